What follows belongs to an exercise in optimizing a design on an open flow for small area, a short achievable clock period and few clock cycles per item; a production flow would make more cautious choices.
The RTL was checked by simulation tests, not by an equivalence proof against the original design.
Order is by start time. A run may have started before the one above it ended, and the first run may already hold edits.
The series may have gaps, and a smaller design here may also do less where the tests do not look.
Power is estimated from default activity; no workload was simulated.

File: design/flow/run.sh
#!/bin/bash
# synth_recipe.tcl (not shown) runs the flow's synth.tcl, then flattens the netlist and writes it again
# the make line also repeats each setting of config.mk as NAME=value (left out here)
make -C /OpenROAD-flow-scripts/flow DESIGN_CONFIG=/design/flow/config.mk WORK_HOME=/design/flow/orfs CLKGATE_MAP_FILE= SYNTH_SCRIPT=/design/flow/synth_recipe.tcl finish
File: design/flow/config.mk
export PLATFORM = sky130hd
export DESIGN_NAME = l2_mesi_cache
export DESIGN_NICKNAME = l2_mesi_cache
export VERILOG_FILES = /design/flow/design.v
export SDC_FILE = /design/flow/constraint.sdc
export NUM_CORES = 4
export LEC_CHECK = 0
export CAP_MARGIN = 20
export CORE_MARGIN = 2
export CORE_UTILIZATION = 30
export PLACE_DENSITY = 0.5
export SLEW_MARGIN = 20
File: design/flow/constraint.sdc
create_clock -name core_clock -period 10.0 [get_ports {clk}]
set_input_delay 2.0000 -clock core_clock [delete_from_list [all_inputs] [get_ports {clk}]]
set_output_delay 2.0000 -clock core_clock [all_outputs]
set_load 0.01 [all_outputs]
File: design/flow/design.v
package cache_pkg;
	localparam int ADDR_W     = 32;
	localparam int NUM_SETS   = 16;
	localparam int NUM_WAYS   = 8;
	localparam int OFFSET_W   = 6;
	localparam int INDEX_W    = 4;
	localparam int TAG_W      = 22;
	localparam int WAY_W      = 3;
	localparam int RESP_DEPTH = 4;
	localparam int RESP_PTR_W = 2;
	localparam int CNT_W      = 16;
	typedef enum logic [3:0] {
		READ_DATA   = 4'd0,
		WRITE_DATA  = 4'd1,
		READ_INSTR  = 4'd2,
		SNOOP_INVAL = 4'd3,
		SNOOP_READ  = 4'd4,
		SNOOP_RWIM  = 4'd6,
		CLEAR_ALL   = 4'd8
	} cache_op_e;
	typedef enum logic [1:0] {MODIFIED, EXCLUSIVE, SHARED, INVALID} mesi_e;
	typedef enum logic [1:0] {SNP_HIT, SNP_HITM, SNP_MISS} snoop_e;
	typedef enum logic [1:0] {IDLE, LOOKUP, UPDATE, CLEAR} ctrl_state_e;
	typedef logic [TAG_W-1:0]   tag_t;
	typedef logic [INDEX_W-1:0] index_t;
	typedef logic [WAY_W-1:0]   way_t;
	typedef struct packed {
		cache_op_e         op;
		logic              hit;
		way_t              way;
		snoop_e            snoop;
		mesi_e             state;
		logic [ADDR_W-1:0] addr;
	} resp_t;
endpackage
`timescale 1ns/100ps
module l2_mesi_cache (
	input  logic                          clk,
	input  logic                          arst_n,
	input  logic                          req_valid,
	output logic                          req_ready,
	input  logic [3:0]                    req_op,
	input  logic [cache_pkg::ADDR_W-1:0]  req_addr,
	output logic                          resp_valid,
	input  logic                          resp_ready,
	output logic [3:0]                    resp_op,
	output logic                          resp_hit,
	output logic [2:0]                    resp_way,
	output logic [1:0]                    resp_snoop,
	output logic [1:0]                    resp_state,
	output logic [cache_pkg::ADDR_W-1:0]  resp_addr,
	output logic [cache_pkg::CNT_W-1:0]   hit_count,
	output logic [cache_pkg::CNT_W-1:0]   miss_count
);
	localparam int NS   = 16;
	localparam int NW   = 8;
	localparam int TW   = 22;
	localparam int AW   = 19;    
	localparam int RW   = 44;    
	localparam logic [1:0] ST_M = 2'd0;
	localparam logic [1:0] ST_E = 2'd1;
	localparam logic [1:0] ST_S = 2'd2;
	localparam logic [1:0] ST_I = 2'd3;
	localparam logic [1:0] SN_HIT  = 2'd0;
	localparam logic [1:0] SN_HITM = 2'd1;
	localparam logic [1:0] SN_MISS = 2'd2;
	logic [TW-1:0]   tag_q   [NS][NW];
	logic [2*NW-1:0] st_q    [NS];
	logic [AW-1:0]   age_q   [NS];
	logic [NS-1:0]   fresh_q;
	logic        c_v;
	logic [3:0]  c_op;
	logic [31:0] c_addr;
	logic        s_v;
	logic [3:0]  s_op;
	logic [31:0] s_addr;
	logic [NW-1:0]   s_hit;
	logic [2*NW-1:0] s_st;
	logic [3*NW-1:0] s_age;
	logic          o_v;
	logic [RW-1:0] o_data;
	logic          k_v;
	logic [RW-1:0] k_data;
	logic [15:0] hit_q;
	logic [15:0] miss_q;
	logic go2, fire2, acc, pop;
	assign go2       = !k_v;
	assign fire2     = s_v && go2;
	assign req_ready = !c_v || go2;
	assign acc       = req_valid && req_ready;
	assign pop       = o_v && resp_ready;
	logic          op_clr, op_l1, op_snp, op_wr, op_sinv, op_srd;
	logic [NW-1:0] hit_v, inv_v, zero_v, first_inv, vict, upd;
	logic          hit_any, inv_any, wr;
	logic [1:0]    hit_st, bus, own, new_state;
	logic [2:0]    au;
	logic [2:0]    upd_way;
	logic [2*NW-1:0] new_st;
	logic [3*NW-1:0] new_age;
	logic [RW-1:0]   resp_w;
	logic [3:0]    s_set;
	logic [TW-1:0] s_tag;
	assign s_set = s_addr[9:6];
	assign s_tag = s_addr[31:10];
	always_comb
	begin
		op_clr  = s_op[3];
		op_l1   = !s_op[3] && !s_op[2] && !(s_op[1] && s_op[0]);
		op_snp  = !op_clr && !op_l1;
		op_wr   = (s_op == 4'd1);
		op_sinv = !s_op[2];
		op_srd  = s_op[2] && !s_op[1];
		hit_v   = op_clr ? '0 : s_hit;
		hit_any = |hit_v;
		hit_st  = '0;
		for (int w = 0; w < NW; w++)
		begin
			if (hit_v[w])
				hit_st = hit_st | s_st[2*w +: 2];
			inv_v[w]  = (s_st[2*w +: 2] == ST_I);
			zero_v[w] = (s_age[3*w +: 3] == 3'd0);
		end
		inv_any = |inv_v;
		for (int w = 0; w < NW; w++)
			first_inv[w] = inv_v[w] && !(|(inv_v & ((8'd1 << w) - 8'd1)));
		vict = inv_any ? first_inv : zero_v;
		upd  = hit_any ? hit_v : vict;
		upd_way = '0;
		au      = '0;
		for (int w = 0; w < NW; w++)
			if (upd[w])
			begin
				upd_way = upd_way | 3'(w);
				au      = au | s_age[3*w +: 3];
			end
		case (s_addr[1:0])
			2'b00:   bus = SN_HIT;
			2'b10:   bus = SN_HITM;
			default: bus = SN_MISS;
		endcase
		if (!hit_any)
			own = SN_MISS;
		else if (hit_st == ST_M)
			own = SN_HITM;
		else
			own = SN_HIT;
		if (op_l1)
		begin
			if (op_wr)
				new_state = ST_M;
			else if (hit_any)
				new_state = hit_st;
			else
				new_state = (bus == SN_MISS) ? ST_E : ST_S;
		end
		else if (!hit_any || op_clr)
			new_state = ST_I;
		else if (op_srd)
			new_state = ST_S;
		else if (op_sinv)
			new_state = (hit_st == ST_S) ? ST_I : hit_st;
		else
			new_state = ST_I;
		wr = op_l1 || (op_snp && hit_any);
		for (int w = 0; w < NW; w++)
		begin
			new_st[2*w +: 2] = (upd[w] && wr) ? new_state : s_st[2*w +: 2];
			if (upd[w])
				new_age[3*w +: 3] = 3'd7;
			else if (s_age[3*w +: 3] > au)
				new_age[3*w +: 3] = s_age[3*w +: 3] - 3'd1;
			else
				new_age[3*w +: 3] = s_age[3*w +: 3];
		end
		resp_w = {s_op, hit_any, op_clr ? 3'd0 : upd_way, op_l1 ? bus : own, new_state, s_addr};
	end
	logic [AW-1:0] new_age_enc;
	assign new_age_enc = {new_age[3*6 +: 3] > new_age[3*7 +: 3], new_age[17:0]};
	logic [3:0]      c_set;
	logic [TW-1:0]   c_tag;
	logic [NS-1:0]   c_sel;
	logic [TW-1:0]   rd_tag [NW];
	logic [2*NW-1:0] rd_st;
	logic [AW-1:0]   rd_age;
	logic            rd_fresh;
	logic [2*NW-1:0] st1;
	logic [3*NW-1:0] age1;
	logic [NW-1:0]   hit1;
	logic [7:0]      used, missing;
	logic [2:0]      m_lo, m_hi;
	logic            hz, hz_clr, teq;
	logic [NW-1:0]   hit_n;
	logic [2*NW-1:0] st_n;
	logic [3*NW-1:0] age_n;
	localparam logic [3*NW-1:0] AGE_RST = {3'd7, 3'd6, 3'd5, 3'd4, 3'd3, 3'd2, 3'd1, 3'd0};
	assign c_set = c_addr[9:6];
	assign c_tag = c_addr[31:10];
	always_comb
	begin
		for (int s = 0; s < NS; s++)
			c_sel[s] = (c_set == 4'(s));
		for (int w = 0; w < NW; w++)
		begin
			rd_tag[w] = '0;
			for (int s = 0; s < NS; s++)
				rd_tag[w] = rd_tag[w] | ({TW{c_sel[s]}} & tag_q[s][w]);
		end
		rd_st    = '0;
		rd_age   = '0;
		rd_fresh = 1'b0;
		for (int s = 0; s < NS; s++)
		begin
			rd_st    = rd_st | ({2*NW{c_sel[s]}} & st_q[s]);
			rd_age   = rd_age | ({AW{c_sel[s]}} & age_q[s]);
			rd_fresh = rd_fresh | (c_sel[s] & fresh_q[s]);
		end
		used = '0;
		for (int w = 0; w < 6; w++)
			used = used | (8'd1 << rd_age[3*w +: 3]);
		missing = ~used;
		m_lo = '0;
		for (int i = 7; i >= 0; i--)
			if (missing[i])
				m_lo = 3'(i);
		m_hi = '0;
		for (int i = 0; i < 8; i++)
			if (missing[i])
				m_hi = 3'(i);
		st1  = rd_fresh ? rd_st : '1;
		age1 = rd_fresh ? {rd_age[18] ? m_lo : m_hi, rd_age[18] ? m_hi : m_lo, rd_age[17:0]} : AGE_RST;
		for (int w = 0; w < NW; w++)
			hit1[w] = (rd_tag[w] == c_tag) && (st1[2*w +: 2] != ST_I);
		teq    = (s_tag == c_tag);
		hz_clr = fire2 && op_clr;
		hz     = fire2 && (s_set == c_set);
		hit_n  = hit1;
		st_n   = st1;
		age_n  = age1;
		if (hz_clr)
		begin
			hit_n = '0;
			st_n  = '1;
			age_n = AGE_RST;
		end
		else if (hz)
		begin
			for (int w = 0; w < NW; w++)
				if (upd[w] && wr)
					hit_n[w] = teq && (new_state != ST_I);
			st_n  = new_st;
			age_n = op_l1 ? new_age : s_age;
		end
	end
	always_ff @(posedge clk or negedge arst_n)
	begin
		if (!arst_n)
		begin
			c_v     <= 1'b0;
			s_v     <= 1'b0;
			o_v     <= 1'b0;
			k_v     <= 1'b0;
			hit_q   <= '0;
			miss_q  <= '0;
			fresh_q <= '0;
		end
		else
		begin
			c_v <= acc || (c_v && !go2);
			if (go2)
				s_v <= c_v;
			if (k_v)
			begin
				if (pop)
					k_v <= 1'b0;
			end
			else if (fire2)
			begin
				o_v <= 1'b1;
				if (o_v && !pop)
					k_v <= 1'b1;
			end
			else if (pop)
				o_v <= 1'b0;
			if (fire2 && op_l1)
			begin
				if (hit_any)
					hit_q <= hit_q + 16'd1;
				else
					miss_q <= miss_q + 16'd1;
			end
			if (fire2 && op_clr)
				fresh_q <= '0;
			else if (fire2 && op_l1)
				fresh_q <= fresh_q | (16'd1 << s_set);
		end
	end
	always_ff @(posedge clk)
	begin
		if (acc)
		begin
			c_op   <= req_op;
			c_addr <= req_addr;
		end
		if (go2)
		begin
			s_op   <= c_op;
			s_addr <= c_addr;
			s_hit  <= hit_n;
			s_st   <= st_n;
			s_age  <= age_n;
		end
		if (k_v)
		begin
			if (pop)
				o_data <= k_data;
		end
		else if (fire2)
		begin
			if (!o_v || pop)
				o_data <= resp_w;
			else
				k_data <= resp_w;
		end
	end
	logic [NS-1:0] s_sel;
	always_comb
		for (int s = 0; s < NS; s++)
			s_sel[s] = (s_set == 4'(s));
	for (genvar s = 0; s < NS; s++)
	begin : g_set
		always_ff @(posedge clk)
		begin
			if (fire2 && wr && s_sel[s])
				st_q[s] <= new_st;
			if (fire2 && op_l1 && s_sel[s])
				age_q[s] <= new_age_enc;
		end
		for (genvar w = 0; w < NW; w++)
		begin : g_way
			always_ff @(posedge clk)
				if (fire2 && op_l1 && s_sel[s] && upd[w])
					tag_q[s][w] <= s_tag;
		end
	end
	assign resp_valid = o_v;
	assign {resp_op, resp_hit, resp_way, resp_snoop, resp_state, resp_addr} = o_data;
	assign hit_count  = hit_q;
	assign miss_count = miss_q;
endmodule
==> impl_metrics.csv, run 1 <==
group,metric,value,unit
synth,netlist_area,0.136,mm^2
pwr,clkPwrFrac,34.2,%
sta,setup_viol,0,
setup_path,cp_cell_sequence,"buf_4 -> nor4b_4 -> buf_4 -> buf_4 -> buf_12 -> a22o_1 -> a221oi_1 -> nand4_1 -> xor2_1 -> nor4_1 -> nand4_1 -> o32a_1 -> nor2_1",
floorplanning,die_height,678,um
setup_path,worstPathRequired,10810,ps
synth,synth.most_common_cell,"edfxtp_1",
final_layout,seqCellArea,0.109,mm^2
pwr,power.total,40500,uW
sta,hold_viol,0,
synth,synthesis.nets,7495,
sta,min_period_over_period,66.2,%
final_layout,layout.filler_cells,42200,
pwr,p_sw,11800,uW
synth,synthTopCellsByArea,"edfxtp_1 (79%), a22o_1 (4.7%), a221oi_1 (4.4%)",
sta,finalSetupTns,0,ps
drt,routed_via_density,5.75,
setup_path,arrival,7430,ps
cts,cts_setup_buffers,0,
floorplanning,pin_count,118,
cts,clockBufferDepth,4,
sta,worst-slew-pin-transition,1200,ps
sta,drv_slew,0,
setup_path,crit_end,"s_hit[4]",
setup_path,crit_buf_inv,4,
final_layout,drive_gt1_share,14.2,%
drt,drc,0,
pwr,leakagePower,0.0491,uW
global_route,overflow,0,
floorplanning,dieArea,0.460,mm^2
final_layout,syn_to_final_growth,16.8,%
placed_design,routabilityCongestion,0.858,
run_status,status,"complete, no violations",
placed_design,dpl.hpwl,271,mm
synth,seq_area_frac_synth,80.0,%
synth,ys.flop_type,"edfxtp_1",
setup_path,crit_family,"simple AND/OR/NAND/NOR gates",
setup_path,r2r_cells,13,
cts,postCtsHoldBufs,0,
global_route,grt_pass1_vias,78900,
pwr,pwr-share-seq,47.5,%
setup_path,cpMostUsedCell,"buf_4",
floorplanning,die_x,678,um
cts,tritoncts,"done",
drt,wl,491,mm
global_route,grt_use_total,20.6,%
cts,cts-htree-levels,5,
setup_path,crit_path_start_kind,"flop",
sta,finalClockSkew,62.8,ps
setup_path,reg2reg_slack,3380,ps
global_route,use_met3,3.41,%
pwr,intPower,28700,uW
setup_path,crit_slowest_cell,"nor4b_4",
setup_path,worst-setup-path-type,"flop to flop",
synth,yosysTopAreaCell,"edfxtp_1",
min_path,min_path_cells,0,
pwr,power_frac_comb,18.3,%
setup_path,cpPeakStageDelay,900,ps
floorplanning,start_util,30.1,%
synth,yosysTopAreaCellShare,79.0,%
cts,cts_root_buf,"clkbuf_16",
min_path,min_path_type,"flop to flop",
synth,synth_cell_types,82,
synth,synthArstFlopShare,1.43,%
floorplanning,rows,247,
synth,synthTopCellsByCount,"edfxtp_1 (3584), a22o_1 (733), a221oi_1 (682)",
synth,synth-edff-count,3584,
drt,vias,80800,
setup_path,endpoint_kind,"flop",
global_route,grt_pass1_wl,668,mm
global_route,use_met1,28.0,%
final_layout,fin_nets,7855,
cts,cts_buffers,378,
cts,clkLatencyLatePin,990,ps
sta,grt_setup_unrepaired,"false",
synth,ys_ff_latch,3636,
setup_path,r2r_start,"c_addr[7]",
setup_path,worstSetupStartpoint,"c_addr[7]",
global_route,grt_max_degree,95,
final_layout,multi_input_area,0.0262,mm^2
pwr,power_density,254,mW/mm^2
synth,yosysWarnings,5,
cts,cts_resized,0,
drt,ant_nets,0,
pwr,ir_drop,0.175,mV
flow_run,drv_cap,0,
placed_design,io_buffers,117,
synth,syn_avg_cell_area,18.4,um^2
cts,clkTransAtPathRegs,60,ps
global_route,antenna_found_initial,21,
sta,period_needed,6620,ps
sta,max_slew_margin,19.6,%
setup_path,crit_cells,13,
synth,syn_inst,7410,
drt,drt-initial-drc-count,10900,
cts,cts.sinks,3636,
setup_path,r2r_end,"s_hit[4]",
pwr,swShare,29.2,%
global_route,grtUsageMet2,33.4,%
floorplanning,coreArea,0.452,mm^2
drt,firstDrtPassIters,6,
setup_path,cp_max_fo,70,
global_route,top_usage_layer,"met2",
drt,wl_per_cell,34.9,um
sta,fmax,151,MHz
[state kept, by name, indices dropped and copies added, names as in the netlist, 4 cells and up]
signal,flops
s_st,16
c_op,4
tag_q,2816
s_age,24
s_addr,32
k_data,44
fresh_q,16
c_addr,32
hit_q,16
s_op,4
miss_q,16
age_q,304
s_hit,8
o_data,44
st_q,256
[worst min-delay path by stage]
stage | from | endpoint | slack (ps)
6_report | c_addr[3] | s_addr[3] | 420
5_1_grt | c_addr[5] | s_addr[5] | 440
4_1_cts | c_addr[5] | s_addr[5] | 420
3_5_place_dp | c_addr[5] | s_addr[5] | 410
3_3_place_gp | c_addr[5] | s_addr[5] | 400
2_1_floorplan | c_addr[0] | s_addr[0] | 400
[layout by cell type, fill, tap and decap left out, types with 69 or more instances in the layout]
cell and count:
xnor2_1 109, clkdlybuf4s50_1 116, mux2_2 69, a221oi_1 682
nor2_1 104, a21oi_1 79, nand4_1 208, edfxtp_1 3584
nand2_1 142, clkbuf_1 78, clkinv_2 74, xor2_1 137
clkinv_1 82, buf_4 294, a22oi_1 184, a22o_1 733
clkbuf_16 385, nor2_4 102
[cells by family (layout without fill, tap and decap cells)]
logic type               Yosys count  count (layout)  share of synthesized area (%)
buffers and inverters            533            1197                           1.68
adder cells (fa/ha/maj)           45              45                          0.413
multiplexers                     136             136                           1.10
other                              0               8                              0
XOR/XNOR                         247             247                           1.59
flip-flops                      3636            3636                           80.0
AO/OA/AOI/OAI                   1925            1925                           11.9
AND/OR/NAND/NOR                  888             888                           3.40
[routing by layer]
layer,vias to the layer above,wire length [um]
met5,-,27
met4,4,17800
met3,770,43100
met2,4379,230000
met1,43600,201000
li1,32000,-
[power groups by stage]
stage	combinational (uW)	sequential [uW]	clock (uW)
floorplan	3050	20100	0
global placement	7170	19500	0
detailed placement	7290	19500	0
CTS	7310	19200	14000
global route	7740	19300	14600
finish	7400	19200	13900
[metrics by stage]
step / util, % / cell area [um^2] / worst slack, ps / std cells / hold slack (ps)
4_1_cts: 35.1 / 159000 / 3590 / 14000 / 424
3_3_place_gp: 32.4 / 147000 / 3330 / 13400 / 404
2_1_floorplan: - / 136000 / 5120 / 7410 / 400
6_report: 35.2 / 159000 / 3380 / 14100 / 421
5_1_grt: 35.2 / 159000 / 3290 / 14100 / 436
3_5_place_dp: 32.5 / 147000 / 3620 / 13400 / 410
[area by class of cell]
cell class	count	area share, %
Tap cell	5976	4.70
Timing Repair Buffer	452	2.68
Sequential cell	3636	68.5
Inverter	61	0.145
Clock buffer	466	6.26
Antenna cell	8	0.0126
Clock inverter	218	1.27
Multi-Input combinational cell	3241	16.5
Testbench counts, summed over its fixed seeds: cycles 32,024, items 32,000.
==> run 2, diff against run 1 <==
--- a/design/flow/design.v
+++ b/design/flow/design.v
@@ -56,5 +56,5 @@
 	localparam int NW   = 8;
 	localparam int TW   = 22;
-	localparam int AW   = 19;    
+	localparam int PW   = 28;    
 	localparam int RW   = 44;    
 	localparam logic [1:0] ST_M = 2'd0;
@@ -65,9 +65,13 @@
 	localparam logic [1:0] SN_HITM = 2'd1;
 	localparam logic [1:0] SN_MISS = 2'd2;
+	function automatic integer pidx(input integer w, input integer v);
+		pidx = w * (w - 1) / 2 + v;
+	endfunction
 	logic [TW-1:0]   tag_q   [NS][NW];
 	logic [2*NW-1:0] st_q    [NS];
-	logic [AW-1:0]   age_q   [NS];
+	logic [PW-1:0]   lru_q   [NS];
 	logic [NS-1:0]   fresh_q;
 	logic        c_v;
+	logic [NS-1:0] c_sel_a, c_sel_b, c_nsel_c, c_nsel_d;
 	logic [3:0]  c_op;
 	logic [31:0] c_addr;
@@ -77,9 +81,10 @@
 	logic [NW-1:0]   s_hit;
 	logic [2*NW-1:0] s_st;
-	logic [3*NW-1:0] s_age;
+	logic [PW-1:0]   s_lru;
 	logic          o_v;
 	logic [RW-1:0] o_data;
 	logic          k_v;
 	logic [RW-1:0] k_data;
+	logic          rdy_q;
 	logic [15:0] hit_q;
 	logic [15:0] miss_q;
@@ -87,18 +92,18 @@
 	assign go2       = !k_v;
 	assign fire2     = s_v && go2;
-	assign req_ready = !c_v || go2;
-	assign acc       = req_valid && req_ready;
+	assign req_ready = rdy_q;
+	assign acc       = req_valid && rdy_q;
 	assign pop       = o_v && resp_ready;
 	logic          op_clr, op_l1, op_snp, op_wr, op_sinv, op_srd;
-	logic [NW-1:0] hit_v, inv_v, zero_v, first_inv, vict, upd;
+	logic [NW-1:0] inv_v, lru_v, first_inv, vict, upd;
 	logic          hit_any, inv_any, wr;
 	logic [1:0]    hit_st, bus, own, new_state;
-	logic [2:0]    au;
 	logic [2:0]    upd_way;
 	logic [2*NW-1:0] new_st;
-	logic [3*NW-1:0] new_age;
+	logic [PW-1:0]   new_lru;
 	logic [RW-1:0]   resp_w;
 	logic [3:0]    s_set;
 	logic [TW-1:0] s_tag;
+	logic [NW*NW-1:0] newer;
 	assign s_set = s_addr[9:6];
 	assign s_tag = s_addr[31:10];
@@ -111,27 +116,36 @@
 		op_sinv = !s_op[2];
 		op_srd  = s_op[2] && !s_op[1];
-		hit_v   = op_clr ? '0 : s_hit;
-		hit_any = |hit_v;
+		hit_any = |s_hit;
 		hit_st  = '0;
 		for (int w = 0; w < NW; w++)
 		begin
-			if (hit_v[w])
+			if (s_hit[w])
 				hit_st = hit_st | s_st[2*w +: 2];
-			inv_v[w]  = (s_st[2*w +: 2] == ST_I);
-			zero_v[w] = (s_age[3*w +: 3] == 3'd0);
+			inv_v[w] = (s_st[2*w +: 2] == ST_I);
 		end
 		inv_any = |inv_v;
 		for (int w = 0; w < NW; w++)
+			for (int v = 0; v < NW; v++)
+				if (w > v)
+					newer[w*NW+v] = s_lru[pidx(w, v)];
+				else if (w < v)
+					newer[w*NW+v] = !s_lru[pidx(v, w)];
+				else
+					newer[w*NW+v] = 1'b0;
+		for (int w = 0; w < NW; w++)
+		begin
+			lru_v[w] = 1'b1;
+			for (int v = 0; v < NW; v++)
+				if (newer[w*NW+v])
+					lru_v[w] = 1'b0;
+		end
+		for (int w = 0; w < NW; w++)
 			first_inv[w] = inv_v[w] && !(|(inv_v & ((8'd1 << w) - 8'd1)));
-		vict = inv_any ? first_inv : zero_v;
-		upd  = hit_any ? hit_v : vict;
+		vict = inv_any ? first_inv : lru_v;
+		upd  = hit_any ? s_hit : vict;
 		upd_way = '0;
-		au      = '0;
 		for (int w = 0; w < NW; w++)
 			if (upd[w])
-			begin
 				upd_way = upd_way | 3'(w);
-				au      = au | s_age[3*w +: 3];
-			end
 		case (s_addr[1:0])
 			2'b00:   bus = SN_HIT;
@@ -164,69 +178,59 @@
 		wr = op_l1 || (op_snp && hit_any);
 		for (int w = 0; w < NW; w++)
-		begin
 			new_st[2*w +: 2] = (upd[w] && wr) ? new_state : s_st[2*w +: 2];
-			if (upd[w])
-				new_age[3*w +: 3] = 3'd7;
-			else if (s_age[3*w +: 3] > au)
-				new_age[3*w +: 3] = s_age[3*w +: 3] - 3'd1;
-			else
-				new_age[3*w +: 3] = s_age[3*w +: 3];
-		end
+		for (int w = 1; w < NW; w++)
+			for (int v = 0; v < w; v++)
+				new_lru[pidx(w, v)] = upd[w] || (!upd[v] && s_lru[pidx(w, v)]);
 		resp_w = {s_op, hit_any, op_clr ? 3'd0 : upd_way, op_l1 ? bus : own, new_state, s_addr};
 	end
-	logic [AW-1:0] new_age_enc;
-	assign new_age_enc = {new_age[3*6 +: 3] > new_age[3*7 +: 3], new_age[17:0]};
 	logic [3:0]      c_set;
 	logic [TW-1:0]   c_tag;
-	logic [NS-1:0]   c_sel;
 	logic [TW-1:0]   rd_tag [NW];
 	logic [2*NW-1:0] rd_st;
-	logic [AW-1:0]   rd_age;
+	logic [PW-1:0]   rd_lru;
 	logic            rd_fresh;
 	logic [2*NW-1:0] st1;
-	logic [3*NW-1:0] age1;
+	logic [PW-1:0]   lru1;
 	logic [NW-1:0]   hit1;
-	logic [7:0]      used, missing;
-	logic [2:0]      m_lo, m_hi;
 	logic            hz, hz_clr, teq;
 	logic [NW-1:0]   hit_n;
 	logic [2*NW-1:0] st_n;
-	logic [3*NW-1:0] age_n;
-	localparam logic [3*NW-1:0] AGE_RST = {3'd7, 3'd6, 3'd5, 3'd4, 3'd3, 3'd2, 3'd1, 3'd0};
+	logic [PW-1:0]   lru_n;
 	assign c_set = c_addr[9:6];
 	assign c_tag = c_addr[31:10];
+	function automatic logic sel_for(input integer w, input integer s,
+		input logic [NS-1:0] a, input logic [NS-1:0] b,
+		input logic [NS-1:0] nc, input logic [NS-1:0] nd);
+		case (w / 2)
+			0:       sel_for = a[s];
+			1:       sel_for = b[s];
+			2:       sel_for = !nc[s];
+			default: sel_for = !nd[s];
+		endcase
+	endfunction
 	always_comb
 	begin
-		for (int s = 0; s < NS; s++)
-			c_sel[s] = (c_set == 4'(s));
 		for (int w = 0; w < NW; w++)
 		begin
 			rd_tag[w] = '0;
 			for (int s = 0; s < NS; s++)
-				rd_tag[w] = rd_tag[w] | ({TW{c_sel[s]}} & tag_q[s][w]);
+				rd_tag[w] = rd_tag[w]
+					| ({TW{sel_for(w, s, c_sel_a, c_sel_b, c_nsel_c, c_nsel_d)}} & tag_q[s][w]);
 		end
 		rd_st    = '0;
-		rd_age   = '0;
+		rd_lru   = '0;
 		rd_fresh = 1'b0;
 		for (int s = 0; s < NS; s++)
 		begin
-			rd_st    = rd_st | ({2*NW{c_sel[s]}} & st_q[s]);
-			rd_age   = rd_age | ({AW{c_sel[s]}} & age_q[s]);
-			rd_fresh = rd_fresh | (c_sel[s] & fresh_q[s]);
-		end
-		used = '0;
-		for (int w = 0; w < 6; w++)
-			used = used | (8'd1 << rd_age[3*w +: 3]);
-		missing = ~used;
-		m_lo = '0;
-		for (int i = 7; i >= 0; i--)
-			if (missing[i])
-				m_lo = 3'(i);
-		m_hi = '0;
-		for (int i = 0; i < 8; i++)
-			if (missing[i])
-				m_hi = 3'(i);
+			for (int w = 0; w < NW; w++)
+				rd_st[2*w +: 2] = rd_st[2*w +: 2]
+					| ({2{sel_for(w, s, c_sel_a, c_sel_b, c_nsel_c, c_nsel_d)}} & st_q[s][2*w +: 2]);
+			for (int i = 0; i < PW; i++)
+				rd_lru[i] = rd_lru[i]
+					| (sel_for(i % NW, s, c_sel_a, c_sel_b, c_nsel_c, c_nsel_d) & lru_q[s][i]);
+			rd_fresh = rd_fresh | (sel_for(7, s, c_sel_a, c_sel_b, c_nsel_c, c_nsel_d) & fresh_q[s]);
+		end
 		st1  = rd_fresh ? rd_st : '1;
-		age1 = rd_fresh ? {rd_age[18] ? m_lo : m_hi, rd_age[18] ? m_hi : m_lo, rd_age[17:0]} : AGE_RST;
+		lru1 = rd_fresh ? rd_lru : '1;
 		for (int w = 0; w < NW; w++)
 			hit1[w] = (rd_tag[w] == c_tag) && (st1[2*w +: 2] != ST_I);
@@ -234,26 +238,33 @@
 		hz_clr = fire2 && op_clr;
 		hz     = fire2 && (s_set == c_set);
-		hit_n  = hit1;
+		hit_n  = c_op[3] ? '0 : hit1;
 		st_n   = st1;
-		age_n  = age1;
+		lru_n  = lru1;
 		if (hz_clr)
 		begin
 			hit_n = '0;
 			st_n  = '1;
-			age_n = AGE_RST;
+			lru_n = '1;
 		end
 		else if (hz)
 		begin
 			for (int w = 0; w < NW; w++)
-				if (upd[w] && wr)
+				if (upd[w] && wr && !c_op[3])
 					hit_n[w] = teq && (new_state != ST_I);
 			st_n  = new_st;
-			age_n = op_l1 ? new_age : s_age;
+			lru_n = op_l1 ? new_lru : s_lru;
 		end
 	end
+	logic c_v_d, k_v_d;
+	always_comb
+	begin
+		c_v_d = acc || (c_v && !go2);
+		k_v_d = k_v ? !pop : (fire2 && o_v && !pop);
+	end
 	always_ff @(posedge clk or negedge arst_n)
 	begin
 		if (!arst_n)
 		begin
+			rdy_q   <= 1'b1;
 			c_v     <= 1'b0;
 			s_v     <= 1'b0;
@@ -266,19 +277,12 @@
 		else
 		begin
-			c_v <= acc || (c_v && !go2);
+			rdy_q <= !c_v_d || !k_v_d;
+			c_v   <= c_v_d;
+			k_v   <= k_v_d;
 			if (go2)
 				s_v <= c_v;
-			if (k_v)
-			begin
-				if (pop)
-					k_v <= 1'b0;
-			end
-			else if (fire2)
-			begin
+			if (!k_v && fire2)
 				o_v <= 1'b1;
-				if (o_v && !pop)
-					k_v <= 1'b1;
-			end
-			else if (pop)
+			else if (!k_v && pop)
 				o_v <= 1'b0;
 			if (fire2 && op_l1)
@@ -299,6 +303,13 @@
 		if (acc)
 		begin
-			c_op   <= req_op;
-			c_addr <= req_addr;
+			c_op     <= req_op;
+			c_addr   <= req_addr;
+			c_sel_a  <= 16'd1 << req_addr[9:6];
+			c_nsel_c <= ~(16'd1 << req_addr[9:6]);
+		end
+		if (rdy_q)
+		begin
+			c_sel_b  <= 16'd1 << req_addr[9:6];
+			c_nsel_d <= ~(16'd1 << req_addr[9:6]);
 		end
 		if (go2)
@@ -308,5 +319,5 @@
 			s_hit  <= hit_n;
 			s_st   <= st_n;
-			s_age  <= age_n;
+			s_lru  <= lru_n;
 		end
 		if (k_v)
@@ -334,5 +345,5 @@
 				st_q[s] <= new_st;
 			if (fire2 && op_l1 && s_sel[s])
-				age_q[s] <= new_age_enc;
+				lru_q[s] <= new_lru;
 		end
 		for (genvar w = 0; w < NW; w++)
--- a/design/flow/config.mk
+++ b/design/flow/config.mk
@@ -8,5 +8,5 @@
 export CAP_MARGIN = 20
 export CORE_MARGIN = 2
-export CORE_UTILIZATION = 30
-export PLACE_DENSITY = 0.5
+export CORE_UTILIZATION = 60
+export PLACE_DENSITY = 0.7
 export SLEW_MARGIN = 20
==> run 2 against run 1 <==
  * Clock power is essentially flat
  * Core utilization grew 33 points
  * Register-to-register slack gained 2000 ps
  * Fmax grew 37%
  * Power shrank 0.39%
  * Synthesized area grew 4.4%
  * Still clean on timing, DRC and antenna
  * Routed wire length shrank 8.4%
  * Via count grew 4.7%
  * Sequential power grew 4%
  * Cell count shrank 18%
==> impl_metrics.csv, run 2 <==
group,metric,value,unit
synth,synth-edff-count,3796,
cts,cts_resized,0,
cts,cts.sinks,3849,
sta,worst-slew-pin-transition,1220,ps
final_layout,layout_common_cells,"edfxtp_1 (3796), a22o_1 (643), a221oi_1 (530)",
pwr,power_density,251,mW/mm^2
setup_path,arrival,2820,ps
placed_design,io_buffers,117,
global_route,grt_max_degree,132,
cts,postCtsHoldBufs,0,
cts,tritoncts,"done",
synth,synth_cell_types,66,
pwr,leakagePower,0.0506,uW
final_layout,syn_to_final_growth,13.1,%
final_layout,top_register,"tag_q",
sta,grt_setup_unrepaired,"false",
sta,max_slew_margin,18.5,%
sta,setup_viol,0,
synth,yosysTopAreaCell,"edfxtp_1",
min_path,min_path_type,"flop to flop",
synth,synth.most_common_cell,"edfxtp_1",
synth,synthArstFlopShare,1.38,%
drt,wl,450,mm
synth,synth_xor_area_share,1.43,%
drt,wl_met3,73.4,mm
cts,cts_root_buf,"clkbuf_16",
flow_run,drv_cap,0,
cts,cts_setup_buffers,0,
sta,period_needed,4820,ps
synth,yosysWarnings,5,
setup_path,r2r_end,"s_hit[4]",
synth,synthTopCellsByCount,"edfxtp_1 (3796), a22o_1 (643), a221oi_1 (530)",
setup_path,r2r_cells,9,
final_layout,reg_top3,"tag_q x2816, lru_q x448, st_q x256",
drt,wl_per_cell,39.1,um
floorplanning,pin_count,118,
placed_design,dpl.hpwl,239,mm
setup_path,reg2reg_slack,5400,ps
setup_path,crit_end,"req_ready",
final_layout,layout_commonest_cell,"edfxtp_1",
global_route,grt_pass1_vias,81200,
floorplanning,start_util,60.4,%
setup_path,r2r_start,"c_nsel_c[2]",
setup_path,crit_path_start_kind,"flop",
setup_path,worstPathRequired,8000,ps
final_layout,drive_gt1_share,13.5,%
synth,synth-simple-area-share,5.13,%
sta,min_period_over_period,48.2,%
sta,finalSetupTns,0,ps
synth,synth_comb_area_leader,"compound AO/OA/AOI/OAI gates",
sta,fmax,207,MHz
cts,clockBufferDepth,4,
global_route,grt_pass1_wl,620,mm
floorplanning,die_x,491,um
sta,finalClockSkew,63.5,ps
sta,setup_ws,5180,ps
drt,ant_nets,0,
floorplanning,dieArea,0.241,mm^2
drt,wl_met1,158,mm
setup_path,worstSetupStartpoint,"rdy_q",
final_layout,layout.filler_cells,14800,
final_layout,fin_nets,8099,
synth,synthAdderAreaFrac,0.0176,%
cts,cts_buffers,386,
floorplanning,coreArea,0.235,mm^2
setup_path,worst-setup-path-type,"flop to output pin",
synth,netlist_area,0.142,mm^2
placed_design,dp_slack,5730,ps
run_status,status,"complete, no violations",
synth,yosysTopAreaCellShare,80.1,%
synth,synthTopCellsByArea,"edfxtp_1 (80%), a22o_1 (4.0%), a221oi_1 (3.3%)",
global_route,grt_use_total,36.8,%
global_route,antenna_found_initial,33,
drt,drc,0,
drt,firstDrtPassIters,6,
drt,routed_via_density,7.35,
global_route,overflow,0,
cts,cts-htree-levels,5,
drt,topRoutingLayerUsed,"met5",
synth,syn_avg_cell_area,18.5,um^2
drt,vias,84600,
synth,ys.flop_type,"edfxtp_1",
cts,clkLatencyLatePin,1010,ps
cts,clkTransAtPathRegs,60,ps
drt,drt-initial-drc-count,15500,
synth,ys_ff_latch,3849,
setup_path,cp_max_fo,34,
placed_design,routabilityCongestion,0.959,
synth,synthesis.nets,7712,
floorplanning,rows,178,
drt,met2_length,198,mm
sta,hold_viol,0,
floorplanning,die_height,491,um
synth,syn_inst,7670,
final_layout,largest_reg_flops,2816,
sta,drv_slew,0,
pwr,ir_drop,0.191,mV
synth,synth_compound_area_share,10.4,%
setup_path,endpoint_kind,"output pin",
synth,seq_area_frac_synth,81.1,%
synth,synth_mux_area_share,0.511,%
-- run 2: where the power goes --
part	internal [uW]	switching [uW]	total, uW
sequential	19700	254	19900
clock	8100	5940	14000
combinational	1500	4880	6370
-- run 2: area by class of cell --
class                      count  area [um^2]  share of cell area, %
antenna                       19         47.5                 0.0296
clock buffer                 465        10100                   6.28
clock inverter               207         1920                   1.20
inverter                      76          293                  0.182
multi-input combinational   3319        25700                   16.0
sequential                  3849       115000                   71.7
tap                         3150         3940                   2.45
timing repair buffer         425         3530                   2.20
-- run 2: kinds of logic after synthesis --
logic type | Yosys count
xor gates and xnor gates | 232
muxes | 65
buffers and inverters | 502
adders and majority gates | 2
AOI/OAI and AO/OA | 1722
and+or+nand+nor | 1298
DFF | 3849
-- run 2: through the flow --
stage / cell area [um^2] / total power [uW] / std cells / utilization, % / hold WS (ps)
CTS: 161000 / 40000 / 11500 / 68.3 / 423
global route: 161000 / 41100 / 11500 / 68.3 / 425
global placement: 149000 / 26100 / 10800 / 63.2 / 401
finish: 161000 / 40300 / 11500 / 68.3 / 422
floorplan: 142000 / 23300 / 7670 / - / 400
detailed placement: 149000 / 26300 / 10800 / 63.2 / 406
-- run 2: critical path, cell delays in order (launching register included) --
cell and delay, ps:
dfstp_2 520, buf_4 540, clkdlybuf4s50_1 670
-- run 2: worst min path at each step --
stage | start | to | slack (ps) | depth (start not counted)
6_report | c_addr[2] | s_addr[2] | 420 | 0
3_5_place_dp | c_addr[2] | s_addr[2] | 410 | 0
4_1_cts | c_addr[1] | s_addr[1] | 420 | 0
2_1_floorplan | c_addr[0] | s_addr[0] | 400 | 0
3_3_place_gp | c_addr[2] | s_addr[2] | 400 | 0
5_1_grt | c_addr[2] | s_addr[2] | 430 | 0
-- run 2: metal layers --
| layer | vias to the layer above | track usage, % |
|---|---|---|
| li1 | 32600 | - |
| met3 | 1212 | 12.3 |
| met1 | 42900 | 51.0 |
| met4 | 20 | 15.5 |
| met2 | 7854 | 53.8 |
| met5 | - | 0 |
Testbench counts for the RTL of run 2, summed over its fixed seeds: cycles 32,024, items 32,000.
==> run 3, diff against run 2 <==
--- a/design/flow/design.v
+++ b/design/flow/design.v
@@ -92,6 +92,8 @@
 	assign go2       = !k_v;
 	assign fire2     = s_v && go2;
+	logic rdy;
+	assign rdy       = !c_v || !k_v;
 	assign req_ready = rdy_q;
-	assign acc       = req_valid && rdy_q;
+	assign acc       = req_valid && rdy;
 	assign pop       = o_v && resp_ready;
 	logic          op_clr, op_l1, op_snp, op_wr, op_sinv, op_srd;
@@ -308,5 +310,5 @@
 			c_nsel_c <= ~(16'd1 << req_addr[9:6]);
 		end
-		if (rdy_q)
+		if (rdy)
 		begin
 			c_sel_b  <= 16'd1 << req_addr[9:6];
==> design/flow/flow/run.sh (new file) <==
#!/bin/bash
# The standard layout, with the timing repair asked to leave 6.3 ns of setup
# slack at the design's 10 ns clock, i.e. to optimise paths down to about
# 3.7 ns. Constraints, clock period and all other steps are the standard flow's own.
set -euo pipefail
bash standard.sh finish SETUP_SLACK_MARGIN=6.3 > run_standard.log 2>&1
==> design/flow/standard.sh (new file) <==
#!/bin/bash
# synth_recipe.tcl (not shown) runs the flow's synth.tcl, then flattens the netlist and writes it again
# the make line also repeats each setting of config.mk as NAME=value (left out here)
make -C /OpenROAD-flow-scripts/flow DESIGN_CONFIG=/design/flow/config.mk WORK_HOME=/design/flow/orfs CLKGATE_MAP_FILE= SYNTH_SCRIPT=/design/flow/synth_recipe.tcl "${@:-finish}"
removed: design/flow/run.sh
==> run 3 against run 2 <==
  * Sequential share of layout area down 1.4 points
  * Highest routed layer unchanged
  * Non-clock buffer count up 48
  * Critical path depth up 6
  * Global-route usage up 1.2 points
  * Clock power up 3%
  * Via count up 1.7%
  * Clock-buffer cell count down 3
==> impl_metrics.csv, run 3 <==
group,metric,value,unit
run_status,status,"complete, no violations",
synth,netlist_area,0.144,mm^2
placed_design,dp_slack,5720,ps
placed_design,io_buffers,117,
synth,ys_ff_latch,3849,
final_layout,top_register,"tag_q",
floorplanning,pin_count,118,
setup_path,crit_buf_inv,2,
min_path,min_path_cells,0,
sta,finalClockSkew,79.3,ps
synth,syn_avg_cell_area,18.2,um^2
cts,cts-htree-levels,5,
global_route,grt_max_degree,83,
flow_run,drv_cap,0,
sta,min_period_over_period,40.7,%
global_route,antenna_found_initial,23,
synth,synth.most_common_cell,"edfxtp_1",
drt,wl_per_cell,39.6,um
setup_path,r2r_end,"s_hit[3]",
sta,grt_setup_unrepaired,"true",
sta,max_slew_margin,14.8,%
synth,synthTopCellsByArea,"edfxtp_1 (79%), nor2b_1 (3.9%), a22o_1 (3.1%)",
setup_path,crit_family,"simple AND/OR/NAND/NOR gates",
drt,wl,469,mm
floorplanning,coreArea,0.238,mm^2
pwr,power.total,41400,uW
synth,yosysWarnings,5,
sta,drv_slew,0,
final_layout,syn_to_final_growth,13.9,%
final_layout,drive_gt1_share,14.2,%
cts,tritoncts,"done",
final_layout,layout_common_cells,"edfxtp_1 (3796), nor2b_1 (908), a22o_1 (511)",
global_route,grt_pass1_wl,639,mm
global_route,overflow,0,
final_layout,fin_nets,8421,
sta,hold_viol,0,
synth,synthTopCellsByCount,"edfxtp_1 (3796), nor2b_1 (908), a22o_1 (511)",
synth,ys.flop_type,"edfxtp_1",
sta,setup_ws,5930,ps
sta,setup_viol,0,
drt,routed_via_density,7.27,
min_path,holdPathEnd,"s_addr[1]",
setup_path,r2r_start,"s_v",
floorplanning,die_height,494,um
setup_path,crit_slowest_cell,"nor4_2",
setup_path,crit_path_start_kind,"flop",
pwr,power_density,253,mW/mm^2
sta,period_needed,4070,ps
setup_path,cp_cell_sequence,"nor2b_1 -> nand2_1 -> buf_4 -> nand2b_2 -> nor4_2 -> nand4_1 -> buf_6 -> o22ai_1",
drt,ant_nets,0,
pwr,ir_drop,0.184,mV
placed_design,dpl.hpwl,249,mm
sta,worst-slew-pin-transition,1280,ps
setup_path,worst-setup-path-type,"flop to flop",
setup_path,reg2reg_slack,5930,ps
placed_design,routabilityCongestion,0.984,
setup_path,r2r_cells,8,
cts,clkTransAtPathRegs,60,ps
global_route,grt_use_total,37.9,%
drt,drc,0,
placed_design,place_inst,11100,
drt,drt-initial-drc-count,16300,
synth,syn_inst,7916,
setup_path,worstPathRequired,10740,ps
final_layout,layout_commonest_cell,"edfxtp_1",
floorplanning,rows,179,
sta,finalSetupTns,0,ps
cts,postCtsHoldBufs,0,
cts,cts_buffers,385,
setup_path,cpPeakStageDelay,990,ps
synth,seq_area_frac_synth,80.1,%
floorplanning,die_x,494,um
setup_path,arrival,4810,ps
cts,clockBufferDepth,4,
drt,firstDrtPassIters,8,
synth,yosysTopAreaCellShare,79.1,%
global_route,grt_pass1_vias,82000,
min_path,min_path_type,"flop to flop",
setup_path,endpoint_kind,"flop",
final_layout,stdcell_count,11800,
sta,fmax,246,MHz
final_layout,largest_reg_flops,2816,
synth,synth-edff-count,3796,
final_layout,reg_top3,"tag_q x2816, lru_q x448, st_q x256",
floorplanning,dieArea,0.244,mm^2
synth,synth_cell_types,71,
synth,synthesis.nets,7958,
cts,cts_root_buf,"clkbuf_16",
synth,synthArstFlopShare,1.38,%
cts,cts.sinks,3849,
synth,yosysTopAreaCell,"edfxtp_1",
setup_path,cp_max_fo,23,
cts,clkLatencyLatePin,1020,ps
min_path,hp-start,"c_addr[1]",
pwr,leakagePower,0.0531,uW
final_layout,layout.filler_cells,15000,
drt,vias,86100,
floorplanning,start_util,60.4,%
==> run 3: cell types whose count changed in the layout (fill, tap and decap cells not counted), sizes merged, moves of 43 or more <==
| cell | delta |
|---|---|
| a2111o | +255 |
| a22oi | -63 |
| buf | +59 |
| a22o | -132 |
| nand4 | -73 |
| a2111oi | -120 |
| clkdlybuf4s50 | -78 |
| dlygate4sd2 | +43 |
| nor2b | +410 |
| nor4 | +52 |
| a221o | -58 |
==> run 3: layer usage <==
metal | routed length (um) | share of wire [%] | GRT usage [%] | vias to the layer above
met2 | 206000 | 44 | 55.4 | 7633
met4 | 30900 | 6.6 | 21.5 | 10
met5 | 83 | 0.018 | 0 | -
met3 | 69400 | 15 | 11.5 | 1419
li1 | - | - | - | 33300
met1 | 163000 | 35 | 51.1 | 43700
==> run 3: worst max path at each step <==
stage | start | to | slack, ps | cells after the start
detailed placement | s_hit[4] | s_hit[3] | 5720 | 9
CTS | c_nsel_d[12] | s_hit[3] | 6040 | 10
floorplan | resp_ready | k_data[0] | 6370 | 2
global placement | s_op[3] | lru_q[12][23] | 5530 | 5
finish | s_v | s_hit[3] | 5930 | 8
global route | c_nsel_d[12] | s_hit[3] | 6050 | 10
==> run 3: cell type report <==
cell class / count / area (um^2) / area share [%]
Timing Repair Buffer: 473 / 3930 / 2.40
Sequential cell: 3849 / 115000 / 70.3
Inverter: 76 / 334 / 0.204
Tap cell: 3167 / 3960 / 2.42
Antenna cell: 15 / 37.5 / 0.0229
Multi-Input combinational cell: 3594 / 28000 / 17.1
Clock inverter: 211 / 2210 / 1.35
Clock buffer: 462 / 10200 / 6.19
==> run 3: timing repair <==
action,in CTS,in global routing
gates cloned,19,8
pin swaps,21,15
gates resized for setup,184,44
endpoints found under the setup margin,2514,1762
setup buffers,26,11
==> run 3: power by group <==
part | switching (uW) | internal, uW | total (uW)
registers | 306 | 19800 | 20100
clock network | 6000 | 8380 | 14400
logic | 5420 | 1580 | 7010
==> run 3: stage by stage <==
stage | hold slack, ps | util (%) | instance area [um^2]
after detailed placement | 405 | 63.3 | 151000
final | 420 | 68.8 | 164000
after floorplan | 400 | - | 144000
after global routing | 425 | 68.8 | 164000
after CTS | 419 | 68.7 | 164000
after global placement | 404 | 63.2 | 151000
==> run 3: cells by family after synthesis <==
group	synth area share [%]
flops	80.1
simple gates	6.78
compound gates	9.89
buf+inv	1.37
xor+xnor	1.40
mux	0.475
fa+ha+maj	0.0174
==> run 3: worst reg2reg max path, cell delays in order (launching register included) <==
cell and delay [ps]:
dfrtp_1 410, nor2b_1 230, nand2_1 100, buf_4 320, nand2b_2 790, nor4_2 1010
nand4_1 200, buf_6 310, o22ai_1 460
Testbench counts for the RTL of run 3, summed over its fixed seeds: cycles 32,024, items 32,000.
==> run 4, diff against run 3 <==
==> design/flow/run.sh (new file) <==
#!/bin/bash
# synth_recipe.tcl (not shown) runs the flow's synth.tcl, then flattens the netlist and writes it again
# the make line also repeats each setting of config.mk as NAME=value (left out here)
make -C /OpenROAD-flow-scripts/flow DESIGN_CONFIG=/design/flow/config.mk WORK_HOME=/design/flow/orfs CLKGATE_MAP_FILE= SYNTH_SCRIPT=/design/flow/synth_recipe.tcl finish
--- a/design/flow/config.mk
+++ b/design/flow/config.mk
@@ -9,4 +9,6 @@
 export CORE_MARGIN = 2
 export CORE_UTILIZATION = 60
+export CTS_CLUSTER_DIAMETER = 60
+export CTS_CLUSTER_SIZE = 30
 export PLACE_DENSITY = 0.7
 export SLEW_MARGIN = 20
removed: design/flow/flow/run.sh
removed: design/flow/standard.sh
==> run 4 against run 3 <==
  * Largest cell class unchanged
  * Setup slack worse by 490 ps
  * Global-route usage fell by 0.75 points
  * Sequential power is essentially flat
  * Core utilization is 2.5 points lower
  * Largest power group unchanged
  * Sequential share of layout area up 2.6 points
  * Synthesized area unchanged
  * Critical path type unchanged
  * Still clean on timing, DRC and antenna
  * Cell count fell by 3.3%
==> impl_metrics.csv, run 4 <==
group,metric,value,unit
cts,tritoncts,"done",
final_layout,drive_gt1_share,11.3,%
placed_design,dpl.hpwl,249,mm
cts,cts_setup_buffers,0,
min_path,min_path_type,"flop to flop",
setup_path,crit_slowest_cell,"a211oi_1",
cts,clockBufferDepth,3,
setup_path,crit_path_start_kind,"flop",
setup_path,endpoint_kind,"flop",
final_layout,layout_common_cells,"edfxtp_1 (3796), nor2b_1 (908), a22o_1 (511)",
synth,synthTopCellsByCount,"edfxtp_1 (3796), nor2b_1 (908), a22o_1 (511)",
synth,synth.most_common_cell,"edfxtp_1",
synth,ys.flop_type,"edfxtp_1",
pwr,power.total,37000,uW
synth,yosysTopAreaCellShare,79.1,%
synth,syn_inst,7916,
drt,firstDrtPassIters,7,
final_layout,layout_commonest_cell,"edfxtp_1",
sta,finalSetupTns,0,ps
floorplanning,dieArea,0.244,mm^2
drt,vias,84000,
synth,yosysTopAreaCell,"edfxtp_1",
sta,drv_slew,0,
pwr,swShare,30.9,%
setup_path,cp_cell_sequence,"a211oi_1 -> nand2_1 -> nor3_1 -> nand3_1 -> buf_4 -> nor2_4",
global_route,grt_pass1_wl,625,mm
cts,clkLatencyLatePin,930,ps
final_layout,syn_to_final_growth,9.78,%
cts,cts_buffers,198,
sta,setup_viol,0,
placed_design,io_buffers,117,
sta,fmax,219,MHz
synth,synth_cell_types,71,
global_route,use_met1,52.1,%
sta,finalClockSkew,53.6,ps
cts,cts.sinks,3849,
setup_path,crit_family,"simple AND/OR/NAND/NOR gates",
synth,synth-edff-count,3796,
global_route,grt_pass1_vias,79200,
sta,worst-slew-pin-transition,1210,ps
pwr,intPower,25600,uW
floorplanning,die_x,494,um
drt,wl_per_cell,40.0,um
drt,drc,0,
run_status,status,"complete, no violations",
synth,synthTopCellsByArea,"edfxtp_1 (79%), nor2b_1 (3.9%), a22o_1 (3.1%)",
setup_path,worstPathRequired,10540,ps
cts,cts-htree-levels,4,
cts,postCtsHoldBufs,0,
sta,max_slew_margin,18.9,%
synth,netlist_area,0.144,mm^2
final_layout,largest_reg_flops,2816,
pwr,pwr-share-seq,54.3,%
floorplanning,pin_count,118,
final_layout,stdcell_count,11500,
pwr,leakagePower,0.0501,uW
sta,grt_setup_unrepaired,"false",
global_route,top_usage_layer,"met2",
cts,cts_resized,0,
drt,routed_via_density,7.33,
placed_design,place_inst,11100,
synth,seq_area_frac_synth,80.1,%
global_route,grt_use_total,37.2,%
final_layout,top_register,"tag_q",
global_route,overflow,0,
floorplanning,die_height,494,um
sta,min_period_over_period,45.6,%
synth,ys_ff_latch,3849,
setup_path,worst-setup-path-type,"flop to flop",
synth,syn_avg_cell_area,18.2,um^2
pwr,power_density,234,mW/mm^2
setup_path,arrival,5100,ps
pwr,clkPwrFrac,27.0,%
sta,period_needed,4560,ps
flow_run,drv_cap,0,
synth,synthesis.nets,7958,
synth,synthArstFlopShare,1.38,%
final_layout,reg_top3,"tag_q x2816, lru_q x448, st_q x256",
global_route,grt_max_degree,99,
cts,cts_root_buf,"clkbuf_16",
floorplanning,start_util,60.4,%
cts,clkTransAtPathRegs,100,ps
drt,ant_nets,0,
pwr,power_frac_comb,18.7,%
pwr,ir_drop,0.209,mV
setup_path,cp_max_fo,22,
floorplanning,rows,179,
floorplanning,coreArea,0.238,mm^2
drt,drt-initial-drc-count,14900,
placed_design,routabilityCongestion,0.953,
global_route,use_met3,9.08,%
final_layout,fin_nets,8159,
setup_path,crit_buf_inv,1,
sta,hold_viol,0,
pwr,p_sw,11400,uW
drt,wl,459,mm
global_route,grtUsageMet2,55.1,%
setup_path,cpPeakStageDelay,930,ps
synth,yosysWarnings,5,
global_route,antenna_found_initial,20,
## run 4: cell count changes in the layout (fill, tap and decap cells not counted), sizes merged
cell,before,now
inv,65,140
clkdlybuf4s50,38,116
buf,368,309
bufinv,46,4
nor2,246,219
clkinv,159,78
dlygate4sd2,43,0
clkdlybuf4s15,23,0
clkbuf,463,206
clkinvlp,17,7
diode,15,16
## run 4: path summary, 6_finish.rpt
kind	depth (start not counted)	endpoint	slack, ps	start
worst max register to register	6	tag_q[110][5]	5440	s_op[0]
min in group asynchronous	2	miss_q[8]	1220	arst_n
max in group asynchronous	2	k_v	8210	arst_n
worst min register to register	0	s_addr[2]	410	c_addr[2]
worst min-delay path	0	s_addr[2]	410	c_addr[2]
worst max-delay path	6	tag_q[110][5]	5440	s_op[0]
## run 4: metal layers
metal,wire (um),part of all wire (%)
met5,36,0.0078
met4,25400,5.5
met3,65700,14
met2,205000,45
met1,163000,36
## run 4: cell type report
cell class / count / area (um^2)
clock inverters: 153 / 2170
inverters: 76 / 293
well taps: 3167 / 3960
multi-input cells: 3567 / 27700
fillers: 15600 / 80200
repair buffers: 425 / 3560
diodes: 16 / 40.0
flip-flops and latches: 3849 / 115000
clock buffers: 206 / 5090
## run 4: worst reg2reg max path: stages, from the launching register on
cell      delay [ps]
edfxtp_1         500
a211oi_1         930
nand2_1          310
nor3_1           400
nand3_1          680
buf_4            510
nor2_4           830
## run 4: stage by stage
| step | setup slack (ps) | area (um^2) | util (%) | hold WS [ps] |
|---|---|---|---|---|
| 2_1_floorplan | 5350 | 144000 | - | 400 |
| 4_1_cts | 5270 | 158000 | 66.3 | 421 |
| 5_1_grt | 5390 | 158000 | 66.3 | 421 |
| 3_5_place_dp | 5300 | 151000 | 63.3 | 409 |
| 3_3_place_gp | 3510 | 151000 | 63.2 | 402 |
| 6_report | 5440 | 158000 | 66.3 | 413 |
## run 4: cells by family after synthesis
family,count (synthesis),synth area share [%]
AOI/OAI and AO/OA,1584,9.89
DFF,3849,80.1
muxes,61,0.475
adders and majority gates,2,0.0174
xor gates and xnor gates,230,1.40
buffers and inverters,500,1.37
and+or+nand+nor,1690,6.78
## run 4: power groups by stage
stage                     registers, uW  logic (uW)  clock network, uW
after detailed placement          20400        6650                  0
after global routing              20100        7060              10500
final                             20100        6930               9970
after floorplan                   21000        2730                  0
after global placement            20400        6520                  0
after CTS                         20100        6670               9950
==> run 5, diff against run 4 <==
--- a/design/flow/design.v
+++ b/design/flow/design.v
@@ -73,5 +73,5 @@
 	logic [NS-1:0]   fresh_q;
 	logic        c_v;
-	logic [NS-1:0] c_sel_a, c_sel_b, c_nsel_c, c_nsel_d;
+	logic [NS-1:0] c_sel_a, c_sel_b;
 	logic [3:0]  c_op;
 	logic [31:0] c_addr;
@@ -79,5 +79,7 @@
 	logic [3:0]  s_op;
 	logic [31:0] s_addr;
-	logic [NW-1:0]   s_hit;
+	logic [NW-1:0]   s_hit1;    
+	logic [NW-1:0]   s_fmask;   
+	logic            s_fval;
 	logic [2*NW-1:0] s_st;
 	logic [PW-1:0]   s_lru;
@@ -108,4 +110,5 @@
 	logic [TW-1:0] s_tag;
 	logic [NW*NW-1:0] newer;
+	logic [NW-1:0] s_hit;
 	assign s_set = s_addr[9:6];
 	assign s_tag = s_addr[31:10];
@@ -118,4 +121,5 @@
 		op_sinv = !s_op[2];
 		op_srd  = s_op[2] && !s_op[1];
+		s_hit   = (s_hit1 & ~s_fmask) | (s_fmask & {NW{s_fval}});
 		hit_any = |s_hit;
 		hit_st  = '0;
@@ -196,5 +200,5 @@
 	logic [NW-1:0]   hit1;
 	logic            hz, hz_clr, teq;
-	logic [NW-1:0]   hit_n;
+	logic [NW-1:0]   hit_n, fmask_n;
 	logic [2*NW-1:0] st_n;
 	logic [PW-1:0]   lru_n;
@@ -202,12 +206,6 @@
 	assign c_tag = c_addr[31:10];
 	function automatic logic sel_for(input integer w, input integer s,
-		input logic [NS-1:0] a, input logic [NS-1:0] b,
-		input logic [NS-1:0] nc, input logic [NS-1:0] nd);
-		case (w / 2)
-			0:       sel_for = a[s];
-			1:       sel_for = b[s];
-			2:       sel_for = !nc[s];
-			default: sel_for = !nd[s];
-		endcase
+		input logic [NS-1:0] a, input logic [NS-1:0] b);
+		sel_for = (w < NW / 2) ? a[s] : b[s];
 	endfunction
 	always_comb
@@ -218,5 +216,5 @@
 			for (int s = 0; s < NS; s++)
 				rd_tag[w] = rd_tag[w]
-					| ({TW{sel_for(w, s, c_sel_a, c_sel_b, c_nsel_c, c_nsel_d)}} & tag_q[s][w]);
+					| ({TW{sel_for(w, s, c_sel_a, c_sel_b)}} & tag_q[s][w]);
 		end
 		rd_st    = '0;
@@ -227,33 +225,30 @@
 			for (int w = 0; w < NW; w++)
 				rd_st[2*w +: 2] = rd_st[2*w +: 2]
-					| ({2{sel_for(w, s, c_sel_a, c_sel_b, c_nsel_c, c_nsel_d)}} & st_q[s][2*w +: 2]);
+					| ({2{sel_for(w, s, c_sel_a, c_sel_b)}} & st_q[s][2*w +: 2]);
 			for (int i = 0; i < PW; i++)
 				rd_lru[i] = rd_lru[i]
-					| (sel_for(i % NW, s, c_sel_a, c_sel_b, c_nsel_c, c_nsel_d) & lru_q[s][i]);
-			rd_fresh = rd_fresh | (sel_for(7, s, c_sel_a, c_sel_b, c_nsel_c, c_nsel_d) & fresh_q[s]);
+					| (sel_for(i % NW, s, c_sel_a, c_sel_b) & lru_q[s][i]);
+			rd_fresh = rd_fresh | (sel_for(7, s, c_sel_a, c_sel_b) & fresh_q[s]);
 		end
 		st1  = rd_fresh ? rd_st : '1;
-		lru1 = rd_fresh ? rd_lru : '1;
+		lru1 = rd_lru;
 		for (int w = 0; w < NW; w++)
-			hit1[w] = (rd_tag[w] == c_tag) && (st1[2*w +: 2] != ST_I);
+			hit1[w] = (rd_tag[w] == c_tag) && rd_fresh && (rd_st[2*w +: 2] != ST_I);
 		teq    = (s_tag == c_tag);
 		hz_clr = fire2 && op_clr;
 		hz     = fire2 && (s_set == c_set);
-		hit_n  = c_op[3] ? '0 : hit1;
-		st_n   = st1;
-		lru_n  = lru1;
+		hit_n   = (c_op[3] || hz_clr) ? '0 : hit1;
+		fmask_n = '0;
+		st_n    = st1;
+		lru_n   = lru1;
 		if (hz_clr)
-		begin
-			hit_n = '0;
-			st_n  = '1;
-			lru_n = '1;
-		end
+			st_n = '1;
 		else if (hz)
 		begin
-			for (int w = 0; w < NW; w++)
-				if (upd[w] && wr && !c_op[3])
-					hit_n[w] = teq && (new_state != ST_I);
+			if (wr && !c_op[3])
+				fmask_n = upd;
 			st_n  = new_st;
-			lru_n = op_l1 ? new_lru : s_lru;
+			if (op_l1)
+				lru_n = new_lru;
 		end
 	end
@@ -308,16 +303,14 @@
 			c_addr   <= req_addr;
 			c_sel_a  <= 16'd1 << req_addr[9:6];
-			c_nsel_c <= ~(16'd1 << req_addr[9:6]);
 		end
 		if (rdy)
-		begin
 			c_sel_b  <= 16'd1 << req_addr[9:6];
-			c_nsel_d <= ~(16'd1 << req_addr[9:6]);
-		end
 		if (go2)
 		begin
 			s_op   <= c_op;
 			s_addr <= c_addr;
-			s_hit  <= hit_n;
+			s_hit1  <= hit_n;
+			s_fmask <= fmask_n;
+			s_fval  <= teq && (new_state != ST_I);
 			s_st   <= st_n;
 			s_lru  <= lru_n;
==> design/flow/flow/run.sh (new file) <==
#!/bin/bash
# The standard layout, with the timing repair asked to leave 6.5 ns of setup
# slack at the design's 10 ns clock, i.e. to optimise paths down to about
# 3.5 ns. Constraints, clock period and all other steps are the standard flow's own.
set -euo pipefail
bash standard.sh finish SETUP_SLACK_MARGIN=6.5 > run_standard.log 2>&1
==> design/flow/standard.sh (new file) <==
#!/bin/bash
# synth_recipe.tcl (not shown) runs the flow's synth.tcl, then flattens the netlist and writes it again
# the make line also repeats each setting of config.mk as NAME=value (left out here)
make -C /OpenROAD-flow-scripts/flow DESIGN_CONFIG=/design/flow/config.mk WORK_HOME=/design/flow/orfs CLKGATE_MAP_FILE= SYNTH_SCRIPT=/design/flow/synth_recipe.tcl "${@:-finish}"
--- a/design/flow/config.mk
+++ b/design/flow/config.mk
@@ -9,6 +9,4 @@
 export CORE_MARGIN = 2
 export CORE_UTILIZATION = 60
-export CTS_CLUSTER_DIAMETER = 60
-export CTS_CLUSTER_SIZE = 30
 export PLACE_DENSITY = 0.7
 export SLEW_MARGIN = 20
removed: design/flow/run.sh
==> run 5 against run 4 <==
  * Still clean
  * Cell count is 3.1% lower
  * Clock power grew 39%
  * Sequential power barely moved
  * Power increased by 16%
  * Design area increased by 0.85%
  * First-iteration DRC count up 9.5%
  * Sequential cell count decreased by 23
  * Global-route usage barely moved
  * Core utilization up 2.8 points
  * Combinational power increased by 29%
  * Critical endpoint is now resp_addr[9]
  * Highest routed layer unchanged
==> impl_metrics.csv, run 5 <==
group,metric,value,unit
sta,worst-slew-pin-transition,1220,ps
global_route,grt_max_degree,132,
cts,cts-htree-levels,5,
setup_path,crit_family,"flip-flops",
cts,cts_root_buf,"clkbuf_16",
drt,wl,445,mm
cts,clockBufferDepth,4,
pwr,power.total,43000,uW
run_status,status,"complete, no violations",
drt,wl_per_cell,40.1,um
synth,seq_area_frac_synth,82.2,%
synth,yosysTopAreaCellShare,81.2,%
drt,routed_via_density,7.52,
sta,setup_viol,0,
synth,synthTopCellsByArea,"edfxtp_1 (81%), a221oi_1 (4.8%), a22o_1 (4.8%)",
drt,firstDrtPassIters,7,
cts,cts.sinks,3826,
drt,drc,0,
placed_design,dpl.hpwl,221,mm
drt,vias,83500,
final_layout,largest_reg_flops,2816,
flow_run,drv_cap,0,
synth,netlist_area,0.139,mm^2
drt,ant_nets,0,
final_layout,syn_to_final_growth,14.3,%
setup_path,cp_max_fo,1,
placed_design,place_inst,10300,
setup_path,worst-setup-path-type,"flop to output pin",
final_layout,top_register,"tag_q",
final_layout,layout_common_cells,"edfxtp_1 (3773), a22o_1 (771), a221oi_1 (771)",
synth,synth_comb_area_leader,"compound AO/OA/AOI/OAI gates",
synth,synth_compound_area_share,11.5,%
setup_path,crit_path_start_kind,"flop",
cts,clkLatencyLatePin,980,ps
global_route,antenna_found_initial,13,
placed_design,io_buffers,117,
sta,fmax,271,MHz
sta,finalClockSkew,54.7,ps
setup_path,cp_cell_sequence,"buf_6",
sta,min_period_over_period,36.9,%
setup_path,crit_buf_inv,1,
drt,drt-initial-drc-count,16300,
min_path,min_path_type,"flop to flop",
global_route,grt_use_total,37.1,%
cts,cts_buffers,383,
global_route,overflow,0,
final_layout,drive_gt1_share,16.2,%
synth,synth_cell_types,67,
sta,finalSetupTns,0,ps
sta,hold_viol,0,
synth,yosysWarnings,5,
synth,syn_inst,7317,
setup_path,cpPeakStageDelay,550,ps
synth,synth-simple-area-share,3.01,%
sta,period_needed,3690,ps
final_layout,stdcell_count,11100,
floorplanning,rows,176,
floorplanning,pin_count,118,
cts,clkTransAtPathRegs,60,ps
sta,holdWs,421,ps
cts,tritoncts,"done",
pwr,ir_drop,0.239,mV
synth,ys.flop_type,"edfxtp_1",
synth,synth_xor_area_share,1.44,%
setup_path,endpoint_kind,"output pin",
final_layout,final_area,0.159,mm^2
global_route,grt_pass1_wl,614,mm
final_layout,reg_top3,"tag_q x2816, lru_q x448, st_q x256",
synth,synth-edff-count,3773,
setup_path,reg2reg_slack,6440,ps
final_layout,fin_nets,7835,
synth,synthTopCellsByCount,"edfxtp_1 (3773), a221oi_1 (771), a22o_1 (771)",
setup_path,crit_slowest_cell,"edfxtp_1",
floorplanning,die_x,486,um
synth,syn_avg_cell_area,19.1,um^2
placed_design,routabilityCongestion,0.927,
sta,max_slew_margin,18.6,%
synth,yosysTopAreaCell,"edfxtp_1",
setup_path,worstPathRequired,8000,ps
placed_design,place_area,0.146,mm^2
floorplanning,start_util,60.5,%
setup_path,arrival,1690,ps
final_layout,layout_commonest_cell,"edfxtp_1",
floorplanning,coreArea,0.231,mm^2
final_layout,layout.filler_cells,14000,
synth,synthesis.nets,7359,
pwr,power_density,270,mW/mm^2
pwr,leakagePower,0.0505,uW
floorplanning,dieArea,0.236,mm^2
synth,synth_mux_area_share,0.482,%
global_route,grt_pass1_vias,80400,
synth,ys_ff_latch,3826,
synth,synthArstFlopShare,1.39,%
floorplanning,die_height,486,um
sta,drv_slew,0,
sta,grt_setup_unrepaired,"true",
synth,synth.most_common_cell,"edfxtp_1",
synth,synthAdderAreaFrac,0.0179,%
run 5: changes by cell type in the layout (fill, tap and decap cells not counted), sizes merged, moves of 77 or more:
cell | previous run | this run
nor2b | 908 | 7
clkbuf | 206 | 484
a2111o | 270 | 0
a221oi | 503 | 772
a22o | 511 | 771
buf | 309 | 474
inv | 140 | 28
a22oi | 139 | 236
clkdlybuf4s50 | 116 | 38
nand4 | 167 | 244
run 5: cells by family (layout without fill, tap and decap cells):
kind of cell    after synthesis  count (layout)
flops                      3826            3826
compound gates             1889            1889
simple gates                828             857
buf+inv                     483            1209
xor+xnor                    230             230
mux                          59              59
fa+ha+maj                     2               2
other cells                   0               6
run 5: metal layers:
layer,global-route usage [%],vias up,wire length (um)
met5,0,-,17
met4,19.3,2,28200
met3,9.74,1433,66100
met2,56.9,7779,201000
met1,49.6,42300,149000
li1,-,32000,-
run 5: stage by stage:
stage | util (%) | setup WS (ps)
after floorplan | - | 6580
after global placement | 63.3 | 5090
after detailed placement | 63.3 | 5580
after CTS | 69.0 | 6290
after global routing | 69.1 | 6290
final | 69.2 | 6310
run 5: what timing repair did:
action,CTS,global route
hold buffers,0,0
cloned,30,2
pin swaps,40,9
endpoints found under the setup margin,2911,2099
resized for setup,463,39
setup buffers,72,21
run 5: path summary, 6_finish.rpt:
check / end / cells past startpoint / from
worst max-delay path: resp_addr[9] / 1 / o_data[9]
worst min-delay path: s_addr[1] / 0 / c_addr[1]
worst max register to register: s_hit1[6] / 9 / c_sel_b[9]
worst min register to register: s_addr[1] / 0 / c_addr[1]
max in group asynchronous: o_v / 2 / arst_n
min in group asynchronous: miss_q[14] / 2 / arst_n
run 5: report_power, final:
group	switching, uW	internal [uW]
Combinational	6730	2220
Sequential	358	19800
Clock	5880	8000
Total	13000	30000
run 5: layout make-up:
| class | count | area, um^2 | share of cell area [%] |
|---|---|---|---|
| antenna | 6 | 15.0 | 0.00942 |
| clock buffer | 484 | 10200 | 6.37 |
| clock inverter | 180 | 1730 | 1.09 |
| inverter | 30 | 138 | 0.0863 |
| multi-input combinational | 3037 | 24300 | 15.3 |
| sequential | 3826 | 115000 | 71.9 |
| tap | 3026 | 3790 | 2.37 |
| timing repair buffer | 514 | 4630 | 2.90 |
| timing repair inverter | 1 | 7.51 | 0.00471 |
Testbench counts for the RTL of run 5, summed over its fixed seeds: cycles 32,024, items 32,000.
==> run 6, diff against run 5 <==
==> design/flow/flow/run.sh (replaced) <==
#!/bin/bash
# The standard layout, with the timing repair asked to leave 6.8 ns of setup
# slack at the design's 10 ns clock, i.e. to optimise paths down to about
# 3.2 ns. Constraints, clock period and all other steps are the standard flow's own.
set -euo pipefail
bash standard.sh finish SETUP_SLACK_MARGIN=6.8 > run_standard.log 2>&1
--- a/design/flow/config.mk
+++ b/design/flow/config.mk
@@ -9,4 +9,6 @@
 export CORE_MARGIN = 2
 export CORE_UTILIZATION = 60
+export CTS_CLUSTER_DIAMETER = 60
+export CTS_CLUSTER_SIZE = 30
 export PLACE_DENSITY = 0.7
 export SLEW_MARGIN = 20
==> run 6 against run 5 <==
  * Still clean on timing, DRC and antenna
  * Synthesized cell count stayed put
  * Via count is 0.98% higher
  * Clock power is 31% lower
  * Synthesized area stayed put
  * Sequential cell count stayed put
  * Combinational power is 15% higher
  * Global-route usage is 0.60 points higher
  * Design area is 0.84% lower
  * Worst hold slack better by 13 ps
  * Clock-buffer cell count is 281 lower
  * Core utilization is 0.58 points lower
  * Register-to-register slack better by 80 ps
  * Highest routed layer unchanged
==> impl_metrics.csv, run 6 <==
group,metric,value,unit
run_status,status,"complete, no violations",
pwr,leakagePower,0.0496,uW
final_layout,fin_util,68.6,%
drt,ant_nets,0,
sta,grt_setup_unrepaired,"true",
synth,syn_avg_cell_area,19.1,um^2
synth,synth_comb_area_leader,"compound AO/OA/AOI/OAI gates",
synth,synth_xor_area_share,1.44,%
floorplanning,rows,176,
synth,netlist_area,0.139,mm^2
setup_path,crit_end,"resp_way[2]",
sta,finalClockSkew,69.1,ps
synth,synth_cell_types,67,
floorplanning,dieArea,0.236,mm^2
min_path,min_path_type,"flop to flop",
setup_path,worst-setup-path-type,"flop to output pin",
cts,postCtsHoldBufs,0,
global_route,grt_pass1_vias,78600,
sta,setup_viol,0,
floorplanning,die_height,486,um
setup_path,r2r_end,"s_hit1[6]",
sta,holdWs,435,ps
global_route,grt_pass1_wl,618,mm
placed_design,dpl.hpwl,215,mm
final_layout,reg_top3,"tag_q x2816, lru_q x448, st_q x256",
pwr,ir_drop,0.247,mV
floorplanning,start_util,60.5,%
sta,min_period_over_period,36.5,%
final_layout,syn_to_final_growth,13.4,%
pwr,power_density,253,mW/mm^2
drt,vias,84300,
synth,synthTopCellsByArea,"edfxtp_1 (81%), a221oi_1 (4.8%), a22o_1 (4.8%)",
synth,yosysTopAreaCellShare,81.2,%
cts,cts_buffers,190,
synth,synth-edff-count,3773,
synth,synthesis.nets,7359,
synth,synthTopCellsByCount,"edfxtp_1 (3773), a221oi_1 (771), a22o_1 (771)",
sta,drv_slew,0,
min_path,min_path_cells,0,
sta,hold_viol,0,
synth,synthArstFlopShare,1.39,%
sta,finalSetupTns,0,ps
setup_path,endpoint_kind,"output pin",
drt,routed_via_density,7.70,
drt,firstDrtPassIters,9,
drt,wl,463,mm
cts,cts_root_buf,"clkbuf_16",
global_route,grt_max_degree,101,
setup_path,cpPeakStageDelay,560,ps
cts,cts.sinks,3826,
synth,synth_compound_area_share,11.5,%
floorplanning,die_x,486,um
floorplanning,pin_count,118,
setup_path,cp_max_fo,1,
final_layout,largest_reg_flops,2816,
placed_design,routabilityCongestion,0.928,
drt,wl_per_cell,42.3,um
setup_path,worstPathRequired,8000,ps
cts,cts-htree-levels,4,
synth,synthAdderAreaFrac,0.0179,%
setup_path,crit_slowest_cell,"edfxtp_1",
synth,yosysWarnings,5,
synth,yosysTopAreaCell,"edfxtp_1",
sta,period_needed,3650,ps
global_route,antenna_found_initial,12,
synth,synth.most_common_cell,"edfxtp_1",
cts,tritoncts,"done",
drt,drt-initial-drc-count,17500,
cts,clkTransAtPathRegs,110,ps
final_layout,layout_commonest_cell,"edfxtp_1",
setup_path,cp_cell_sequence,"buf_2",
synth,ys_ff_latch,3826,
flow_run,drv_cap,0,
sta,fmax,274,MHz
setup_path,reg2reg_slack,6520,ps
synth,ys.flop_type,"edfxtp_1",
placed_design,io_buffers,117,
setup_path,crit_cells,1,
final_layout,layout_common_cells,"edfxtp_1 (3773), a22o_1 (770), a221oi_1 (712)",
synth,seq_area_frac_synth,82.2,%
synth,syn_inst,7317,
final_layout,stdcell_count,10900,
final_layout,drive_gt1_share,17.1,%
cts,clkLatencyLatePin,890,ps
cts,clockBufferDepth,3,
sta,max_slew_margin,19.2,%
final_layout,fin_nets,7800,
setup_path,crit_buf_inv,1,
global_route,overflow,0,
placed_design,place_inst,10300,
synth,synth-simple-area-share,3.01,%
synth,synth_mux_area_share,0.482,%
setup_path,arrival,1650,ps
setup_path,crit_family,"flip-flops",
floorplanning,coreArea,0.231,mm^2
setup_path,crit_path_start_kind,"flop",
drt,drc,0,
sta,worst-slew-pin-transition,1210,ps
setup_path,r2r_cells,8,
setup_path,worstSetupStartpoint,"o_data[38]",
setup_path,r2r_start,"c_sel_b[10]",
final_layout,top_register,"tag_q",
global_route,grt_use_total,37.7,%
[run 6: changes by cell type in the layout (fill, tap and decap cells not counted), sizes merged, moves of 11 or more]
cell and change:
clkbuf -261, bufinv -27, clkinv -66, buf +124, inv +58, diode +11
[run 6: area by class of cell]
type / instances / area (um^2)
sequential: 3826 / 115000
fill: 14200 / 72500
multi-input combinational: 3047 / 25200
timing repair buffer: 663 / 7510
clock buffer: 203 / 4890
tap: 3026 / 3790
clock inverter: 136 / 1930
inverter: 30 / 125
antenna: 17 / 42.5
[run 6: per-stage QoR]
stage	total power, uW	setup WS [ps]	area [um^2]
2_1_floorplan	24800	6660	140000
3_3_place_gp	28600	5260	146000
3_5_place_dp	28800	5430	146000
4_1_cts	39000	6360	156000
5_1_grt	40500	6330	158000
6_report	40000	6350	158000
[run 6: where the power goes]
group / switching (uW) / internal (uW)
Clock: 5560 / 4040
Sequential: 284 / 19800
Combinational: 7530 / 2790
[run 6: kinds of logic (layout without fill, tap and decap cells)]
group                    Yosys count  after routing
flip-flops                      3826           3826
AO/OA/AOI/OAI                   1889           1889
AND/OR/NAND/NOR                  828            867
buffers and inverters            483           1032
XOR/XNOR                         230            230
multiplexers                      59             59
adder cells (fa/ha/maj)            2              2
other                              0             17
[run 6: worst min-delay path by stage]
stage	start	to	slack, ps
after floorplan	c_addr[0]	s_addr[0]	400
after global placement	c_addr[4]	s_addr[4]	410
after detailed placement	c_addr[3]	s_addr[3]	410
after CTS	c_addr[3]	s_addr[3]	430
after global routing	c_addr[3]	s_addr[3]	440
final	c_addr[3]	s_addr[3]	430
[run 6: repair_timing]
action                                  in CTS  in global routing
endpoints found under the setup margin    3845               1612
endpoints found under the hold margin        0                  0
setup buffers                              129                 75
pin swaps                                   75                 60
cloned                                      64                 21
resized for setup                          601                202
[run 6: routing by layer]
layer	vias up	global-route usage [%]	routed length, um
li1	31900	-	-
met1	42400	50.7	150000
met2	8445	57.8	209000
met3	1505	9.94	74900
met4	2	18.7	29900
met5	-	0.286	104
==> run 7, diff against run 6 <==
==> design/flow/flow/run.sh (replaced) <==
#!/bin/bash
# The standard layout, with the timing repair asked to leave 6.5 ns of setup
# slack at the design's 10 ns clock, i.e. to optimise paths down to about
# 3.5 ns. Constraints, clock period and all other steps are the standard flow's own.
set -euo pipefail
bash standard.sh finish SETUP_SLACK_MARGIN=6.5 > run_standard.log 2>&1
--- a/design/flow/config.mk
+++ b/design/flow/config.mk
@@ -8,7 +8,7 @@
 export CAP_MARGIN = 20
 export CORE_MARGIN = 2
-export CORE_UTILIZATION = 60
+export CORE_UTILIZATION = 70
 export CTS_CLUSTER_DIAMETER = 60
 export CTS_CLUSTER_SIZE = 30
-export PLACE_DENSITY = 0.7
+export PLACE_DENSITY = 0.78
 export SLEW_MARGIN = 20
==> run 7 against run 6 <==
  * Die area fell by 14%
  * Setup slack improved by 64 ps
  * Clock-buffer cell count fell by 2
  * Worst hold slack got worse by 9.7 ps
  * Design area fell by 3.1%
  * Routed wire length fell by 8.6%
  * Still clean on timing, DRC and antenna
  * Fmax rose by 1.8%
  * Register-to-register slack got worse by 70 ps
  * Non-clock buffer count fell by 157
  * Clock power fell by 1%
  * Power fell by 3.7%
  * Cell count fell by 5.4%
==> impl_metrics.csv, run 7 <==
group,metric,value,unit
floorplanning,coreArea,0.198,mm^2
floorplanning,die_x,450,um
global_route,grt_pass1_wl,580,mm
setup_path,crit_path_start_kind,"flop",
global_route,antenna_found_initial,21,
sta,grt_setup_unrepaired,"true",
pwr,clkPwrFrac,24.6,%
drt,vias,82800,
synth,synthesis.nets,7359,
pwr,power_density,251,mW/mm^2
cts,tritoncts,"done",
final_layout,drive_gt1_share,13.9,%
synth,ys_ff_latch,3826,
final_layout,layout.filler_cells,9878,
pwr,p_sw,12500,uW
final_layout,top_register,"tag_q",
setup_path,endpoint_kind,"output pin",
drt,drc,0,
global_route,grt_max_degree,113,
sta,hold_viol,0,
final_layout,fin_util,77.5,%
drt,wl_per_cell,40.9,um
synth,syn_avg_cell_area,19.1,um^2
sta,finalSetupTns,0,ps
pwr,power_frac_comb,23.3,%
synth,synthTopCellsByArea,"edfxtp_1 (81%), a221oi_1 (4.8%), a22o_1 (4.8%)",
final_layout,largest_reg_flops,2816,
final_layout,reg_top3,"tag_q x2816, lru_q x448, st_q x256",
drt,drt-initial-drc-count,17100,
synth,ys.flop_type,"edfxtp_1",
synth,yosysWarnings,5,
global_route,overflow,0,
sta,finalClockSkew,48.1,ps
setup_path,crit_slowest_cell,"dfstp_2",
placed_design,dpl.hpwl,206,mm
setup_path,cp_cell_sequence,"buf_6",
drt,ant_nets,0,
drt,firstDrtPassIters,8,
min_path,min_path_type,"flop to flop",
global_route,grt_use_total,40.8,%
cts,postCtsHoldBufs,0,
synth,synthTopCellsByCount,"edfxtp_1 (3773), a221oi_1 (771), a22o_1 (771)",
floorplanning,pin_count,118,
drt,wl,424,mm
sta,fmax,279,MHz
pwr,ir_drop,0.237,mV
final_layout,fin_nets,7604,
synth,yosysTopAreaCellShare,81.2,%
synth,netlist_area,0.139,mm^2
setup_path,cp_max_fo,1,
sta,worst-slew-pin-transition,1180,ps
flow_run,drv_cap,0,
floorplanning,rows,163,
cts,cts_root_buf,"clkbuf_16",
placed_design,io_buffers,117,
synth,synthArstFlopShare,1.39,%
synth,synth-edff-count,3773,
sta,max_slew_margin,21.5,%
cts,cts_buffers,187,
final_layout,syn_to_final_growth,9.86,%
cts,clkLatencyLatePin,950,ps
cts,cts-htree-levels,4,
pwr,pwr-share-seq,52.1,%
floorplanning,dieArea,0.203,mm^2
cts,clkTransAtPathRegs,110,ps
setup_path,cpPeakStageDelay,560,ps
sta,min_period_over_period,35.9,%
setup_path,arrival,1590,ps
setup_path,worstPathRequired,8000,ps
sta,period_needed,3590,ps
pwr,leakagePower,0.0479,uW
synth,yosysTopAreaCell,"edfxtp_1",
synth,seq_area_frac_synth,82.2,%
global_route,grt_pass1_vias,79600,
run_status,status,"complete, no violations",
setup_path,worst-setup-path-type,"flop to output pin",
sta,drv_slew,0,
cts,clockBufferDepth,3,
setup_path,crit_family,"flip-flops",
synth,synth.most_common_cell,"edfxtp_1",
final_layout,layout_commonest_cell,"edfxtp_1",
synth,synth_cell_types,67,
drt,routed_via_density,8.00,
floorplanning,start_util,70.6,%
placed_design,routabilityCongestion,0.933,
pwr,power.total,38500,uW
floorplanning,die_height,450,um
synth,syn_inst,7317,
final_layout,layout_common_cells,"edfxtp_1 (3773), a22o_1 (771), a221oi_1 (770)",
sta,setup_viol,0,
pwr,intPower,26000,uW
cts,cts.sinks,3826,
pwr,swShare,32.4,%
setup_path,crit_buf_inv,1,
==> run 7: changes by cell type in the layout (fill, tap and decap cells not counted), sizes merged <==
cell,change
buf,-144
nor2,-36
clkinv,-25
inv,+13
clkbuf,-11
clkinvlp,+9
diode,-5
bufbuf,-4
bufinv,+2
==> run 7: layout make-up <==
cell class                      count  area, um^2  share of cell area (%)
Timing Repair Buffer              506        4530                    2.96
Clock buffer                      201        4870                    3.18
Sequential cell                  3826      115000                    74.8
Antenna cell                       12        30.0                  0.0196
Tap cell                         2640        3300                    2.16
Inverter                           30         120                  0.0784
Clock inverter                    135        1830                    1.19
Multi-Input combinational cell   3011       23900                    15.6
==> run 7: power by group through the flow <==
stage	clock network [uW]	registers, uW	logic [uW]
2_1_floorplan	0	21000	3840
3_3_place_gp	0	20400	7910
3_5_place_dp	0	20400	8140
4_1_cts	9410	20000	8270
5_1_grt	9940	20100	9090
6_report	9470	20100	8950
==> run 7: metrics by stage <==
step	instances	setup slack, ps	instance area, um^2	hold slack [ps]
final	10400	6410	153000	425
after global placement	9931	5400	145000	406
after CTS	10300	6280	152000	426
after detailed placement	9931	5910	145000	405
after global routing	10400	6410	153000	446
after floorplan	7317	6580	140000	400
==> run 7: kinds of logic after synthesis <==
| kind of cell | synth area share [%] |
|---|---|
| muxes | 0.482 |
| xor gates and xnor gates | 1.44 |
| and+or+nand+nor | 3.01 |
| DFF | 82.2 |
| AOI/OAI and AO/OA | 11.5 |
| buffers and inverters | 1.33 |
| adders and majority gates | 0.0179 |
==> run 7: worst paths after layout <==
kind                       startpoint         to  slack [ps]  cells past startpoint
setup reg to reg           c_sel_a[7]  s_hit1[2]        6450                      8
min in group asynchronous      arst_n  miss_q[3]        1240                      2
max in group asynchronous      arst_n        k_v        8180                      2
setup / recovery                rdy_q  req_ready        6410                      1
hold reg to reg             c_addr[5]  s_addr[5]         430                      0
hold / removal              c_addr[5]  s_addr[5]         430                      0
==> run 7: repair_timing <==
action / in CTS / in global routing
setup buffers: 36 / 26
endpoints found under the setup margin: 2048 / 1720
pin swaps: 4 / 3
gates cloned: 6 / 11
gates resized for setup: 379 / 69
==> run 7: layer usage <==
layer  wire, um  global-route usage [%]  vias up
met3      70300                    11.3     1626
li1           -                       -    31400
met5        193                       0        -
met4      30000                    23.6       12
met2     192000                    62.3     8854
met1     131000                    53.5    40900
==> run 8, diff against run 7 <==
--- a/design/flow/design.v
+++ b/design/flow/design.v
@@ -73,5 +73,5 @@
 	logic [NS-1:0]   fresh_q;
 	logic        c_v;
-	logic [NS-1:0] c_sel_a, c_sel_b;
+	logic [NS-1:0] c_sel_a, c_sel_b, c_sel_c, c_sel_d;
 	logic [3:0]  c_op;
 	logic [31:0] c_addr;
@@ -88,4 +88,7 @@
 	logic          k_v;
 	logic [RW-1:0] k_data;
+	logic [RW-1:0] p_data;
+	logic [RW-1:0] o_new;
+	logic          o_en;
 	logic          rdy_q;
 	logic [15:0] hit_q;
@@ -206,6 +209,12 @@
 	assign c_tag = c_addr[31:10];
 	function automatic logic sel_for(input integer w, input integer s,
-		input logic [NS-1:0] a, input logic [NS-1:0] b);
-		sel_for = (w < NW / 2) ? a[s] : b[s];
+		input logic [NS-1:0] a, input logic [NS-1:0] b,
+		input logic [NS-1:0] c, input logic [NS-1:0] d);
+		case (w / 2)
+			0:       sel_for = a[s];
+			1:       sel_for = b[s];
+			2:       sel_for = c[s];
+			default: sel_for = d[s];
+		endcase
 	endfunction
 	always_comb
@@ -216,5 +225,5 @@
 			for (int s = 0; s < NS; s++)
 				rd_tag[w] = rd_tag[w]
-					| ({TW{sel_for(w, s, c_sel_a, c_sel_b)}} & tag_q[s][w]);
+					| ({TW{sel_for(w, s, c_sel_a, c_sel_b, c_sel_c, c_sel_d)}} & tag_q[s][w]);
 		end
 		rd_st    = '0;
@@ -225,9 +234,9 @@
 			for (int w = 0; w < NW; w++)
 				rd_st[2*w +: 2] = rd_st[2*w +: 2]
-					| ({2{sel_for(w, s, c_sel_a, c_sel_b)}} & st_q[s][2*w +: 2]);
+					| ({2{sel_for(w, s, c_sel_a, c_sel_b, c_sel_c, c_sel_d)}} & st_q[s][2*w +: 2]);
 			for (int i = 0; i < PW; i++)
 				rd_lru[i] = rd_lru[i]
-					| (sel_for(i % NW, s, c_sel_a, c_sel_b) & lru_q[s][i]);
-			rd_fresh = rd_fresh | (sel_for(7, s, c_sel_a, c_sel_b) & fresh_q[s]);
+					| (sel_for(i % NW, s, c_sel_a, c_sel_b, c_sel_c, c_sel_d) & lru_q[s][i]);
+			rd_fresh = rd_fresh | (sel_for(7, s, c_sel_a, c_sel_b, c_sel_c, c_sel_d) & fresh_q[s]);
 		end
 		st1  = rd_fresh ? rd_st : '1;
@@ -256,4 +265,6 @@
 	always_comb
 	begin
+		o_new = k_v ? k_data : resp_w;
+		o_en  = k_v ? pop : (fire2 && (!o_v || pop));
 		c_v_d = acc || (c_v && !go2);
 		k_v_d = k_v ? !pop : (fire2 && o_v && !pop);
@@ -264,4 +275,6 @@
 		begin
 			rdy_q   <= 1'b1;
+			c_sel_c <= '0;
+			c_sel_d <= '0;
 			c_v     <= 1'b0;
 			s_v     <= 1'b0;
@@ -275,4 +288,8 @@
 		begin
 			rdy_q <= !c_v_d || !k_v_d;
+			if (acc)
+				c_sel_c <= 16'd1 << req_addr[9:6];
+			if (rdy)
+				c_sel_d <= 16'd1 << req_addr[9:6];
 			c_v   <= c_v_d;
 			k_v   <= k_v_d;
@@ -316,16 +333,9 @@
 			s_lru  <= lru_n;
 		end
-		if (k_v)
-		begin
-			if (pop)
-				o_data <= k_data;
-		end
-		else if (fire2)
-		begin
-			if (!o_v || pop)
-				o_data <= resp_w;
-			else
-				k_data <= resp_w;
-		end
+		if (o_en || !o_v)
+			o_data <= o_new;
+		p_data <= o_en ? o_new : o_data;
+		if (!k_v && fire2 && o_v && !pop)
+			k_data <= resp_w;
 	end
 	logic [NS-1:0] s_sel;
@@ -350,5 +360,5 @@
 	end
 	assign resp_valid = o_v;
-	assign {resp_op, resp_hit, resp_way, resp_snoop, resp_state, resp_addr} = o_data;
+	assign {resp_op, resp_hit, resp_way, resp_snoop, resp_state, resp_addr} = p_data;
 	assign hit_count  = hit_q;
 	assign miss_count = miss_q;
==> design/flow/flow/run.sh (replaced) <==
#!/bin/bash
# The standard layout, with the timing repair asked to leave 6.6 ns of setup
# slack at the design's 10 ns clock, i.e. to optimise paths down to about
# 3.4 ns. Constraints, clock period and all other steps are the standard flow's own.
set -euo pipefail
bash standard.sh finish SETUP_SLACK_MARGIN=6.6 > run_standard.log 2>&1
==> run 8 against run 7 <==
  * Still clean on timing, DRC and antenna
  * First-iteration DRC count rose by 0.97%
  * Core utilization fell by 0.16 points
  * Fmax is 0.63% higher
  * Power grew 0.24%
  * Sequential cell count up 76
  * Routed wire length grew 0.74%
  * Die area up 1.9%
  * Critical path type unchanged
  * Critical endpoint unchanged
==> impl_metrics.csv, run 8 <==
group,metric,value,unit
synth,yosysTopAreaCell,"edfxtp_1",
cts,cts_root_buf,"clkbuf_16",
cts,cts_buffers,189,
drt,wl_per_cell,39.8,um
setup_path,cp_max_fo,1,
final_layout,top_register,"tag_q",
cts,clockBufferDepth,3,
pwr,power.total,38600,uW
pwr,power_frac_comb,21.4,%
run_status,status,"complete, no violations",
drt,routed_via_density,7.89,
sta,setup_viol,0,
final_layout,syn_to_final_growth,9.93,%
sta,fmax,280,MHz
drt,drc,0,
drt,wl,427,mm
cts,clkTransAtPathRegs,110,ps
floorplanning,rows,165,
final_layout,layout.filler_cells,10500,
final_layout,final_area,0.156,mm^2
sta,drv_slew,0,
pwr,leakagePower,0.0492,uW
final_layout,largest_reg_flops,2816,
cts,clkLatencyLatePin,900,ps
cts,cts-htree-levels,4,
cts,postCtsHoldBufs,0,
synth,syn_inst,7598,
sta,worst-slew-pin-transition,1240,ps
synth,synth_cell_types,71,
floorplanning,start_util,70.4,%
final_layout,fin_nets,7920,
flow_run,drv_cap,0,
synth,yosysTopAreaCellShare,79.7,%
drt,ant_nets,0,
cts,tritoncts,"done",
setup_path,worst-setup-path-type,"flop to output pin",
setup_path,cpPeakStageDelay,570,ps
setup_path,cp_cell_sequence,"buf_6",
synth,yosysWarnings,5,
sta,finalSetupTns,0,ps
floorplanning,pin_count,118,
drt,drt-initial-drc-count,17300,
cts,cts.sinks,3902,
floorplanning,dieArea,0.207,mm^2
synth,synthTopCellsByArea,"edfxtp_1 (80%), a22o_1 (4.8%), a221oi_1 (4.8%)",
setup_path,crit_buf_inv,1,
setup_path,arrival,1570,ps
placed_design,place_inst,10300,
floorplanning,coreArea,0.202,mm^2
pwr,swShare,31.2,%
sta,max_slew_margin,17.0,%
placed_design,place_area,0.148,mm^2
sta,hold_viol,0,
synth,synth.most_common_cell,"edfxtp_1",
pwr,ir_drop,0.213,mV
synth,syn_avg_cell_area,18.7,um^2
setup_path,crit_path_start_kind,"flop",
global_route,grt_pass1_wl,590,mm
pwr,clkPwrFrac,24.9,%
synth,synthArstFlopShare,2.18,%
synth,netlist_area,0.142,mm^2
global_route,grt_pass1_vias,79800,
min_path,min_path_type,"flop to flop",
placed_design,dpl.hpwl,220,mm
setup_path,reg2reg_slack,6550,ps
sta,grt_setup_unrepaired,"true",
sta,finalClockSkew,31.4,ps
setup_path,crit_slowest_cell,"dfstp_2",
pwr,power_density,247,mW/mm^2
final_layout,layout_common_cells,"edfxtp_1 (3773), a22o_1 (774), a221oi_1 (771)",
drt,firstDrtPassIters,8,
synth,seq_area_frac_synth,81.9,%
synth,ys_ff_latch,3902,
pwr,p_sw,12000,uW
pwr,intPower,26500,uW
global_route,grt_use_total,41.2,%
final_layout,layout_commonest_cell,"edfxtp_1",
synth,synthesis.nets,7640,
sta,period_needed,3570,ps
setup_path,endpoint_kind,"output pin",
sta,holdWs,433,ps
global_route,grt_max_degree,99,
synth,synth-edff-count,3773,
placed_design,io_buffers,117,
setup_path,worstPathRequired,8000,ps
sta,min_period_over_period,35.7,%
synth,synthTopCellsByCount,"edfxtp_1 (3773), a22o_1 (774), a221oi_1 (771)",
setup_path,crit_family,"flip-flops",
final_layout,drive_gt1_share,15.0,%
pwr,pwr-share-seq,53.6,%
global_route,antenna_found_initial,19,
drt,vias,84600,
global_route,overflow,0,
final_layout,stdcell_count,10700,
synth,ys.flop_type,"edfxtp_1",
floorplanning,die_x,455,um
final_layout,reg_top3,"tag_q x2816, lru_q x448, st_q x256",
floorplanning,die_height,455,um
placed_design,routabilityCongestion,0.978,
==> run 8: cell families (layout without fill, tap and decap cells) <==
logic type / count (synthesis) / count (layout) / share of synthesized area [%]
flops: 3902 / 3902 / 81.9
compound gates: 1944 / 1944 / 11.6
simple gates: 936 / 955 / 3.23
buf+inv: 523 / 941 / 1.41
xor+xnor: 230 / 230 / 1.42
mux: 61 / 61 / 0.486
fa+ha+maj: 2 / 2 / 0.0176
other cells: 0 / 8 / 0
==> run 8: what timing repair did <==
action,in CTS,in global routing
gates cloned,17,2
gates resized for setup,441,70
pin swaps,25,10
setup buffers,43,24
endpoints found under the setup margin,1287,2609
==> run 8: metrics by stage <==
step	util, %	setup WS [ps]
final	77.4	6430
after global routing	77.4	6390
after CTS	77.0	6360
after detailed placement	73.4	5650
after global placement	73.4	5690
after floorplan	-	6540
==> run 8: metal layers <==
layer	GRT usage (%)	up-vias	routed length [um]
met4	18.0	26	21800
met5	0	-	469
met1	57.3	42100	140000
met2	60.2	8771	188000
li1	-	32400	-
met3	14.1	1337	77000
==> run 8: path summary, 6_finish.rpt <==
kind | startpoint | to | depth (start not counted)
setup / recovery | rdy_q | req_ready | 1
hold / removal | c_addr[1] | s_addr[1] | 0
setup reg to reg | c_sel_d[12] | s_hit1[7] | 8
hold reg to reg | c_addr[1] | s_addr[1] | 0
max in group asynchronous | arst_n | c_sel_d[0] | 2
min in group asynchronous | arst_n | hit_q[3] | 1
==> run 8: power by group through the flow <==
stage                     combinational [uW]  clock, uW  sequential [uW]
after floorplan                         3700          0            21500
after CTS                               7810       9590            20700
after global placement                  7460          0            21000
final                                   8270       9620            20700
after detailed placement                7700          0            21000
after global routing                    8520      10100            20700
==> run 8: area by class of cell <==
cell class              count  area (um^2)  share of cell area [%]
flip-flops and latches   3902       116000                    74.5
multi-input cells        3192        25000                    16.0
clock buffers             206         5010                    3.20
repair buffers            545         4490                    2.88
well taps                2672         3340                    2.14
clock inverters           142         1810                    1.16
inverters                  48          199                   0.127
diodes                      8         20.0                  0.0128
Testbench counts for the RTL of run 8, summed over its fixed seeds: cycles 32,024, items 32,000.
==> run 9, diff against run 8 <==
--- a/design/flow/design.v
+++ b/design/flow/design.v
@@ -274,5 +274,4 @@
 		if (!arst_n)
 		begin
-			rdy_q   <= 1'b1;
 			c_sel_c <= '0;
 			c_sel_d <= '0;
@@ -287,5 +286,4 @@
 		else
 		begin
-			rdy_q <= !c_v_d || !k_v_d;
 			if (acc)
 				c_sel_c <= 16'd1 << req_addr[9:6];
@@ -314,4 +312,6 @@
 	end
 	always_ff @(posedge clk)
+		rdy_q <= !c_v_d || !k_v_d;
+	always_ff @(posedge clk)
 	begin
 		if (acc)
--- a/design/flow/config.mk
+++ b/design/flow/config.mk
@@ -8,7 +8,7 @@
 export CAP_MARGIN = 20
 export CORE_MARGIN = 2
-export CORE_UTILIZATION = 70
+export CORE_UTILIZATION = 75
 export CTS_CLUSTER_DIAMETER = 60
 export CTS_CLUSTER_SIZE = 30
-export PLACE_DENSITY = 0.78
+export PLACE_DENSITY = 0.82
 export SLEW_MARGIN = 20
==> run 9 against run 8 <==
  * Design area decreased by 0.44%
  * Die area decreased by 6.6%
  * Critical path type is now flop to flop
  * Clock power decreased by 2%
  * Sequential power about the same
  * Register-to-register slack got worse by 30 ps
  * First-iteration DRC count increased by 9.5%
  * Sequential share of layout area increased by 0.33 points
  * Sequential cell count unchanged
  * Setup slack improved by 86 ps
  * Largest power group unchanged
==> impl_metrics.csv, run 9 <==
group,metric,value,unit
run_status,status,"complete, no violations",
synth,synth-edff-count,3773,
global_route,grt_pass1_wl,593,mm
cts,clockBufferDepth,3,
final_layout,fin_nets,7922,
setup_path,r2r_cells,7,
pwr,power_density,247,mW/mm^2
setup_path,r2r_end,"s_hit1[5]",
floorplanning,die_height,439,um
drt,routed_via_density,8.22,
setup_path,crit_buf_inv,1,
final_layout,syn_to_final_growth,9.46,%
setup_path,crit_cells,7,
synth,synthTopCellsByArea,"edfxtp_1 (80%), a221oi_1 (4.7%), a22o_1 (4.7%)",
placed_design,dp_slack,5010,ps
setup_path,worst-setup-path-type,"flop to flop",
setup_path,endpoint_kind,"flop",
final_layout,largest_reg_flops,2816,
cts,cts_root_buf,"clkbuf_16",
global_route,grt_max_degree,97,
sta,finalClockSkew,42.5,ps
placed_design,routabilityCongestion,0.973,
sta,max_slew_margin,17.2,%
final_layout,layout_common_cells,"edfxtp_1 (3773), a22o_1 (767), a221oi_1 (758)",
setup_path,worstSetupStartpoint,"c_sel_c[13]",
drt,wl_per_cell,40.6,um
cts,cts_buffers,184,
setup_path,cp_cell_sequence,"buf_4 -> a221oi_1 -> nand4_1 -> xnor2_1 -> nand4_1 -> nor4_4 -> o2111a_1",
sta,finalSetupTns,0,ps
sta,drv_slew,0,
synth,netlist_area,0.142,mm^2
final_layout,top_register,"tag_q",
synth,synthesis.nets,7644,
setup_path,arrival,4220,ps
sta,setup_viol,0,
final_layout,drive_gt1_share,14.8,%
global_route,grt_use_total,44.2,%
final_layout,stdcell_count,10500,
pwr,ir_drop,0.232,mV
flow_run,drv_cap,0,
cts,tritoncts,"done",
floorplanning,die_x,439,um
setup_path,cp_max_fo,43,
drt,wl,428,mm
sta,setup_ws,6520,ps
sta,period_needed,3480,ps
floorplanning,pin_count,118,
synth,yosysWarnings,5,
global_route,overflow,0,
floorplanning,coreArea,0.188,mm^2
placed_design,dpl.hpwl,225,mm
setup_path,crit_family,"simple AND/OR/NAND/NOR gates",
floorplanning,start_util,75.6,%
cts,clkTransAtPathRegs,110,ps
min_path,min_path_type,"flop to flop",
global_route,antenna_found_initial,25,
sta,min_period_over_period,34.8,%
global_route,grt_pass1_vias,82400,
setup_path,reg2reg_slack,6520,ps
drt,firstDrtPassIters,12,
pwr,leakagePower,0.0492,uW
synth,synthArstFlopShare,2.15,%
cts,cts-htree-levels,4,
drt,drt-initial-drc-count,19000,
cts,clkLatencyLatePin,910,ps
final_layout,layout.filler_cells,7919,
synth,synthTopCellsByCount,"edfxtp_1 (3773), a221oi_1 (767), a22o_1 (767)",
min_path,min_path_cells,0,
synth,synth_cell_types,69,
synth,yosysTopAreaCell,"edfxtp_1",
synth,synth.most_common_cell,"edfxtp_1",
synth,yosysTopAreaCellShare,79.7,%
synth,ys.flop_type,"edfxtp_1",
synth,syn_avg_cell_area,18.7,um^2
setup_path,crit_path_start_kind,"flop",
placed_design,place_inst,10100,
sta,worst-slew-pin-transition,1240,ps
synth,seq_area_frac_synth,81.9,%
synth,syn_inst,7602,
setup_path,worstPathRequired,10740,ps
cts,cts.sinks,3902,
setup_path,crit_slowest_cell,"dfrtp_2",
floorplanning,rows,159,
final_layout,fin_util,82.7,%
min_path,holdPathEnd,"s_addr[4]",
sta,hold_viol,0,
setup_path,r2r_start,"c_sel_c[13]",
setup_path,cpMostUsedCell,"nand4_1",
drt,ant_nets,0,
setup_path,cpPeakStageDelay,780,ps
drt,drc,0,
sta,grt_setup_unrepaired,"true",
final_layout,reg_top3,"tag_q x2816, lru_q x448, st_q x256",
final_layout,layout_commonest_cell,"edfxtp_1",
min_path,hp-start,"c_addr[4]",
placed_design,io_buffers,117,
synth,ys_ff_latch,3902,
floorplanning,dieArea,0.193,mm^2
drt,vias,86500,
sta,fmax,287,MHz
## run 9: cell types whose count changed after synthesis, sizes merged, moves of 8 or more
cell	before	now
a22oi	237	260
a31oi	39	29
buf	177	163
clkbuf	298	311
inv	47	64
mux2i	0	17
nand3	92	100
nor2	205	193
nor3	38	47
o31ai	10	1
## run 9: per-stage QoR
stage,hold WS (ps),instance area [um^2],power [uW]
floorplan,400,142000,25200
global placement,402,148000,28300
detailed placement,405,148000,28600
CTS,426,155000,37700
global route,442,155000,38900
finish,416,156000,38400
## run 9: timing repair
item / 4_1_cts / 5_1_grt
gates cloned: 0 / 2
setup endpoints to repair: 3572 / 1672
setup buffers: 47 / 40
hold buffers: 0 / 0
pin swaps: 5 / 13
resized for setup: 420 / 103
## run 9: final cells by class
type	instances	area, um^2	share of cell area (%)
clock inverter	126	1640	1.05
inverter	65	289	0.186
antenna	17	42.5	0.0274
tap	2495	3120	2.01
timing repair buffer	564	4520	2.91
clock buffer	202	4870	3.13
multi-input combinational	3163	24600	15.8
sequential	3902	116000	74.8
## run 9: cell families after synthesis
kind of cell | Yosys count | share of synthesized area [%]
AOI/OAI and AO/OA | 1935 | 11.5
xor gates and xnor gates | 230 | 1.42
adders and majority gates | 2 | 0.0176
buffers and inverters | 539 | 1.44
DFF | 3902 | 81.9
muxes | 73 | 0.564
and+or+nand+nor | 921 | 3.17
## run 9: worst reg2reg max path, cell delays in order (launching register included)
cell and delay, ps:
dfrtp_2 780, buf_4 770, a221oi_1 310, nand4_1 160, xnor2_1 170, nand4_1 300, nor4_4 480, o2111a_1 360
## run 9: worst max-delay path by stage
stage                     slack (ps)    endpoint
after floorplan                 6310   k_data[0]
after global placement          4990  o_data[11]
after detailed placement        5010  o_data[16]
after CTS                       6500  resp_valid
after global routing            6500  resp_valid
final                           6520   s_hit1[5]
## run 9: report_power, final
part           leakage (uW)  switching, uW  internal, uW  total (uW)
clock network       0.00317           5370          4070        9450
logic                0.0107           6230          2020        8250
registers            0.0353            410         20200       20700
## run 9: layer usage
layer  up-vias  track usage [%]  share of wire, %
li1      32300                -                 -
met1     41800             59.3                31
met2     10500             63.5                44
met3      1936             16.7                19
met4        10             24.3               6.7
met5         -            0.521             0.041
Testbench counts for the RTL of run 9, summed over its fixed seeds: cycles 32,024, items 32,000.
==> run 10, diff against run 9 <==
--- a/design/flow/config.mk
+++ b/design/flow/config.mk
@@ -8,7 +8,7 @@
 export CAP_MARGIN = 20
 export CORE_MARGIN = 2
-export CORE_UTILIZATION = 75
+export CORE_UTILIZATION = 70
 export CTS_CLUSTER_DIAMETER = 60
 export CTS_CLUSTER_SIZE = 30
-export PLACE_DENSITY = 0.82
+export PLACE_DENSITY = 0.78
 export SLEW_MARGIN = 20
==> run 10 against run 9 <==
  * Via count fell by 2.3%
  * Sequential power barely moved
  * Sequential share of layout area fell by 0.26 points
  * Power fell by 0.91%
  * Die area rose by 7.1%
  * Global-route usage fell by 3.5 points
  * Sequential cell count did not move
  * Combinational power fell by 2%
  * Fmax rose by 0.27%
  * Largest cell class unchanged
  * Highest routed layer unchanged
==> impl_metrics.csv, run 10 <==
group,metric,value,unit
final_layout,seqCellArea,0.116,mm^2
synth,ys.flop_type,"edfxtp_1",
sta,period_needed,3470,ps
setup_path,crit_slowest_cell,"dfrtp_2",
setup_path,crit_path_start_kind,"flop",
sta,finalSetupTns,0,ps
setup_path,cp_cell_sequence,"buf_6",
synth,synthTopCellsByCount,"edfxtp_1 (3773), a221oi_1 (767), a22o_1 (767)",
synth,synth_mux_area_share,0.564,%
setup_path,endpoint_kind,"output pin",
sta,min_period_over_period,34.7,%
synth,synthesis.nets,7644,
run_status,status,"complete, no violations",
synth,synth-edff-count,3773,
sta,hold_viol,0,
sta,setup_ws,6530,ps
final_layout,stdcell_count,10700,
synth,seq_area_frac_synth,81.9,%
drt,wl_per_cell,39.4,um
floorplanning,die_height,455,um
setup_path,arrival,1470,ps
min_path,min_path_type,"flop to flop",
floorplanning,coreArea,0.202,mm^2
global_route,grt_max_degree,97,
sta,worst-slew-pin-transition,1130,ps
floorplanning,die_x,455,um
global_route,grt_pass1_vias,80500,
floorplanning,start_util,70.4,%
setup_path,cp_max_fo,2,
global_route,antenna_found_initial,15,
placed_design,dpl.hpwl,221,mm
drt,ant_nets,0,
pwr,leakagePower,0.0492,uW
setup_path,r2r_start,"c_sel_c[14]",
sta,setup_viol,0,
flow_run,drv_cap,0,
final_layout,reg_top3,"tag_q x2816, lru_q x448, st_q x256",
final_layout,syn_to_final_growth,9.83,%
floorplanning,rows,165,
cts,clockBufferDepth,3,
setup_path,crit_buf_inv,1,
synth,synthAdderAreaFrac,0.0176,%
drt,routed_via_density,7.90,
global_route,grt_use_total,40.6,%
drt,wl,422,mm
setup_path,reg2reg_slack,6560,ps
final_layout,top_register,"tag_q",
synth,synth_comb_area_leader,"compound AO/OA/AOI/OAI gates",
synth,synth-simple-area-share,3.17,%
synth,yosysWarnings,5,
final_layout,drive_gt1_share,14.7,%
final_layout,multi_input_area,0.0247,mm^2
sta,max_slew_margin,24.4,%
setup_path,r2r_end,"s_hit1[5]",
final_layout,layout.filler_cells,10300,
synth,yosysTopAreaCell,"edfxtp_1",
sta,drv_slew,0,
drt,firstDrtPassIters,12,
placed_design,io_buffers,117,
final_layout,largest_reg_flops,2816,
final_layout,fin_nets,7933,
pwr,ir_drop,0.226,mV
synth,synthArstFlopShare,2.15,%
synth,synth_cell_types,69,
min_path,min_path_cells,0,
final_layout,layout_common_cells,"edfxtp_1 (3773), a22o_1 (767), a221oi_1 (767)",
cts,cts_buffers,183,
synth,syn_inst,7602,
floorplanning,dieArea,0.207,mm^2
cts,clkLatencyLatePin,920,ps
drt,drt-initial-drc-count,17400,
placed_design,dp_slack,5090,ps
pwr,power.total,38000,uW
synth,synth_xor_area_share,1.42,%
cts,postCtsHoldBufs,0,
min_path,hp-start,"c_addr[4]",
sta,fmax,288,MHz
cts,cts_root_buf,"clkbuf_16",
setup_path,worst-setup-path-type,"flop to output pin",
synth,ys_ff_latch,3902,
synth,syn_avg_cell_area,18.7,um^2
cts,cts-htree-levels,4,
sta,finalClockSkew,53.0,ps
placed_design,place_inst,10300,
synth,yosysTopAreaCellShare,79.7,%
setup_path,worstPathRequired,8000,ps
floorplanning,pin_count,118,
cts,clkTransAtPathRegs,110,ps
synth,synthTopCellsByArea,"edfxtp_1 (80%), a221oi_1 (4.7%), a22o_1 (4.7%)",
placed_design,routabilityCongestion,0.966,
cts,cts.sinks,3902,
min_path,holdPathEnd,"s_addr[4]",
pwr,power_density,244,mW/mm^2
synth,synth.most_common_cell,"edfxtp_1",
synth,synth_compound_area_share,11.5,%
global_route,overflow,0,
setup_path,cpPeakStageDelay,440,ps
sta,grt_setup_unrepaired,"true",
setup_path,r2r_cells,8,
setup_path,crit_family,"flip-flops",
cts,tritoncts,"done",
sta,holdWs,420,ps
drt,drc,0,
drt,vias,84600,
global_route,grt_pass1_wl,584,mm
final_layout,layout_commonest_cell,"edfxtp_1",
synth,netlist_area,0.142,mm^2
==> run 10: changes by cell type in the layout (fill, tap and decap cells not counted), moves of 8 or more <==
cell      previous run  this run
a221oi_1           758       767
buf_4              376       336
a221oi_2             8         0
buf_2               69        59
inv_8               32        24
buf_6               74        93
nor2_4              21        32
buf_12               2        27
==> run 10: how the worst max path moves through the flow <==
stage	startpoint	end	cells past startpoint
floorplan	resp_ready	k_data[0]	3
global placement	resp_ready	o_data[18]	5
detailed placement	resp_ready	o_data[14]	5
CTS	o_v	resp_valid	1
global route	o_v	resp_valid	1
finish	o_v	resp_valid	1
==> run 10: where the power goes <==
group / internal, uW / switching [uW] / total [uW]
Sequential: 20200 / 506 / 20700
Combinational: 2050 / 6020 / 8070
Clock: 3850 / 5340 / 9190
Total: 26100 / 11900 / 38000
==> run 10: cells by family (layout without fill, tap and decap cells) <==
kind of cell             count (synthesis)  after routing
AO/OA/AOI/OAI                         1935           1935
XOR/XNOR                               230            230
adder cells (fa/ha/maj)                  2              2
buffers and inverters                  539            955
flip-flops                            3902           3902
multiplexers                            73             73
other                                    0             12
AND/OR/NAND/NOR                        921            928
==> run 10: repair_timing <==
item,CTS,global route
pin swaps,13,28
gates cloned,7,0
endpoints found under the setup margin,3845,3768
setup buffers,54,66
resized for setup,438,123
==> run 10: final cells by class <==
type,instances,area share [%]
Sequential cell,3902,74.6
Multi-Input combinational cell,3168,15.8
Timing Repair Buffer,571,3.24
Clock buffer,197,3.06
Tap cell,2672,2.14
Clock inverter,122,0.953
Inverter,65,0.181
Antenna cell,12,0.0192
==> run 10: metrics by stage <==
| step | instance area, um^2 | util, % |
|---|---|---|
| global placement | 148000 | 73.3 |
| finish | 156000 | 77.3 |
| CTS | 155000 | 76.7 |
| floorplan | 142000 | - |
| detailed placement | 148000 | 73.3 |
| global route | 156000 | 77.3 |
==> run 10: layer usage <==
metal | global-route usage, % | share of wire [%] | up-vias
met5 | 1.05 | 0.076 | -
met4 | 18.8 | 5.4 | 13
met3 | 14.3 | 18 | 1357
met2 | 59.2 | 44 | 8700
met1 | 55.8 | 33 | 42100
li1 | - | - | 32400

## afterwards: timing with drivers on the ports
Ports are ideal in the flow. The routed layouts listed here were re-timed in OpenROAD. Step 1 (the two cells are an assumption about what drives the block):
set clk [get_ports {clk}]
set_driving_cell -lib_cell sky130_fd_sc_hd__clkbuf_16 $clk
set_driving_cell -lib_cell sky130_fd_sc_hd__buf_2 [delete_from_list [all_inputs] $clk]
Step 2, shift: input delay + t, output delay - t, t = (earliest + latest rising clock arrival at the registers) / 2. This alone moves slack from input paths to output paths. Slacks: ideal / step 1 / step 2; pairs: ideal / step 1.
run | shift t [ns] | slack for setup (ns) | latest minus earliest clock arrival (ns)
run 1 | 1.069 | 3.382 / 3.382 / 3.382 | 0.065 / 0.066
run 2 | 1.089 | 5.178 / 5.070 / 5.398 | 0.064 / 0.064
run 3 | 1.084 | 5.931 / 5.931 / 5.625 | 0.080 / 0.080
run 4 | 0.993 | 5.440 / 5.440 / 5.440 | 0.057 / 0.056
run 5 | 1.050 | 6.308 / 6.214 / 6.140 | 0.059 / 0.059
run 6 | 0.954 | 6.348 / 6.256 / 6.188 | 0.077 / 0.076
run 7 | 1.002 | 6.412 / 6.324 / 6.171 | 0.065 / 0.064
run 8 | 0.978 | 6.434 / 6.344 / 5.766 | 0.035 / 0.035
run 9 | 0.984 | 6.520 / 6.430 / 5.726 | 0.044 / 0.044
run 10 | 0.978 | 6.530 / 6.442 / 5.873 | 0.054 / 0.053
After both steps setup and hold are still met in every run listed. For run 9, which loses most, drivers alone change the setup slack by -0.090 ns; drivers and shift together by -0.794 ns.
